This design comes from an exercise in tuning for small area on the open sky130 flow, not from production work.
RTL that was checked went through simulation tests only; none was proved equivalent to the original.
Order is by start time. A run may have started before the one above it ended, and the first run may already hold edits.
Not every run is shown, and edits may drop behaviour that the tests do not exercise.
No functional check of the RTL was part of runs 2 to 4.
Power is estimated from default activity; no workload was simulated. The flow treats the clock pin as an ideal source, which a real chip does not have.

==> design/flow/design.v <==
package boreal_ledger_pkg;
  localparam logic [31:0] LEDGER_CHAIN_SEED = 32'hB0EA_1000;
  localparam int COMMITTED_BIT = 0;
  localparam int POLICY_LSB    = 1;
  localparam int NONCE_LSB     = 33;
  localparam int OPCODE_LSB    = 65;
  localparam int ENTRY_W       = 97;
  function automatic logic [31:0] ledger_chain_mix(
    input logic [31:0] chain,
    input logic [31:0] seq,
    input logic [31:0] opcode,
    input logic [31:0] nonce,
    input logic [31:0] policy_hash,
    input logic        committed
  );
    ledger_chain_mix = {chain[26:0], chain[31:27]} ^ seq ^ opcode ^ nonce ^ policy_hash
           ^ {31'b0, committed};
  endfunction
endpackage
import boreal_ledger_pkg::*;
module boreal_ledger_mem
#(
  parameter int DEPTH = 16,
  parameter int AW    = $clog2(DEPTH)
) (
  input  logic               clk,
  input  logic               wr_en,
  input  logic [AW-1:0]      wr_addr,
  input  logic [ENTRY_W-1:0] wr_data,
  input  logic [AW-1:0]      rd_addr,
  output logic [ENTRY_W-1:0] rd_data
);
  logic [ENTRY_W-1:0] mem [DEPTH];
  always_ff @(posedge clk) begin
    if (wr_en) begin
      mem[wr_addr] <= wr_data;
    end
  end
  assign rd_data = mem[rd_addr];
endmodule
import boreal_ledger_pkg::*;
module boreal_ledger
#(
  parameter int DEPTH = 16,
  parameter int AW    = $clog2(DEPTH)
) (
  input  logic          clk,
  input  logic          rst,
  input  logic          ledger_wr_en,
  input  logic [31:0]   wr_opcode,
  input  logic [31:0]   wr_nonce,
  input  logic          wr_committed,
  input  logic [31:0]   wr_policy_hash,
  input  logic          rd_ready,
  output logic          rd_valid,
  output logic [31:0]   rd_seq,
  output logic [31:0]   rd_opcode,
  output logic [31:0]   rd_nonce,
  output logic [31:0]   rd_policy_hash,
  output logic          rd_committed,
  output logic [31:0]   rd_chain,
  output logic [AW:0]   ledger_count,
  output logic          ledger_full,
  output logic          overflow,
  output logic [15:0]   drop_count,
  output logic [31:0]   chain_head
);
  logic [31:0]        seq_ctr;
  logic [31:0]        prev_chain;
  logic               pop;
  logic               wr_accept;
  logic [31:0]        chain_next;
  logic [AW:0]        count_next;
  logic [ENTRY_W-1:0] wr_data;
  logic [ENTRY_W-1:0] rd_data;
  assign pop = rd_valid && rd_ready;
  assign wr_accept = ledger_wr_en && (!ledger_count[AW] || pop);
  assign chain_next = boreal_ledger_pkg::ledger_chain_mix(chain_head, seq_ctr, wr_opcode,
                                       wr_nonce, wr_policy_hash,
                                       wr_committed);
  assign wr_data = {wr_opcode, wr_nonce, wr_policy_hash, wr_committed};
  always_comb begin
    count_next = ledger_count;
    case ({wr_accept, pop})
      2'b10:   count_next = ledger_count + 1'b1;
      2'b01:   count_next = ledger_count - 1'b1;
      default: count_next = ledger_count;
    endcase
  end
  always_ff @(posedge clk) begin
    if (rst) begin
      seq_ctr      <= '0;
      chain_head   <= LEDGER_CHAIN_SEED;
      ledger_count <= '0;
      overflow     <= 1'b0;
      drop_count   <= '0;
    end else begin
      if (wr_accept) begin
        seq_ctr    <= seq_ctr + 32'd1;
        chain_head <= chain_next;
      end else if (ledger_wr_en) begin
        overflow <= 1'b1;
        if (drop_count != 16'hFFFF) begin
          drop_count <= drop_count + 16'd1;
        end
      end
      ledger_count <= count_next;
    end
  end
  assign ledger_full = ledger_count[AW];
  always_ff @(posedge clk) begin
    if (rst) begin
      rd_valid   <= 1'b0;
      prev_chain <= LEDGER_CHAIN_SEED;
    end else if (!rd_valid) begin
      if (ledger_count != '0) begin
        rd_valid <= 1'b1;
      end
    end else if (rd_ready) begin
      rd_valid   <= 1'b0;
      prev_chain <= rd_chain;
    end
  end
  assign rd_seq = seq_ctr - {{(31-AW){1'b0}}, ledger_count};
  boreal_ledger_mem #(
    .DEPTH (DEPTH),
    .AW    (AW)
  ) u_mem (
    .clk     (clk),
    .wr_en   (wr_accept),
    .wr_addr (seq_ctr[AW-1:0]),
    .wr_data (wr_data),
    .rd_addr (rd_seq[AW-1:0]),
    .rd_data (rd_data)
  );
  assign rd_opcode      = rd_data[OPCODE_LSB +: 32];
  assign rd_nonce       = rd_data[NONCE_LSB +: 32];
  assign rd_policy_hash = rd_data[POLICY_LSB +: 32];
  assign rd_committed   = rd_data[COMMITTED_BIT];
  assign rd_chain       = boreal_ledger_pkg::ledger_chain_mix(prev_chain, rd_seq, rd_opcode,
                                       rd_nonce, rd_policy_hash,
                                       rd_committed);
endmodule
==> design/flow/run.sh <==
#!/bin/bash
# synth_recipe.tcl (not shown) runs the flow's synth.tcl, then flattens the netlist and writes it again
# the make line also repeats each setting of config.mk as NAME=value (left out here)
make -C /OpenROAD-flow-scripts/flow DESIGN_CONFIG=/design/flow/config.mk WORK_HOME=/design/flow/orfs CLKGATE_MAP_FILE= SYNTH_SCRIPT=/design/flow/synth_recipe.tcl finish
==> design/flow/config.mk <==
export PLATFORM = sky130hd
export DESIGN_NAME = boreal_ledger
export DESIGN_NICKNAME = boreal_ledger
export VERILOG_FILES = /design/flow/design.v
export SDC_FILE = /design/flow/constraint.sdc
export NUM_CORES = 4
export LEC_CHECK = 0
export CAP_MARGIN = 20
export CORE_MARGIN = 2
export CORE_UTILIZATION = 40
export SLEW_MARGIN = 20
==> design/flow/constraint.sdc <==
create_clock -name core_clock -period 5.0 [get_ports {clk}]
set_input_delay 1.0000 -clock core_clock [delete_from_list [all_inputs] [get_ports {clk}]]
set_output_delay 1.0000 -clock core_clock [all_outputs]
set_load 0.01 [all_outputs]
==> flow_metrics.tcl, run 1 <==
set metrics [dict create \
    worstSetupStartpointType "flip-flop" \
    p_leak_nw 28.39 \
    switching_share_pct 35.99 \
    area_growth_pct 25.99 \
    synthCells 3296 \
    drtAntennaViolNets 0 \
    rr_worst_depth 18 \
    coreArea_sq_um 167200 \
    p_int_mw 44.61 \
    place_congestion 0.8238 \
    placementRows 150 \
    combPwrFrac_pct 59.0 \
    fin_crit_sh_pct 110.1 \
    crit_type "reg -> out" \
    grt.total_usage_pct 22.67 \
    wire_per_inst_um 30.49 \
    vias 36360 \
    met1_length_mm 80.55 \
    cp-end-kind "primary output" \
    r2r-start "seq_ctr[0]" \
    clk_latency_ns 0.82 \
    r2r_slack_ns 0.88 \
    cts_tree "done" \
    fmax_mhz 181.6 \
    yosysSeqAreaShare_pct 72.75 \
    so.violations "setup timing" \
    grt_overflow 0 \
    grt_pass1_wl_mm 276.5 \
    numPortBuffers 317 \
    antenna_found_initial 18 \
    vias_per_cell 5.602 \
    route.met3.wl_mm 13.70 \
    drc_errors 0 \
    worst_slack_ns -0.5073 \
    die_h_um 414.3 \
    hold_violations 0 \
    fill_cells 13390 \
    clkSinkCount 1671 \
    ys_types 74 \
    detailedRoute.firstPassIterationCount 6 \
    met2WireLength_mm 96.48 \
    start_util_pct 40.27 \
    async_flop_share_pct 0 \
    tightestPinTransition_ns 0.9967 \
    die-area_sq_um 171600 \
    cts.path.max_buffers 3 \
    top_layer "met5" \
    netlist_area_sq_um 67330 \
    status "complete, but fails checks" \
    synth.most_common_cell "edfxtp_1" \
    numCtsBuffers 173 \
    routed_wl_mm 197.9 \
    p_per_area_nw_per_um2 821.6 \
    fin_setup_tns_ns -13.00 \
    cap_violations 0 \
    finClkSkew_ns 0.05863 \
    cp-endpoint "rd_chain[21]" \
    ios 318 \
    yosys_warnings 2 \
    synth_top_area_share_pct 69.21 \
    required_ns 4.00 \
    synthTopCellsByCount "1552 x edfxtp_1, 433 x mux4_2, 195 x xnor2_1, 127 x nor2_1, 119 x dfxtp_1" \
    seqPwrFrac_pct 22.8 \
    ir_drop_v 0.001032 \
    ctsHtreeMaxLevel 4 \
    synth-edff-count 1552 \
    setup.worst_path.start "seq_ctr[0]" \
    cts_hold_buffers 0 \
    ys.flop_type "edfxtp_1" \
    final_nets 4256 \
    hold_path_class "reg -> reg" \
    ys_ff_latch 1671 \
    rsz0062_at_grt "yes" \
    layout-drive-gt1-share_pct 34.70 \
    cp.arrival_ns 4.51 \
    syn_avg_cell_area_sq_um 20.43 \
    finalSetupViolations 58 \
    ys_top_cells_by_area "edfxtp_1 69%, mux4_2 14%, dfxtp_1 3.5%" \
    chipWidth_um 414.3 \
    power.switching_mw 25.09 \
    min_period_ns 5.507 \
    grt_max_degree 80 \
    power_frac_clock_pct 18.1 \
    synth_nets 3414 \
    slew_violations 0 \
    grt_pass1_vias 36280 \
    clk_pin_slew_ns 0.06 \
    crit_fanout 5 \
    cts-root-buf "clkbuf_16" \
    r2r-end "prev_chain[6]" \
    hold_ws_ns 0.4882 \
    slew_headroom_pct 33.55 \
    yosysTopAreaCell "edfxtp_1" \
    dpl.hpwl_mm 119.2 \
    drt_iter0_markers 3882 \
]
## kinds of logic after synthesis
| family | share of synthesized area, % |
|---|---|
| AO/OA/AOI/OAI | 1.706 |
| AND/OR/NAND/NOR | 3.302 |
| XOR/XNOR | 4.746 |
| flip-flops | 72.75 |
| adder cells (fa/ha/maj) | 0.3382 |
| multiplexers | 15.34 |
| buffers and inverters | 1.821 |
## power groups by stage
stage	Sequential, mW	Combinational, mW	Clock, mW
4_1_cts	15.9	39.3	12.9
3_3_place_gp	16.2	34.5	0
2_1_floorplan	16.1	15.5	0
6_report	15.9	41.1	12.6
3_5_place_dp	16.2	34.5	0
5_1_grt	15.9	42.6	13.4
## worst max-delay path, cell delays in order (launching register included)
cell and delay [ns]:
dfxtp_2 0.32, inv_2 0.07, ha_4 0.13, inv_2 0.03
fa_4 0.79, buf_12 0.14, buf_12 0.12, buf_8 0.12
buf_12 0.11, mux4_2 0.31, xor2_1 0.18, mux4_2 0.55
xnor2_4 0.25, xnor3_2 0.39, buf_6 0.17
## metrics by stage
step / std cells / utilization (%) / instance area [sq um] / power (mW) / worst slack (ns)
2_1_floorplan: 3296 / - / 67440 / 31.63 / -0.2738
3_3_place_gp: 5952 / 45.30 / 75750 / 50.70 / -0.2707
3_5_place_dp: 5952 / 45.30 / 75750 / 50.66 / -0.2151
4_1_cts: 6431 / 50.20 / 83950 / 68.09 / -0.6093
5_1_grt: 6489 / 50.73 / 84830 / 71.95 / -0.5611
6_report: 6490 / 50.73 / 84830 / 69.70 / -0.5073
## cell type report
type	count	area, sq um	area share (%)
timing repair buffer	860	9383	11.06
multi-input combinational	1409	18000	21.22
inverter	23	98.84	0.1165
clock inverter	99	1022	1.205
sequential	1671	48990	57.75
tap	2204	2758	3.251
antenna	3	7.507	0.008849
clock buffer	221	4572	5.389
## timing repair
item,4_1_cts,5_1_grt
endpoints found under the setup margin,132,118
endpoints found under the hold margin,0,0
pin swaps,78,60
setup buffers,155,62
resized for setup,639,174
gates cloned,15,8
## routing by layer
metal,global-route usage [%],vias to the layer above
li1,-,15080
met1,30.94,19520
met2,36.74,1449
met3,4.277,285
met4,7.587,20
met5,0,-
## registers in the layout, indices dropped and copies added (netlist names)
register	count
u_mem.mem	1552
chain_head	32
prev_chain	32
seq_ctr	32
drop_count	16
ledger_count	5
overflow	1
rd_valid	1
## layout by cell type (no fill, tap or decap), types with 31 or more instances in the layout
cell	Yosys	routed
clkinv_1	0	46
mux4_2	433	440
buf_4	13	304
dfxtp_1	119	113
clkbuf_16	0	183
buf_6	20	155
o211ai_1	31	31
buf_12	6	95
nor2_1	127	127
xor2_1	83	74
a21oi_1	48	45
edfxtp_1	1552	1552
mux2i_1	39	32
nand4_1	54	54
xnor2_1	195	176
clkdlybuf4s50_1	0	187
nand2_1	112	106
clkbuf_1	82	44
## worst min path at each step
stage / start / end / slack [ns] / cells past startpoint
6_report: chain_head[1] / chain_head[1] / 0.49 / 2
5_1_grt: chain_head[1] / chain_head[1] / 0.51 / 2
4_1_cts: chain_head[1] / chain_head[1] / 0.49 / 2
3_5_place_dp: chain_head[1] / chain_head[1] / 0.48 / 2
3_3_place_gp: chain_head[7] / chain_head[7] / 0.47 / 2
2_1_floorplan: prev_chain[10] / prev_chain[10] / 0.47 / 2
==> inputs of run 2 (changes only) <==
--- a/design/flow/design.v
+++ b/design/flow/design.v
@@ -27,7 +27,7 @@
   input  logic               wr_en,
   input  logic [AW-1:0]      wr_addr,
   input  logic [ENTRY_W-1:0] wr_data,
-  input  logic [AW-1:0]      rd_addr,
+  input  logic [DEPTH-1:0]   rd_sel,
   output logic [ENTRY_W-1:0] rd_data
 );
   logic [ENTRY_W-1:0] mem [DEPTH];
@@ -36,7 +36,12 @@
       mem[wr_addr] <= wr_data;
     end
   end
-  assign rd_data = mem[rd_addr];
+  always_comb begin
+    rd_data = '0;
+    for (int i = 0; i < DEPTH; i++) begin
+      rd_data = rd_data | ({ENTRY_W{rd_sel[i]}} & mem[i]);
+    end
+  end
 endmodule
 import boreal_ledger_pkg::*;
 module boreal_ledger
@@ -67,6 +72,7 @@
 );
   logic [31:0]        seq_ctr;
   logic [31:0]        prev_chain;
+  logic [DEPTH-1:0]   rd_sel;
   logic               pop;
   logic               wr_accept;
   logic [31:0]        chain_next;
@@ -112,6 +118,7 @@
     if (rst) begin
       rd_valid   <= 1'b0;
       prev_chain <= LEDGER_CHAIN_SEED;
+      rd_sel     <= DEPTH'(1);
     end else if (!rd_valid) begin
       if (ledger_count != '0) begin
         rd_valid <= 1'b1;
@@ -119,6 +126,7 @@
     end else if (rd_ready) begin
       rd_valid   <= 1'b0;
       prev_chain <= rd_chain;
+      rd_sel     <= {rd_sel[DEPTH-2:0], rd_sel[DEPTH-1]};
     end
   end
   assign rd_seq = seq_ctr - {{(31-AW){1'b0}}, ledger_count};
@@ -130,7 +138,7 @@
     .wr_en   (wr_accept),
     .wr_addr (seq_ctr[AW-1:0]),
     .wr_data (wr_data),
-    .rd_addr (rd_seq[AW-1:0]),
+    .rd_sel  (rd_sel),
     .rd_data (rd_data)
   );
   assign rd_opcode      = rd_data[OPCODE_LSB +: 32];
==> flow_metrics.tcl, run 2 <==
set metrics [dict create \
    yosysTopAreaCell "edfxtp_1" \
    synth_top_area_share_pct 73.61 \
    synth.most_common_cell "edfxtp_1" \
    dpl_worst_slack_ns -0.02178 \
    hold_path_class "reg -> reg" \
    place_area_sq_um 70300 \
    worst_slack_ns 0.06774 \
    clk_latency_ns 0.81 \
    cap_violations 0 \
    synth-edff-count 1552 \
    ys.flop_type "edfxtp_1" \
    netlist_area_sq_um 63320 \
    synth_nets 3698 \
    syn_avg_cell_area_sq_um 17.68 \
    slew_headroom_pct 26.23 \
    detailedRoute.firstPassIterationCount 5 \
    cp-end-kind "primary output" \
    drc_errors 0 \
    layout_commonest_cell "edfxtp_1" \
    start_util_pct 40.12 \
    numPortBuffers 317 \
    final_nets 4245 \
    die-area_sq_um 161500 \
    crit_path_cell_trace "buf_12 > buf_4 > a22o_1 > a221oi_1 > nand4_1 > xor2_1 > buf_4 > xnor3_1 > xnor2_1 > buf_4 > clkdlybuf4s50_1" \
    die_h_um 401.9 \
    largest_register_ff_count 1552 \
    async_flop_share_pct 0 \
    grt_overflow 0 \
    grt.total_usage_pct 27.56 \
    synthCells 3581 \
    wire_per_inst_um 35.90 \
    cts_hold_buffers 0 \
    grt_max_degree 80 \
    status "timing/DRC/antenna clean" \
    placementRows 146 \
    cpMostUsedCell "buf_4" \
    coreArea_sq_um 157800 \
    layout-drive-gt1-share_pct 15.04 \
    p_per_area_nw_per_um2 491.2 \
    slew_violations 0 \
    hold_violations 0 \
    cp_slowest_cell "clkdlybuf4s50_1" \
    layout_common_cells "1552 x edfxtp_1, 382 x a22o_1, 348 x a221oi_1" \
    cts-root-buf "clkbuf_16" \
    clk_pin_slew_ns 0.06 \
    yosys_warnings 2 \
    fin_area_sq_um 77490 \
    area_growth_pct 22.39 \
    ctsHtreeMaxLevel 4 \
    yosysSeqAreaShare_pct 77.87 \
    cts.path.max_buffers 3 \
    top_register "u_mem.mem" \
    numCtsBuffers 170 \
    fin_setup_tns_ns 0 \
    routed_wl_mm 227.9 \
    min_period_ns 4.932 \
    drtAntennaViolNets 0 \
    chipWidth_um 401.9 \
    required_ns 4.00 \
    tightestPinTransition_ns 1.098 \
    finalSetupViolations 0 \
    grt_pass1_vias 37410 \
    ir_drop_v 0.0006702 \
    drt_iter0_markers 5603 \
    vias 39620 \
    ys_ff_latch 1687 \
    p_leak_nw 25.19 \
    r2r-start "rd_sel[5]" \
    ios 318 \
    place_congestion 0.8985 \
    hold_path_startpoint "overflow" \
    clkSinkCount 1687 \
    grt_pass1_wl_mm 310.4 \
    worstSetupStartpointType "flip-flop" \
    ys_top_cells_by_area "edfxtp_1 74%, a22o_1 5.3%, a221oi_1 5.0%" \
    synthTopCellsByCount "1552 x edfxtp_1, 382 x a22o_1, 360 x a221oi_1, 186 x xnor2_1, 151 x clkbuf_1" \
    cts_tree "done" \
    fin_crit_sh_pct 98.65 \
    antenna_found_initial 20 \
    crit_type "reg -> out" \
    setup.worst_path.start "rd_sel[4]" \
    dpl.hpwl_mm 129.5 \
    vias_per_cell 6.242 \
    finClkSkew_ns 0.03849 \
    ys_types 57 \
    crit_fanout 9 \
    cp.arrival_ns 3.93 \
    cpPeakStageDelay_ns 0.55 \
    fmax_mhz 202.7 \
]
[run 2: layout make-up]
class	instances	area, sq um
clock inverter	84	870.8
antenna	6	15.01
multi-input combinational	1625	13510
clock buffer	229	4611
timing repair buffer	607	6377
fill	13170	80340
sequential	1687	49370
tap	2072	2592
inverter	37	143.9
[run 2: critical path: cells and delay by family (launching register included)]
kind                      cells  cell delay (ns)
and+or+nand+nor               1             0.18
buffers and inverters         5             1.31
AOI/OAI and AO/OA             2             0.43
xor gates and xnor gates      3             0.75
DFF                           1             0.45
[run 2: cells by family (layout without fill, tap and decap cells)]
| kind of cell | count (synthesis) | count (layout) | synth area share (%) |
|---|---|---|---|
| multiplexers | 1 | 1 | 0.01581 |
| flip-flops | 1687 | 1687 | 77.87 |
| AO/OA/AOI/OAI | 890 | 890 | 11.81 |
| AND/OR/NAND/NOR | 413 | 413 | 3.359 |
| adder cells (fa/ha/maj) | 16 | 16 | 0.3399 |
| buffers and inverters | 269 | 957 | 1.709 |
| other | 0 | 6 | 0 |
| XOR/XNOR | 305 | 305 | 4.891 |
[run 2: final timing paths]
| path | slack (ns) | end | cells after the start |
|---|---|---|---|
| worst min-delay path | 0.45 | overflow | 2 |
| worst min register to register | 0.45 | overflow | 2 |
| worst max-delay path | 0.07 | rd_chain[6] | 11 |
| worst max register to register | 1.88 | prev_chain[26] | 13 |
[run 2: stage by stage]
step                      hold slack (ns)  cells  total power [mW]  utilization [%]
after floorplan                    0.4383   3581             19.58                -
after global placement             0.4360   5922             24.90            44.54
after detailed placement           0.4402   5922             24.87            44.54
after CTS                          0.4565   6307             37.83            48.81
after global routing               0.4832   6345             38.97            49.10
final                              0.4532   6347             38.06            49.10
[run 2: report_power, final]
part	internal [mW]	switching, mW	total, mW
Sequential	15.8	0.253	16.0
Clock	7.18	5.46	12.6
Combinational	4.18	5.22	9.41
[run 2: timing repair]
| action | in CTS | in global routing |
|---|---|---|
| gates resized for setup | 67 | 31 |
| pin swaps | 34 | 23 |
| endpoints found under the setup margin | 42 | 28 |
| setup buffers | 72 | 34 |
| cloned | 0 | 0 |
[run 2: routing by layer]
layer | routed length [um] | track usage (%) | vias up | part of all wire, %
met1 | 89270 | 38.22 | 20810 | 39
met3 | 25990 | 7.134 | 392 | 11
li1 | - | - | 15820 | -
met4 | 9487 | 10.97 | 14 | 4.2
met2 | 103000 | 41.55 | 2587 | 45
met5 | 88 | 0 | - | 0.039
==> inputs of run 3 (changes only) <==
--- a/design/flow/design.v
+++ b/design/flow/design.v
@@ -24,16 +24,16 @@
   parameter int AW    = $clog2(DEPTH)
 ) (
   input  logic               clk,
-  input  logic               wr_en,
-  input  logic [AW-1:0]      wr_addr,
+  input  logic [DEPTH-1:0]   row_we,
+  input  logic [DEPTH-1:0]   row_keep,
   input  logic [ENTRY_W-1:0] wr_data,
   input  logic [DEPTH-1:0]   rd_sel,
   output logic [ENTRY_W-1:0] rd_data
 );
   logic [ENTRY_W-1:0] mem [DEPTH];
   always_ff @(posedge clk) begin
-    if (wr_en) begin
-      mem[wr_addr] <= wr_data;
+    for (int i = 0; i < DEPTH; i++) begin
+      mem[i] <= (mem[i] & {ENTRY_W{row_keep[i]}}) | (wr_data & {ENTRY_W{row_we[i]}});
     end
   end
   always_comb begin
@@ -73,6 +73,7 @@
   logic [31:0]        seq_ctr;
   logic [31:0]        prev_chain;
   logic [DEPTH-1:0]   rd_sel;
+  logic [DEPTH-1:0]   row_we;
   logic               pop;
   logic               wr_accept;
   logic [31:0]        chain_next;
@@ -130,13 +131,18 @@
     end
   end
   assign rd_seq = seq_ctr - {{(31-AW){1'b0}}, ledger_count};
+  always_comb begin
+    for (int i = 0; i < DEPTH; i++) begin
+      row_we[i] = wr_accept && (seq_ctr[AW-1:0] == AW'(i));
+    end
+  end
   boreal_ledger_mem #(
     .DEPTH (DEPTH),
     .AW    (AW)
   ) u_mem (
     .clk     (clk),
-    .wr_en   (wr_accept),
-    .wr_addr (seq_ctr[AW-1:0]),
+    .row_we  (row_we),
+    .row_keep(~row_we),
     .wr_data (wr_data),
     .rd_sel  (rd_sel),
     .rd_data (rd_data)
--- a/design/flow/config.mk
+++ b/design/flow/config.mk
@@ -9,3 +9,4 @@
 export CORE_MARGIN = 2
 export CORE_UTILIZATION = 40
 export SLEW_MARGIN = 20
+export SYNTH_HIERARCHICAL = 1
==> flow_metrics.tcl, run 3 <==
set metrics [dict create \
    cpMostUsedCell "xnor2_1" \
    yosys_warnings 9 \
    grt_max_degree 98 \
    p_leak_nw 29.94 \
    grt_pass1_wl_mm 383.3 \
    synth_xor_area_share_pct 4.799 \
    cpPeakStageDelay_ns 0.56 \
    dpl_worst_slack_ns -0.02972 \
    status "complete, but fails checks" \
    cts-root-buf "clkbuf_16" \
    synth.most_common_cell "a22o_1" \
    worstSetupStartpointType "flip-flop" \
    place_congestion 0.9373 \
    crit_type "reg -> out" \
    coreArea_sq_um 160200 \
    vias_per_cell 6.700 \
    ys_types 62 \
    synth-edff-count 0 \
    power_frac_clock_pct 31.2 \
    cp-end-kind "primary output" \
    finalSetupViolations 1 \
    fin_crit_sh_pct 100.6 \
    crit_fanout 29 \
    p_per_area_nw_per_um2 561.1 \
    synthTopCellsByCount "1940 x a22o_1, 1687 x dfxtp_1, 546 x clkbuf_1, 387 x a221oi_1, 259 x xnor2_1" \
    so.violations "setup timing" \
    synth_fa_ha_area_share_pct 0.3539 \
    yosysSeqAreaShare_pct 52.48 \
    ys_ff_latch 1687 \
    layout_commonest_cell "a22o_1" \
    yosysTopAreaCell "dfxtp_1" \
    clk_pin_slew_ns 0.06 \
    p_int_mw 29.65 \
    grt_pass1_vias 50860 \
    start_util_pct 40.17 \
    routed_wl_mm 274.1 \
    antenna_found_initial 22 \
    hold_violations 0 \
    layout_common_cells "1940 x a22o_1, 1669 x dfxtp_1, 355 x buf_4" \
    die_h_um 405.1 \
    cap_violations 0 \
    ys_top_cells_by_area "dfxtp_1 52%, a22o_1 26%, a221oi_1 5.3%" \
    hold_path_class "reg -> reg" \
    power.switching_mw 14.16 \
    tightestPinTransition_ns 1.240 \
    clk_latency_ns 0.85 \
    netlist_area_sq_um 64350 \
    ys.flop_type "dfxtp_1" \
    vias 55260 \
    synth_nets 5926 \
    ctsHtreeMaxLevel 4 \
    multiInputGateArea_sq_um 27890 \
    final_nets 6062 \
    slew_headroom_pct 17.33 \
    clkSinkCount 1687 \
    synth_compound_area_share_pct 32.76 \
    placementRows 147 \
    cp.arrival_ns 4.03 \
    largest_register_ff_count 1552 \
    r2r_slack_ns 1.72 \
    min_period_ns 5.032 \
    ir_drop_v 0.0007399 \
    regArea_sq_um 33840 \
    die-area_sq_um 164100 \
    cts_tree "done" \
    rsz0062_at_grt "yes" \
    crit_path_cell_trace "buf_12 > buf_4 > a221oi_1 > nand4_1 > xor2_1 > xnor2_1 > xnor2_1 > clkdlybuf4s50_1" \
    synth-simple-area-share_pct 3.966 \
    seqPwrFrac_pct 37.3 \
    drt_iter0_markers 7920 \
    finClkSkew_ns 0.06189 \
    cts.path.max_buffers 3 \
    drc_errors 0 \
    place_area_sq_um 70190 \
    synth_comb_area_leader "compound AO/OA/AOI/OAI gates" \
    async_flop_share_pct 0 \
    cp_slowest_cell "clkdlybuf4s50_1" \
    top_register "u_mem.mem" \
    fmax_mhz 198.7 \
    fin_area_sq_um 78080 \
    dpl.hpwl_mm 167.8 \
    required_ns 4.00 \
    ios 318 \
    wire_per_inst_um 33.24 \
    fill_cells 14200 \
    worst_slack_ns -0.03245 \
    synth_top_area_share_pct 52.48 \
    numCtsBuffers 175 \
    muxShareOfSynthArea_pct 0.1244 \
    numPortBuffers 317 \
    layout-drive-gt1-share_pct 14.32 \
    slew_violations 0 \
    syn_avg_cell_area_sq_um 11.08 \
    combPwrFrac_pct 31.5 \
    grt_overflow 0 \
    detailedRoute.firstPassIterationCount 6 \
    drtAntennaViolNets 0 \
    synthCells 5808 \
    switching_share_pct 32.31 \
    area_growth_pct 21.33 \
    chipWidth_um 405.1 \
    grt.total_usage_pct 31.94 \
]
## run 3: cells by family after synthesis
logic type      after synthesis
simple gates                497
compound gates             2433
fa+ha+maj                    17
mux                           8
flops                      1687
xor+xnor                    337
buf+inv                     829
## run 3: final timing paths
path | from | end | cells past startpoint
max | rd_sel[8] | rd_chain[19] | 8
min | overflow | overflow | 2
max reg2reg | rd_valid | u_mem.mem[5][67] | 7
min reg2reg | overflow | overflow | 2
## run 3: worst max-delay path, delay by kind of cell, from the launching register on
family / cells / cell delay (ns)
compound gates: 1 / 0.39
simple gates: 1 / 0.40
buf+inv: 3 / 1.04
xor+xnor: 3 / 0.82
flops: 1 / 0.55
## run 3: layout make-up
class | instances | share of cell area (%)
antenna | 3 | 0.009615
inverter | 37 | 0.2804
tap | 2160 | 3.461
clock inverter | 51 | 0.9599
clock buffer | 266 | 6.759
timing repair buffer | 751 | 9.467
multi-input combinational | 3292 | 35.73
sequential | 1687 | 43.34
## run 3: what timing repair did
| item | 4_1_cts | 5_1_grt |
|---|---|---|
| pin swaps | 53 | 27 |
| setup buffers | 80 | 39 |
| setup endpoints to repair | 48 | 40 |
| hold buffers | 0 | 0 |
| resized for setup | 73 | 58 |
## run 3: power by group through the flow
| stage | Combinational [mW] | Clock, mW | Sequential (mW) |
|---|---|---|---|
| 6_report | 13.8 | 13.7 | 16.3 |
| 5_1_grt | 14.3 | 14.3 | 16.4 |
| 4_1_cts | 13.1 | 13.7 | 16.2 |
| 3_5_place_dp | 12.2 | 0 | 16.5 |
| 3_3_place_gp | 12.2 | 0 | 16.5 |
| 2_1_floorplan | 5.94 | 0 | 16.2 |
## run 3: through the flow
stage               hold WS (ns)  total power [mW]  utilization (%)  std cells  TNS (ns)
global route              0.4753             45.00            48.74       8246   -0.3412
finish                    0.4499             43.81            48.74       8247  -0.03245
floorplan                 0.4398             22.10                -       5808         0
CTS                       0.4518             43.05            48.29       8205         0
global placement          0.4397             28.67            43.81       7808  -0.05545
detailed placement        0.4427             28.73            43.81       7808  -0.02972
## run 3: routing by layer
metal / global-route usage (%) / share of wire, % / wire (um)
met5: 0 / 0.032 / 89
met4: 13.57 / 4.5 / 12470
met3: 9.618 / 13 / 34300
met2: 46.19 / 42 / 114800
met1: 43.92 / 41 / 112500
==> inputs of run 4 (changes only) <==
--- a/design/flow/design.v
+++ b/design/flow/design.v
@@ -24,16 +24,16 @@
   parameter int AW    = $clog2(DEPTH)
 ) (
   input  logic               clk,
-  input  logic [DEPTH-1:0]   row_we,
-  input  logic [DEPTH-1:0]   row_keep,
+  input  logic               wr_en,
+  input  logic [AW-1:0]      wr_addr,
   input  logic [ENTRY_W-1:0] wr_data,
   input  logic [DEPTH-1:0]   rd_sel,
   output logic [ENTRY_W-1:0] rd_data
 );
   logic [ENTRY_W-1:0] mem [DEPTH];
   always_ff @(posedge clk) begin
-    for (int i = 0; i < DEPTH; i++) begin
-      mem[i] <= (mem[i] & {ENTRY_W{row_keep[i]}}) | (wr_data & {ENTRY_W{row_we[i]}});
+    if (wr_en) begin
+      mem[wr_addr] <= wr_data;
     end
   end
   always_comb begin
@@ -71,9 +71,7 @@
   output logic [31:0]   chain_head
 );
   logic [31:0]        seq_ctr;
-  logic [31:0]        prev_chain;
   logic [DEPTH-1:0]   rd_sel;
-  logic [DEPTH-1:0]   row_we;
   logic               pop;
   logic               wr_accept;
   logic [31:0]        chain_next;
@@ -118,31 +116,28 @@
   always_ff @(posedge clk) begin
     if (rst) begin
       rd_valid   <= 1'b0;
-      prev_chain <= LEDGER_CHAIN_SEED;
+      rd_chain   <= LEDGER_CHAIN_SEED;
       rd_sel     <= DEPTH'(1);
     end else if (!rd_valid) begin
       if (ledger_count != '0) begin
         rd_valid <= 1'b1;
+        rd_chain <= boreal_ledger_pkg::ledger_chain_mix(rd_chain, rd_seq, rd_opcode,
+                                       rd_nonce, rd_policy_hash,
+                                       rd_committed);
       end
     end else if (rd_ready) begin
       rd_valid   <= 1'b0;
-      prev_chain <= rd_chain;
       rd_sel     <= {rd_sel[DEPTH-2:0], rd_sel[DEPTH-1]};
     end
   end
   assign rd_seq = seq_ctr - {{(31-AW){1'b0}}, ledger_count};
-  always_comb begin
-    for (int i = 0; i < DEPTH; i++) begin
-      row_we[i] = wr_accept && (seq_ctr[AW-1:0] == AW'(i));
-    end
-  end
   boreal_ledger_mem #(
     .DEPTH (DEPTH),
     .AW    (AW)
   ) u_mem (
     .clk     (clk),
-    .row_we  (row_we),
-    .row_keep(~row_we),
+    .wr_en   (wr_accept),
+    .wr_addr (seq_ctr[AW-1:0]),
     .wr_data (wr_data),
     .rd_sel  (rd_sel),
     .rd_data (rd_data)
@@ -151,7 +146,4 @@
   assign rd_nonce       = rd_data[NONCE_LSB +: 32];
   assign rd_policy_hash = rd_data[POLICY_LSB +: 32];
   assign rd_committed   = rd_data[COMMITTED_BIT];
-  assign rd_chain       = boreal_ledger_pkg::ledger_chain_mix(prev_chain, rd_seq, rd_opcode,
-                                       rd_nonce, rd_policy_hash,
-                                       rd_committed);
 endmodule
--- a/design/flow/config.mk
+++ b/design/flow/config.mk
@@ -9,4 +9,3 @@
 export CORE_MARGIN = 2
 export CORE_UTILIZATION = 40
 export SLEW_MARGIN = 20
-export SYNTH_HIERARCHICAL = 1
==> flow_metrics.tcl, run 4 <==
set metrics [dict create \
    status "timing/DRC/antenna clean" \
    synthCells 3569 \
    synth_nets 3686 \
    finClkSkew_ns 0.02564 \
    fmax_mhz 203.2 \
    syn_avg_cell_area_sq_um 17.70 \
    synth_comb_area_leader "compound AO/OA/AOI/OAI gates" \
    drt_iter0_markers 5601 \
    drc_errors 0 \
    synth-simple-area-share_pct 3.314 \
    ctsHtreeMaxLevel 4 \
    synth.most_common_cell "edfxtp_1" \
    synth_compound_area_share_pct 11.95 \
    vias 38430 \
    required_ns 4.00 \
    async_flop_share_pct 0 \
    layout-drive-gt1-share_pct 10.32 \
    die_h_um 401.4 \
    finalSetupViolations 0 \
    vias_per_cell 6.238 \
    area_growth_pct 19.27 \
    wire_per_inst_um 35.14 \
    yosysTopAreaCell "edfxtp_1" \
    final_nets 4075 \
    rsz0062_at_grt "yes" \
    top_register "u_mem.mem" \
    antenna_found_initial 27 \
    cp-end-kind "primary output" \
    synth-edff-count 1552 \
    hold_ws_ns 0.4776 \
    yosysSeqAreaShare_pct 78.06 \
    ys_top_cells_by_area "edfxtp_1 74%, a22o_1 5.4%, a221oi_1 5.2%" \
    chipWidth_um 401.4 \
    netlist_area_sq_um 63160 \
    ys_types 52 \
    largest_register_ff_count 1552 \
    ys.flop_type "edfxtp_1" \
    dpl.hpwl_mm 124.8 \
    finalPower_mw 35.02 \
    placementRows 145 \
    place_congestion 0.8885 \
    routed_wl_mm 216.5 \
    numCtsBuffers 168 \
    crit_fanout 6 \
    dp_cells 5842 \
    ys_ff_latch 1687 \
    drtAntennaViolNets 0 \
    synth_fa_ha_area_share_pct 0.3407 \
    cp.arrival_ns 3.92 \
    worstSetupStartpointType "flip-flop" \
    die-area_sq_um 161100 \
    slew_headroom_pct 21.66 \
    utilization_pct 48.12 \
    grt_pass1_wl_mm 295.6 \
    layout_common_cells "1552 x edfxtp_1, 391 x a22o_1, 374 x a221oi_1" \
    muxShareOfSynthArea_pct 0 \
    tightestPinTransition_ns 1.175 \
    clk_latency_ns 0.82 \
    cap_violations 0 \
    fin_crit_sh_pct 98.41 \
    min_period_ns 4.920 \
    grt_pass1_vias 36040 \
    grt_overflow 0 \
    crit_type "reg -> out" \
    numPortBuffers 317 \
    clkSinkCount 1687 \
    cts.path.max_buffers 3 \
    cts-root-buf "clkbuf_16" \
    cts_hold_buffers 0 \
    grt.total_usage_pct 26.24 \
    coreArea_sq_um 156600 \
    synth_top_area_share_pct 73.78 \
    clk_pin_slew_ns 0.06 \
    dpl_worst_slack_ns 0.4748 \
    finalNonFillerCells 6160 \
    detailedRoute.firstPassIterationCount 6 \
    worst_slack_ns 0.07972 \
    hold_violations 0 \
    synth_xor_area_share_pct 4.812 \
    start_util_pct 40.34 \
    p_leak_nw 24.00 \
    fin_setup_tns_ns 0 \
    cts_tree "done" \
    hold_path_class "reg -> reg" \
    layout_commonest_cell "edfxtp_1" \
    place_area_sq_um 69810 \
    grt_max_degree 84 \
    ios 318 \
    synthTopCellsByCount "1552 x edfxtp_1, 391 x a22o_1, 374 x a221oi_1, 173 x clkbuf_1, 170 x xnor2_1" \
    yosys_warnings 2 \
    fill_cells 12980 \
    ir_drop_v 0.0003049 \
    fin_area_sq_um 75340 \
    slew_violations 0 \
    p_per_area_nw_per_um2 464.8 \
]
[run 4: changes by cell type after synthesis, sizes merged, moves of 28 or more]
cell and change:
a22o -1549, dfxtp -1552, clkbuf -373, edfxtp +1552, xnor2 -91, buf -190
a22oi +28
[run 4: cells by family after synthesis]
family          count (synthesis)
fa+ha+maj                      16
compound gates                904
simple gates                  418
xor+xnor                      292
flops                        1687
buf+inv                       252
[run 4: timing repair]
action | in CTS | in global routing
endpoints found under the hold margin | 0 | 0
pin swaps | 1 | 5
endpoints found under the setup margin | 15 | 10
setup buffers | 0 | 4
gates resized for setup | 16 | 11
[run 4: final timing paths]
| path | start | endpoint | slack, ns | cells past startpoint |
|---|---|---|---|---|
| setup reg to reg | rd_sel[15] | rd_chain[28] | 1.40 | 8 |
| hold / removal | overflow | overflow | 0.48 | 2 |
| setup / recovery | ledger_count[4] | rd_seq[13] | 0.08 | 7 |
| hold reg to reg | overflow | overflow | 0.48 | 2 |
[run 4: critical path, cell delays in order (launching register included)]
cell	delay (ns)
dfxtp_1	0.34
inv_1	0.05
ha_1	0.26
nor4_4	0.36
nand2_1	0.22
or3_1	0.46
xnor2_1	0.72
clkdlybuf4s50_1	0.70
[run 4: layout make-up]
cell class	count	area, sq um	share of cell area [%]
clock buffers	234	4616	6.127
flip-flops and latches	1687	49370	65.53
multi-input cells	1630	13200	17.52
repair buffers	448	4773	6.336
inverters	23	86.33	0.1146
well taps	2058	2575	3.418
clock inverters	75	705.7	0.9367
diodes	5	12.51	0.01661
[run 4: power by group]
| part | switching, mW | internal, mW | total (mW) |
|---|---|---|---|
| Sequential | 0.402 | 15.8 | 16.2 |
| Combinational | 3.84 | 2.73 | 6.57 |
| Clock | 5.38 | 6.91 | 12.3 |
| Total | 9.62 | 25.4 | 35.0 |
[run 4: metal layers]
layer / track usage (%) / up-vias / share of wire, %
li1: - / 15530 / -
met1: 36.62 / 20110 / 40
met2: 40.22 / 2445 / 45
met3: 6.927 / 320 / 11
met4: 8.090 / 28 / 3.0
met5: 0 / - / 0.082
==> inputs of run 5 (changes only) <==
--- a/design/flow/design.v
+++ b/design/flow/design.v
@@ -24,16 +24,16 @@
   parameter int AW    = $clog2(DEPTH)
 ) (
   input  logic               clk,
-  input  logic               wr_en,
-  input  logic [AW-1:0]      wr_addr,
+  input  logic [DEPTH-1:0]   row_we,
+  input  logic [DEPTH-1:0]   row_keep,
   input  logic [ENTRY_W-1:0] wr_data,
   input  logic [DEPTH-1:0]   rd_sel,
   output logic [ENTRY_W-1:0] rd_data
 );
   logic [ENTRY_W-1:0] mem [DEPTH];
   always_ff @(posedge clk) begin
-    if (wr_en) begin
-      mem[wr_addr] <= wr_data;
+    for (int i = 0; i < DEPTH; i++) begin
+      mem[i] <= (mem[i] & {ENTRY_W{row_keep[i]}}) | (wr_data & {ENTRY_W{row_we[i]}});
     end
   end
   always_comb begin
@@ -72,6 +72,7 @@
 );
   logic [31:0]        seq_ctr;
   logic [DEPTH-1:0]   rd_sel;
+  logic [DEPTH-1:0]   row_we;
   logic               pop;
   logic               wr_accept;
   logic [31:0]        chain_next;
@@ -131,13 +132,18 @@
     end
   end
   assign rd_seq = seq_ctr - {{(31-AW){1'b0}}, ledger_count};
+  always_comb begin
+    for (int i = 0; i < DEPTH; i++) begin
+      row_we[i] = wr_accept && (seq_ctr[AW-1:0] == AW'(i));
+    end
+  end
   boreal_ledger_mem #(
     .DEPTH (DEPTH),
     .AW    (AW)
   ) u_mem (
     .clk     (clk),
-    .wr_en   (wr_accept),
-    .wr_addr (seq_ctr[AW-1:0]),
+    .row_we  (row_we),
+    .row_keep(~row_we),
     .wr_data (wr_data),
     .rd_sel  (rd_sel),
     .rd_data (rd_data)
--- a/design/flow/config.mk
+++ b/design/flow/config.mk
@@ -9,3 +9,4 @@
 export CORE_MARGIN = 2
 export CORE_UTILIZATION = 40
 export SLEW_MARGIN = 20
+export SYNTH_HIERARCHICAL = 1
==> flow_metrics.tcl, run 5 <==
set metrics [dict create \
    status "timing/DRC/antenna clean" \
    fill_cells 14330 \
    crit_fanout 53 \
    min_period_ns 4.918 \
    combPwrFrac_pct 25.4 \
    hold_path_class "reg -> reg" \
    synth-edff-count 0 \
    wire_per_inst_um 33.01 \
    dp_cells 7590 \
    synthTopCellsByCount "1940 x a22o_1, 1687 x dfxtp_1, 547 x clkbuf_1, 387 x a221oi_1, 252 x xnor2_1" \
    routed_wl_mm 261.2 \
    ys_ff_latch 1687 \
    dpl.hpwl_mm 159.3 \
    finClkSkew_ns 0.05725 \
    numPortBuffers 317 \
    required_ns 4.00 \
    finalPower_mw 39.95 \
    fin_crit_sh_pct 98.36 \
    worstSetupStartpointType "flip-flop" \
    synth.most_common_cell "a22o_1" \
    drc_errors 0 \
    synthCells 5763 \
    yosysTopAreaCell "dfxtp_1" \
    vias_per_cell 6.722 \
    cp.arrival_ns 3.92 \
    clkSinkCount 1687 \
    cts-root-buf "clkbuf_16" \
    netlist_area_sq_um 63930 \
    fmax_mhz 203.3 \
    grt_pass1_vias 50390 \
    final_nets 5814 \
    slew_headroom_pct 17.80 \
    hold_violations 0 \
    finalNonFillerCells 7913 \
    die-area_sq_um 163000 \
    crit_type "reg -> out" \
    syn_avg_cell_area_sq_um 11.09 \
    start_util_pct 40.32 \
    yosysSeqAreaShare_pct 52.83 \
    layout_commonest_cell "a22o_1" \
    met1_length_mm 105.3 \
    clk_pin_slew_ns 0.06 \
    place_congestion 0.9001 \
    cts_tree "done" \
    yosys_warnings 9 \
    antenna_found_initial 15 \
    vias 53190 \
    fin_setup_tns_ns 0 \
    p_int_mw 27.32 \
    synth_nets 5881 \
    p_per_area_nw_per_um2 535.9 \
    grt_max_degree 98 \
    numCtsBuffers 175 \
    top_layer "met5" \
    ys_top_cells_by_area "dfxtp_1 53%, a22o_1 27%, a221oi_1 5.3%" \
    top_register "u_mem.mem" \
    layout-drive-gt1-share_pct 9.950 \
    cap_violations 0 \
    clk_latency_ns 0.83 \
    ios 318 \
    worst_slack_ns 0.08196 \
    detailedRoute.firstPassIterationCount 5 \
    rsz0062_at_grt "no" \
    chipWidth_um 403.8 \
    dpl_worst_slack_ns 0.6622 \
    slew_violations 0 \
    seqPwrFrac_pct 41.1 \
    ctsHtreeMaxLevel 4 \
    tightestPinTransition_ns 1.233 \
    coreArea_sq_um 158600 \
    largest_register_ff_count 1552 \
    die_h_um 403.8 \
    cts.path.max_buffers 3 \
    grt.total_usage_pct 30.80 \
    synth_top_area_share_pct 52.83 \
    route.met3.wl_mm 31.32 \
    power.switching_mw 12.63 \
    met2WireLength_mm 111.1 \
    finalSetupViolations 0 \
    ys.flop_type "dfxtp_1" \
    placementRows 146 \
    ir_drop_v 0.0004187 \
    switching_share_pct 31.61 \
    layout_common_cells "1940 x a22o_1, 1669 x dfxtp_1, 387 x a221oi_1" \
    area_growth_pct 16.60 \
    ys_types 50 \
    drtAntennaViolNets 0 \
    async_flop_share_pct 0 \
    grt_overflow 0 \
    cts_hold_buffers 0 \
    drt_iter0_markers 6922 \
    p_leak_nw 28.23 \
    cp-end-kind "primary output" \
    grt_pass1_wl_mm 371.2 \
    power_frac_clock_pct 33.5 \
]
[run 5: cell types whose count changed in the layout (fill, tap and decap cells not counted), sizes merged, moves of 19 or more]
cell / change
xnor2: +82
a22o: +1549
dfxtp: +1552
buf: +94
a22oi: -28
clkbuf: +32
edfxtp: -1552
xor2: -22
clkinv: -22
nor2: -19
[run 5: path summary, 6_finish.rpt]
kind                         from            endpoint  slack (ns)  depth (start not counted)
setup / recovery        rd_sel[4]  rd_policy_hash[25]        0.08                          5
hold / removal    u_mem.mem[7][1]     u_mem.mem[7][1]        0.48                          1
setup reg to reg        rd_sel[1]        rd_chain[11]        0.76                          8
hold reg to reg   u_mem.mem[7][1]     u_mem.mem[7][1]        0.48                          1
[run 5: routing by layer]
layer	vias up	track usage, %
met4	18	14.79
met5	-	0
met2	3321	45.24
met1	27000	40.46
met3	603	10.32
li1	22250	-
[run 5: layout make-up]
cell class | instances | area [sq um] | area share, %
multi-input combinational | 3257 | 26880 | 36.06
tap | 2072 | 2592 | 3.478
clock buffer | 266 | 5233 | 7.019
antenna | 2 | 5.005 | 0.006714
sequential | 1687 | 33840 | 45.39
clock inverter | 54 | 636.9 | 0.8543
inverter | 33 | 203.9 | 0.2736
timing repair buffer | 542 | 5160 | 6.922
[run 5: power by group through the flow]
stage / clock, mW / sequential, mW / combinational [mW]
finish: 13.4 / 16.4 / 10.1
global route: 14.0 / 16.6 / 10.6
global placement: 0 / 16.5 / 9.81
detailed placement: 0 / 16.6 / 9.90
CTS: 13.5 / 16.3 / 9.99
floorplan: 0 / 16.2 / 5.32
[run 5: cells by family (layout without fill, tap and decap cells)]
kind of cell | count (synthesis) | in the layout | synth area share (%)
AOI/OAI and AO/OA | 2463 | 2463 | 33.11
buffers and inverters | 819 | 895 | 5.505
xor gates and xnor gates | 324 | 324 | 4.568
and+or+nand+nor | 451 | 451 | 3.597
adders and majority gates | 17 | 17 | 0.3562
muxes | 2 | 2 | 0.03132
DFF | 1687 | 1687 | 52.83
other | 0 | 2 | 0
[run 5: stage by stage]
stage / util (%) / instance area, sq um / hold WS, ns
after global placement: 43.25 / 68580 / 0.4527
after CTS: 46.99 / 74510 / 0.4730
final: 47.01 / 74540 / 0.4770
after floorplan: - / 63930 / 0.4398
after detailed placement: 43.25 / 68580 / 0.4539
after global routing: 47.01 / 74540 / 0.4874
[run 5: worst max-delay path, cell delays in order, from the launching register on]
cell and delay, ns:
dfxtp_4 0.63, buf_4 0.37, a22o_1 0.23, a221oi_1 0.46
nand4_1 0.66, clkdlybuf4s50_1 0.69
[run 5: timing repair]
item	4_1_cts	5_1_grt
endpoints found under the setup margin	11	5
pin swaps	0	1
setup buffers	0	1
gates resized for setup	13	3
==> inputs of run 6 (changes only) <==
==> design/flow/flow/run.sh (new file) <==
#!/bin/bash
# The standard layout (standard.sh, unchanged synthesis, floorplan,
# power grid and routing), with two placement/CTS choices changed:
#   - port buffers are sky130_fd_sc_hd__buf_1 instead of the resizer's pick
#     (a clkdlybuf4s50_1 delay cell); every port still gets its own buffer;
#   - clock tree synthesis inserts no dummy loads and builds the tree of
#     clkbuf_8 cells.
# Each make step's full output is in orfs/logs/...; make's own output goes to
# flow_make.log in this folder.
set -euo pipefail
export BUFFER_PORTS_ARGS="-buffer_cell sky130_fd_sc_hd__buf_1"
export CTS_ARGS="-sink_clustering_enable -repair_clock_nets -dont_use_dummy_load -buf_list sky130_fd_sc_hd__clkbuf_8"
bash standard.sh finish > flow_make.log 2>&1
==> design/flow/standard.sh (new file) <==
#!/bin/bash
# synth_recipe.tcl (not shown) runs the flow's synth.tcl, then flattens the netlist and writes it again
# the make line also repeats each setting of config.mk as NAME=value (left out here)
make -C /OpenROAD-flow-scripts/flow DESIGN_CONFIG=/design/flow/config.mk WORK_HOME=/design/flow/orfs CLKGATE_MAP_FILE= SYNTH_SCRIPT=/design/flow/synth_recipe.tcl "${@:-finish}"
removed: design/flow/run.sh
==> flow_metrics.tcl, run 6 <==
set metrics [dict create \
    area_growth_pct 10.54 \
    antenna_found_initial 19 \
    setup.worst_path.start "ledger_count[2]" \
    ir_drop_v 0.0003164 \
    hold_path_class "in -> reg" \
    vias 53840 \
    cts.path.max_buffers 4 \
    start_util_pct 40.32 \
    chipWidth_um 403.8 \
    final_nets 5900 \
    grt_overflow 0 \
    layout_common_cells "1940 x a22o_1, 1671 x dfxtp_1, 387 x a221oi_1" \
    ctsHtreeMaxLevel 5 \
    die_h_um 403.8 \
    syn_avg_cell_area_sq_um 11.09 \
    synth.most_common_cell "a22o_1" \
    clk_pin_slew_ns 0.06 \
    tightestPinTransition_ns 1.186 \
    hold_violations 0 \
    detailedRoute.firstPassIterationCount 8 \
    ios 318 \
    drc_errors 0 \
    fin_crit_sh_pct 98.67 \
    top_register "u_mem.mem" \
    largest_register_ff_count 1552 \
    die-area_sq_um 163000 \
    coreArea_sq_um 158600 \
    ys_top_cells_by_area "dfxtp_1 53%, a22o_1 27%, a221oi_1 5.3%" \
    grt_pass1_wl_mm 374.5 \
    grt_max_degree 106 \
    placementRows 146 \
    cp.arrival_ns 3.93 \
    cts-root-buf "clkbuf_8" \
    layout-drive-gt1-share_pct 9.689 \
    p_per_area_nw_per_um2 509.0 \
    cp_slowest_cell "xnor2_1" \
    crit_fanout 13 \
    crit_path_cell_trace "inv_1 > ha_1 > nor2b_1 > o31a_2 > nor2_2 > nand3b_1 > xnor2_1 > buf_1" \
    cts_hold_buffers 0 \
    finClkSkew_ns 0.04985 \
    hold_path_startpoint "rst" \
    r2r-start "rd_sel[14]" \
    worstSetupStartpointType "flip-flop" \
    p_leak_nw 26.47 \
    grt.total_usage_pct 31.22 \
    min_period_ns 4.933 \
    vias_per_cell 6.843 \
    netlist_area_sq_um 63930 \
    synth_top_area_share_pct 52.83 \
    drt_iter0_markers 7446 \
    layout_commonest_cell "a22o_1" \
    ys_ff_latch 1687 \
    crit_type "reg -> out" \
    yosysTopAreaCell "dfxtp_1" \
    postCtsSetupRepairBufs 0 \
    cp-end-kind "primary output" \
    yosys_warnings 9 \
    numCtsBuffers 294 \
    synth_nets 5881 \
    synth-edff-count 0 \
    grt_pass1_vias 51160 \
    clk_latency_ns 1.02 \
    synthCells 5763 \
    crit_family "simple AND/OR/NAND/NOR gates" \
    slew_headroom_pct 20.64 \
    ys_types 50 \
    drtAntennaViolNets 0 \
    critPathBufInv 2 \
    fin_setup_tns_ns 0 \
    ys.flop_type "dfxtp_1" \
    cpPeakStageDelay_ns 0.57 \
    cts_tree "done" \
    yosysSeqAreaShare_pct 52.83 \
    cap_violations 0 \
    dpl.hpwl_mm 159.6 \
    async_flop_share_pct 0 \
    clkSinkCount 1687 \
    routed_wl_mm 265.0 \
    slew_violations 0 \
    wire_per_inst_um 33.68 \
    finalPower_mw 35.97 \
    synthTopCellsByCount "1940 x a22o_1, 1687 x dfxtp_1, 547 x clkbuf_1, 387 x a221oi_1, 252 x xnor2_1" \
    numPortBuffers 317 \
    status "timing/DRC/antenna clean" \
    place_congestion 0.9070 \
    fmax_mhz 202.7 \
    finalSetupViolations 0 \
    required_ns 4.00 \
    rsz0062_at_grt "no" \
]
[run 6: path summary, 6_finish.rpt]
check	to	slack, ns	cells after the start
setup / recovery	rd_seq[10]	0.07	8
hold / removal	chain_head[7]	0.33	2
setup reg to reg	rd_chain[4]	1.14	8
hold reg to reg	overflow	0.46	2
[run 6: kinds of logic after synthesis]
kind of cell               after synthesis  synth area share (%)
AOI/OAI and AO/OA                     2463                 33.11
xor gates and xnor gates               324                 4.568
adders and majority gates               17                0.3562
buffers and inverters                  819                 5.505
muxes                                    2               0.03132
DFF                                   1687                 52.83
and+or+nand+nor                        451                 3.597
[run 6: area by class of cell]
cell class / count / area (sq um)
diodes: 16 / 40.04
clock buffers: 294 / 4046
fillers: 14780 / 87890
inverters: 33 / 203.9
multi-input cells: 3257 / 26830
flip-flops and latches: 1687 / 33830
well taps: 2072 / 2592
repair buffers: 509 / 3122
[run 6: stage by stage]
stage	setup WS, ns	cell area, sq um	util, %	hold slack (ns)	std cells
global route	0.01645	70640	44.55	0.3357	7856
finish	0.06664	70670	44.57	0.3290	7868
floorplan	1.428	63930	-	0.4398	5763
CTS	0.009683	70610	44.53	0.2786	7851
detailed placement	0.8353	66540	41.96	0.4541	7557
global placement	0.6070	66520	41.95	0.4528	7556
[run 6: worst register-to-register path, delay by kind of cell, from the launching register on]
family	cells	cell delay, ns
simple gates	2	0.65
xor+xnor	3	1.50
flops	1	0.56
compound gates	3	1.07
[run 6: where the power goes]
| part | total, mW | internal, mW | leakage, nW | switching [mW] |
|---|---|---|---|---|
| Sequential | 16.4 | 15.2 | 13.7 | 1.21 |
| Combinational | 9.22 | 3.58 | 10.6 | 5.64 |
| Clock | 10.4 | 5.19 | 2.11 | 5.16 |
| Total | 36.0 | 24.0 | 26.5 | 12.0 |
[run 6: metal layers]
layer  wire, um  vias up  track usage, %  part of all wire, %
li1           -    22270               -                    -
met1     106000    27120           41.00                   40
met2     111400     3679           45.40                   42
met3      32880      746           10.22                   12
met4      14500       22           16.45                  5.5
met5        141        -               0                0.053
[run 6: repair_timing]
| item | in CTS | in global routing |
|---|---|---|
| setup endpoints to repair | 4 | 7 |
| endpoints found under the hold margin | 0 | 0 |
| gates resized for setup | 4 | 3 |
==> inputs of run 7 (changes only) <==
==> design/flow/flow/run.sh (replaced) <==
#!/bin/bash
# The standard layout (standard.sh, unchanged synthesis, floorplan,
# power grid and routing), with two placement/CTS choices changed:
#   - port buffers are sky130_fd_sc_hd__buf_1 instead of the resizer's pick
#     (a clkdlybuf4s50_1 delay cell); every port still gets its own buffer;
#   - clock tree synthesis inserts no dummy loads.
# Each make step's full output is in orfs/logs/...; make's own output goes to
# flow_make.log in this folder.
set -euo pipefail
export BUFFER_PORTS_ARGS="-buffer_cell sky130_fd_sc_hd__buf_1"
export CTS_ARGS="-sink_clustering_enable -repair_clock_nets -dont_use_dummy_load"
bash standard.sh finish > flow_make.log 2>&1
==> flow_metrics.tcl, run 7 <==
set metrics [dict create \
    drt_iter0_markers 7180 \
    yosysSeqAreaShare_pct 52.83 \
    grt_overflow 0 \
    hold_violations 0 \
    ys_ff_latch 1687 \
    vias 53160 \
    cap_violations 0 \
    largest_register_ff_count 1552 \
    numPortBuffers 317 \
    netlist_area_sq_um 63930 \
    ctsHtreeMaxLevel 4 \
    die_h_um 403.8 \
    cts.path.max_buffers 3 \
    routed_wl_mm 262.8 \
    tightestPinTransition_ns 1.215 \
    crit_type "reg -> out" \
    min_period_ns 4.941 \
    fin_crit_sh_pct 98.82 \
    ios 318 \
    p_per_area_nw_per_um2 517.6 \
    layout_commonest_cell "a22o_1" \
    fin_setup_tns_ns 0 \
    ys.flop_type "dfxtp_1" \
    ys_top_cells_by_area "dfxtp_1 53%, a22o_1 27%, a221oi_1 5.3%" \
    synth.most_common_cell "a22o_1" \
    grt_pass1_wl_mm 371.8 \
    hold_path_class "reg -> reg" \
    coreArea_sq_um 158600 \
    synth-edff-count 0 \
    cts-root-buf "clkbuf_16" \
    layout-drive-gt1-share_pct 7.686 \
    grt_max_degree 106 \
    place_congestion 0.9070 \
    antenna_found_initial 16 \
    dpl.hpwl_mm 159.6 \
    finClkSkew_ns 0.06880 \
    top_register "u_mem.mem" \
    clk_pin_slew_ns 0.05 \
    syn_avg_cell_area_sq_um 11.09 \
    place_area_sq_um 66540 \
    vias_per_cell 6.864 \
    async_flop_share_pct 0 \
    fmax_mhz 202.4 \
    drc_errors 0 \
    hold_ws_ns 0.4647 \
    grt_pass1_vias 50300 \
    clk_latency_ns 0.82 \
    synthCells 5763 \
    placementRows 146 \
    synth_nets 5881 \
    clkSinkCount 1687 \
    detailedRoute.firstPassIterationCount 6 \
    yosys_warnings 9 \
    slew_violations 0 \
    synthTopCellsByCount "1940 x a22o_1, 1687 x dfxtp_1, 547 x clkbuf_1, 387 x a221oi_1, 252 x xnor2_1" \
    finalPower_mw 36.73 \
    synth_top_area_share_pct 52.83 \
    numCtsBuffers 175 \
    cpPeakStageDelay_ns 0.67 \
    finalSetupViolations 0 \
    start_util_pct 40.32 \
    area_growth_pct 11.00 \
    ys_types 50 \
    drtAntennaViolNets 0 \
    chipWidth_um 403.8 \
    slew_headroom_pct 18.99 \
    rsz0062_at_grt "no" \
    required_ns 4.00 \
    status "timing/DRC/antenna clean" \
    crit_fanout 13 \
    cts_tree "done" \
    crit_path_cell_trace "inv_1 > ha_1 > o21a_1 > o31a_1 > or4_1 > xnor2_1 > buf_1" \
    die-area_sq_um 163000 \
    cts_hold_buffers 0 \
    final_nets 5780 \
    cp.arrival_ns 3.94 \
    p_leak_nw 26.50 \
    wire_per_inst_um 33.93 \
    fin_area_sq_um 70960 \
    cp_slowest_cell "or4_1" \
    yosysTopAreaCell "dfxtp_1" \
    layout_common_cells "1940 x a22o_1, 1671 x dfxtp_1, 387 x a221oi_1" \
    grt.total_usage_pct 31.02 \
    ir_drop_v 0.0003799 \
    worstSetupStartpointType "flip-flop" \
    cp-end-kind "primary output" \
]
## run 7: cell counts after synthesis
No cell type changed its count.
## run 7: through the flow
stage	setup slack, ns	utilization, %	instances
2_1_floorplan	1.428	-	5763
3_3_place_gp	0.6070	41.95	7556
3_5_place_dp	0.8353	41.96	7557
4_1_cts	0.1789	44.72	7732
5_1_grt	0.03932	44.74	7734
6_report	0.05893	44.75	7745
## run 7: logic make-up after synthesis
kind of cell	count (synthesis)	share of synthesized area, %
simple gates	451	3.597
xor+xnor	324	4.568
fa+ha+maj	17	0.3562
buf+inv	819	5.505
flops	1687	52.83
compound gates	2463	33.11
mux	2	0.03132
## run 7: routing by layer
| layer | vias up | part of all wire, % | global-route usage [%] |
|---|---|---|---|
| met1 | 27000 | 40 | 41.25 |
| met5 | - | 0.048 | 0 |
| li1 | 22060 | - | - |
| met2 | 3471 | 42 | 45.60 |
| met4 | 20 | 5.0 | 15.02 |
| met3 | 607 | 12 | 9.508 |
## run 7: repair_timing
| item | 4_1_cts | 5_1_grt |
|---|---|---|
| setup buffers | 0 | 0 |
| endpoints found under the setup margin | 0 | 1 |
| resized for setup | 0 | 1 |
## run 7: path summary, 6_finish.rpt
check	start	end	slack (ns)	cells past startpoint
max	ledger_count[3]	rd_seq[22]	0.06	7
min	overflow	overflow	0.46	2
max reg2reg	rd_sel[5]	rd_chain[25]	1.16	8
min reg2reg	overflow	overflow	0.46	2
## run 7: power breakdown
| group | switching, mW | internal, mW |
|---|---|---|
| Clock | 5.05 | 6.10 |
| Combinational | 5.62 | 3.56 |
| Sequential | 1.21 | 15.2 |
| Total | 11.9 | 24.9 |
## run 7: final cells by class
class,count,area [sq um]
clock buffer,175,4379
antenna,13,32.53
tap,2072,2592
sequential,1687,33830
inverter,33,203.9
timing repair buffer,508,3110
fill,14660,87600
multi-input combinational,3257,26810
## run 7: worst max-delay path, delay by kind of cell, from the launching register on
kind / cells / cell delay, ns
compound gates: 2 / 0.55
xor+xnor: 1 / 0.61
fa+ha+maj: 1 / 0.41
buf+inv: 2 / 0.32
flops: 1 / 0.62
simple gates: 1 / 0.67
==> inputs of run 8 (changes only) <==
==> design/flow/flow/run.sh (replaced) <==
#!/bin/bash
# The standard layout (standard.sh, unchanged synthesis, floorplan,
# power grid and routing), with two placement/CTS choices changed:
#   - port buffers are sky130_fd_sc_hd__buf_1 instead of the resizer's pick
#     (a clkdlybuf4s50_1 delay cell); every port still gets its own buffer;
#   - clock tree synthesis inserts no dummy loads and clusters up to 30
#     sinks (150 um across) under each clkbuf_16 leaf buffer.
# Each make step's full output is in orfs/logs/...; make's own output goes to
# flow_make.log in this folder.
set -euo pipefail
export BUFFER_PORTS_ARGS="-buffer_cell sky130_fd_sc_hd__buf_1"
export CTS_ARGS="-sink_clustering_enable -repair_clock_nets -dont_use_dummy_load -buf_list sky130_fd_sc_hd__clkbuf_16 -sink_clustering_size 30 -sink_clustering_max_diameter 150"
bash standard.sh finish > flow_make.log 2>&1
--- a/design/flow/config.mk
+++ b/design/flow/config.mk
@@ -7,6 +7,6 @@
 export LEC_CHECK = 0
 export CAP_MARGIN = 20
 export CORE_MARGIN = 2
-export CORE_UTILIZATION = 40
+export CORE_UTILIZATION = 60
 export SLEW_MARGIN = 20
 export SYNTH_HIERARCHICAL = 1
==> flow_metrics.tcl, run 8 <==
set metrics [dict create \
    status "timing/DRC/antenna clean" \
    crit_type "reg -> out" \
    rr_worst_depth 8 \
    power_frac_clock_pct 20.9 \
    drt_iter0_markers 7918 \
    yosysTopAreaCell "dfxtp_1" \
    required_ns 4.00 \
    synth-edff-count 0 \
    largest_register_ff_count 1552 \
    grt.total_usage_pct 42.73 \
    grt_pass1_vias 47950 \
    grt_max_degree 98 \
    synth_nets 5881 \
    place_congestion 0.9308 \
    netlist_area_sq_um 63930 \
    slew_headroom_pct 18.10 \
    p_per_area_nw_per_um2 470.7 \
    cts.path.max_buffers 3 \
    synth.most_common_cell "a22o_1" \
    critPathBufInv 1 \
    synthTopCellsByCount "1940 x a22o_1, 1687 x dfxtp_1, 547 x clkbuf_1, 387 x a221oi_1, 252 x xnor2_1" \
    hold_violations 0 \
    dpl_worst_slack_ns 1.017 \
    min_period_ns 4.805 \
    chipWidth_um 330.4 \
    clk_pin_slew_ns 0.12 \
    die_h_um 330.4 \
    numCtsBuffers 66 \
    synthCells 5763 \
    switching_share_pct 33.32 \
    worst_slack_ns 0.1949 \
    vias 52450 \
    p_leak_nw 25.00 \
    dpl.hpwl_mm 146.6 \
    wire_per_inst_um 34.95 \
    placementRows 119 \
    cts_resized 0 \
    ctsHtreeMaxLevel 3 \
    worstSetupStartpointType "flip-flop" \
    slew_violations 0 \
    start_util_pct 60.65 \
    cts_hold_buffers 0 \
    layout-drive-gt1-share_pct 5.481 \
    cp_num_cells 7 \
    ys_types 50 \
    p_int_mw 21.03 \
    grt_pass1_wl_mm 344.2 \
    ir_drop_v 0.0003325 \
    syn_avg_cell_area_sq_um 11.09 \
    routed_wl_mm 241.9 \
    cap_violations 0 \
    yosys_warnings 9 \
    combPwrFrac_pct 27.2 \
    cpPeakStageDelay_ns 0.82 \
    top_register "u_mem.mem" \
    finalNonFillerCells 6922 \
    dp_cells 6851 \
    cp.arrival_ns 3.81 \
    antenna_found_initial 18 \
    vias_per_cell 7.577 \
    hold_depth 1 \
    finalSetupViolations 0 \
    ys.flop_type "dfxtp_1" \
    hold_path_class "reg -> reg" \
    cts_tree "done" \
    clkSinkCount 1687 \
    ios 318 \
    layout_common_cells "1940 x a22o_1, 1671 x dfxtp_1, 387 x a221oi_1" \
    fin_crit_sh_pct 96.10 \
    seqPwrFrac_pct 51.9 \
    drtAntennaViolNets 0 \
    finClkSkew_ns 0.05095 \
    cp_slowest_cell "xnor2_1" \
    ys_top_cells_by_area "dfxtp_1 53%, a22o_1 27%, a221oi_1 5.3%" \
    cp-end-kind "primary output" \
    clk_latency_ns 0.70 \
    detailedRoute.firstPassIterationCount 9 \
    crit_path_cell_trace "ha_1 > nor2b_1 > o31a_1 > nor2_1 > nand2_1 > xnor2_1 > buf_1" \
    postCtsSetupRepairBufs 0 \
    layout_commonest_cell "a22o_1" \
    coreArea_sq_um 105400 \
    yosysSeqAreaShare_pct 52.83 \
    rsz0062_at_grt "no" \
    crit_family "XOR/XNOR gates" \
    area_growth_pct 4.787 \
    power.switching_mw 10.51 \
    numPortBuffers 317 \
    fin_setup_tns_ns 0 \
    fmax_mhz 208.1 \
    drc_errors 0 \
    synth_top_area_share_pct 52.83 \
    die-area_sq_um 109200 \
    tightestPinTransition_ns 1.228 \
    grt_overflow 0 \
    crit_fanout 13 \
    final_nets 5648 \
    async_flop_share_pct 0 \
    cts-root-buf "clkbuf_16" \
    ys_ff_latch 1687 \
    fill_cells 8677 \
]
==> run 8: worst register-to-register path, stage by stage (launching register included) <==
cell and delay (ns):
dfxtp_4 0.52, buf_4 0.43, a22o_1 0.38, a221oi_1 0.35, nand4_1 0.73, xnor2_1 0.66, xnor2_1 0.21, xnor3_1 0.25
o21a_1 0.17
==> run 8: cells by family after synthesis <==
group	after synthesis	share of synthesized area, %
fa+ha+maj	17	0.3562
flops	1687	52.83
buf+inv	819	5.505
simple gates	451	3.597
compound gates	2463	33.11
xor+xnor	324	4.568
mux	2	0.03132
==> run 8: through the flow <==
| step | power (mW) | util, % | area (sq um) | hold slack (ns) |
|---|---|---|---|---|
| after global placement | 24.71 | 61.93 | 65280 | 0.4501 |
| after floorplan | 21.55 | - | 63930 | 0.4398 |
| after global routing | 32.47 | 63.54 | 66980 | 0.5006 |
| final | 31.53 | 63.55 | 66990 | 0.4767 |
| after detailed placement | 24.86 | 61.94 | 65300 | 0.4560 |
| after CTS | 31.18 | 63.51 | 66950 | 0.4798 |
==> run 8: final cells by class <==
cell class / count / area (sq um) / area share (%)
Multi-Input combinational cell: 3257 / 26800 / 40.01
Tap cell: 1391 / 1740 / 2.598
Clock buffer: 66 / 1652 / 2.465
Antenna cell: 3 / 7.507 / 0.01121
Timing Repair Buffer: 485 / 2748 / 4.102
Sequential cell: 1687 / 33830 / 50.50
Inverter: 33 / 206.4 / 0.3082
==> run 8: per-layer routing <==
metal  track usage [%]  wire length (um)  share of wire [%]  vias to the layer above
li1                  -                 -                  -                    21760
met1             58.61             96060                 40                    26470
met2             60.13             99060                 41                     3544
met3             14.35             32970                 14                      640
met4             20.82             13620                5.6                       32
met5                 0               205              0.085                        -
==> run 8: final timing paths <==
path / slack [ns] / startpoint / endpoint
hold reg to reg: 0.48 / u_mem.mem[13][39] / u_mem.mem[13][39]
hold / removal: 0.48 / u_mem.mem[13][39] / u_mem.mem[13][39]
setup reg to reg: 1.22 / rd_sel[11] / rd_chain[25]
setup / recovery: 0.19 / seq_ctr[2] / rd_seq[14]
==> run 8: power groups by stage <==
stage	Sequential [mW]	Clock, mW	Combinational [mW]
after floorplan	16.2	0	5.32
after global placement	16.5	0	8.18
after detailed placement	16.6	0	8.29
after CTS	16.3	6.59	8.31
after global routing	16.5	7.04	8.94
final	16.4	6.60	8.57
==> inputs of run 9 (changes only) <==
==> design/flow/flow/run.sh (replaced) <==
#!/bin/bash
# The standard layout (standard.sh, unchanged synthesis, floorplan,
# power grid and routing), with two placement/CTS choices changed:
#   - port buffers are sky130_fd_sc_hd__buf_1 instead of the resizer's pick
#     (a clkdlybuf4s50_1 delay cell); every port still gets its own buffer;
#   - clock tree synthesis inserts no dummy loads and clusters up to 24
#     sinks (120 um across) under each clkbuf_16 leaf buffer.
# Each make step's full output is in orfs/logs/...; make's own output goes to
# flow_make.log in this folder.
set -euo pipefail
export BUFFER_PORTS_ARGS="-buffer_cell sky130_fd_sc_hd__buf_1"
export CTS_ARGS="-sink_clustering_enable -repair_clock_nets -dont_use_dummy_load -buf_list sky130_fd_sc_hd__clkbuf_16 -sink_clustering_size 24 -sink_clustering_max_diameter 120"
bash standard.sh finish > flow_make.log 2>&1
--- a/design/flow/config.mk
+++ b/design/flow/config.mk
@@ -7,6 +7,6 @@
 export LEC_CHECK = 0
 export CAP_MARGIN = 20
 export CORE_MARGIN = 2
-export CORE_UTILIZATION = 60
+export CORE_UTILIZATION = 40
 export SLEW_MARGIN = 20
 export SYNTH_HIERARCHICAL = 1
==> flow_metrics.tcl, run 9 <==
set metrics [dict create \
    finalSetupViolations 0 \
    placementRows 146 \
    yosys_warnings 9 \
    required_ns 4.00 \
    tightestPinTransition_ns 1.196 \
    crit_fanout 8 \
    cp.arrival_ns 3.86 \
    min_period_ns 4.860 \
    hold_violations 0 \
    finalNonFillerCells 7645 \
    place_congestion 0.9070 \
    antenna_found_initial 16 \
    crit_family "simple AND/OR/NAND/NOR gates" \
    hold_path_class "reg -> reg" \
    area_growth_pct 7.275 \
    hold_depth 2 \
    yosysTopAreaCell "dfxtp_1" \
    crit_type "reg -> out" \
    dpl.hpwl_mm 159.6 \
    layout_commonest_cell "a22o_1" \
    synthTopCellsByCount "1940 x a22o_1, 1687 x dfxtp_1, 547 x clkbuf_1, 387 x a221oi_1, 252 x xnor2_1" \
    cp_slowest_cell "nor4_1" \
    netlist_area_sq_um 63930 \
    layout-drive-gt1-share_pct 6.128 \
    finClkSkew_ns 0.05780 \
    cap_violations 0 \
    numPortBuffers 317 \
    final_nets 5685 \
    die-area_sq_um 163000 \
    clkSinkCount 1687 \
    fin_setup_tns_ns 0 \
    grt_pass1_vias 49290 \
    slew_violations 0 \
    ys_top_cells_by_area "dfxtp_1 53%, a22o_1 27%, a221oi_1 5.3%" \
    rr_worst_depth 9 \
    cp_num_cells 5 \
    dp_cells 7557 \
    detailedRoute.firstPassIterationCount 6 \
    syn_avg_cell_area_sq_um 11.09 \
    cpPeakStageDelay_ns 0.82 \
    synth_nets 5881 \
    yosysSeqAreaShare_pct 52.83 \
    ios 318 \
    grt_pass1_wl_mm 368.4 \
    vias_per_cell 6.868 \
    ctsHtreeMaxLevel 3 \
    finalPower_mw 32.75 \
    slew_headroom_pct 19.98 \
    grt_overflow 0 \
    async_flop_share_pct 0 \
    crit_path_cell_trace "nor4_1 > nand3_1 > or4_1 > xnor2_1 > buf_1" \
    clk_latency_ns 0.74 \
    drt_iter0_markers 7455 \
    rsz0062_at_grt "no" \
    cts_tree "done" \
    drtAntennaViolNets 0 \
    numCtsBuffers 80 \
    ys_ff_latch 1687 \
    largest_register_ff_count 1552 \
    synth_top_area_share_pct 52.83 \
    start_util_pct 40.32 \
    fmax_mhz 205.8 \
    status "timing/DRC/antenna clean" \
    synth-edff-count 0 \
    wire_per_inst_um 34.17 \
    critPathBufInv 1 \
    chipWidth_um 403.8 \
    cts-root-buf "clkbuf_16" \
    clk_pin_slew_ns 0.10 \
    coreArea_sq_um 158600 \
    layout_common_cells "1940 x a22o_1, 1671 x dfxtp_1, 387 x a221oi_1" \
    top_register "u_mem.mem" \
    synthCells 5763 \
    worstSetupStartpointType "flip-flop" \
    ys.flop_type "dfxtp_1" \
    p_leak_nw 25.33 \
    postCtsSetupRepairBufs 0 \
    synth.most_common_cell "a22o_1" \
    cp-end-kind "primary output" \
    cts.path.max_buffers 3 \
    grt_max_degree 106 \
    die_h_um 403.8 \
    fin_crit_sh_pct 97.20 \
    grt.total_usage_pct 30.70 \
    ir_drop_v 0.0003032 \
    p_per_area_nw_per_um2 477.6 \
    drc_errors 0 \
    ys_types 50 \
    vias 52510 \
    routed_wl_mm 261.2 \
]
[run 9: cell type report]
| cell class | instances | area, sq um |
|---|---|---|
| antenna | 8 | 20.02 |
| clock buffer | 80 | 2002 |
| fill | 14870 | 89980 |
| inverter | 33 | 203.9 |
| multi-input combinational | 3257 | 26820 |
| sequential | 1687 | 33830 |
| tap | 2072 | 2592 |
| timing repair buffer | 508 | 3110 |
[run 9: worst min-delay path, stage by stage, from the launching register on]
cell and delay (ns):
dfxtp_1 0.34, nor2_1 0.05, nor2_1 0.06
[run 9: per-stage QoR]
step	util (%)	setup slack, ns	hold WS, ns	instance area [sq um]
2_1_floorplan	-	1.428	0.4398	63930
3_3_place_gp	41.95	0.6070	0.4528	66520
3_5_place_dp	41.96	0.8353	0.4541	66540
4_1_cts	43.22	0.2215	0.4825	68540
5_1_grt	43.24	0.06194	0.4968	68570
6_report	43.25	0.1399	0.4747	68580
[run 9: worst paths after layout]
path                                  from      endpoint  slack (ns)
worst min-delay path              overflow      overflow        0.47
worst max-delay path            seq_ctr[7]    rd_seq[22]        0.14
worst min register to register    overflow      overflow        0.47
worst max register to register  rd_sel[13]  rd_chain[28]        1.14
[run 9: what timing repair did]
item / 4_1_cts / 5_1_grt
endpoints found under the setup margin: 0 / 1
gates resized for setup: 0 / 1
hold buffers: 0 / 0
hold endpoints to repair: 0 / 0
[run 9: routing by layer]
| metal | GRT usage [%] | part of all wire, % |
|---|---|---|
| met5 | 0 | 0.063 |
| met1 | 41.21 | 41 |
| met4 | 14.70 | 5.2 |
| met3 | 9.082 | 12 |
| met2 | 45.00 | 42 |
[run 9: power by group]
| group | switching [mW] | internal, mW |
|---|---|---|
| Combinational | 5.60 | 3.57 |
| Clock | 4.34 | 2.88 |
| Sequential | 1.21 | 15.2 |
| Total | 11.1 | 21.6 |
[run 9: cells by family (layout without fill, tap and decap cells)]
| logic type | count (synthesis) | after routing | synth area share [%] |
|---|---|---|---|
| fa+ha+maj | 17 | 17 | 0.3562 |
| flops | 1687 | 1687 | 52.83 |
| compound gates | 2463 | 2463 | 33.11 |
| mux | 2 | 2 | 0.03132 |
| simple gates | 451 | 451 | 3.597 |
| xor+xnor | 324 | 324 | 4.568 |
| buf+inv | 819 | 621 | 5.505 |
| other cells | 0 | 8 | 0 |
==> inputs of run 10 (changes only) <==
--- a/design/flow/config.mk
+++ b/design/flow/config.mk
@@ -7,6 +7,6 @@
 export LEC_CHECK = 0
 export CAP_MARGIN = 20
 export CORE_MARGIN = 2
-export CORE_UTILIZATION = 40
+export CORE_UTILIZATION = 60
 export SLEW_MARGIN = 20
 export SYNTH_HIERARCHICAL = 1
==> flow_metrics.tcl, run 10 <==
set metrics [dict create \
    cts_tree "done" \
    place_area_sq_um 65300 \
    ys.flop_type "dfxtp_1" \
    coreArea_sq_um 105400 \
    ir_drop_v 0.0003423 \
    layout_commonest_cell "a22o_1" \
    antenna_found_initial 18 \
    worstSetupStartpointType "flip-flop" \
    dp_cells 6851 \
    numPortBuffers 317 \
    routed_wl_mm 243.2 \
    numCtsBuffers 80 \
    synth_fa_ha_area_share_pct 0.3562 \
    grt_max_degree 98 \
    synthTopCellsByCount "1940 x a22o_1, 1687 x dfxtp_1, 547 x clkbuf_1, 387 x a221oi_1, 252 x xnor2_1" \
    place_congestion 0.9308 \
    layout-drive-gt1-share_pct 5.702 \
    die-area_sq_um 109200 \
    required_ns 4.00 \
    synth_xor_area_share_pct 4.568 \
    fin_setup_tns_ns 0 \
    synth_compound_area_share_pct 33.11 \
    synthCells 5763 \
    crit_fanout 13 \
    clkSinkCount 1687 \
    top_layer "met5" \
    muxShareOfSynthArea_pct 0.03131 \
    crit_type "reg -> out" \
    route.met3.wl_mm 33.74 \
    fin_crit_sh_pct 95.71 \
    finClkSkew_ns 0.03512 \
    grt_pass1_wl_mm 345.1 \
    setup.worst_path.start "seq_ctr[2]" \
    cts_resized 0 \
    chipWidth_um 330.4 \
    yosysTopAreaCell "dfxtp_1" \
    postCtsSetupRepairBufs 0 \
    die_h_um 330.4 \
    p_per_area_nw_per_um2 477.0 \
    ys_top_cells_by_area "dfxtp_1 53%, a22o_1 27%, a221oi_1 5.3%" \
    synth_nets 5881 \
    clk_latency_ns 0.70 \
    synth-simple-area-share_pct 3.597 \
    synth_top_area_share_pct 52.83 \
    synth_comb_area_leader "compound AO/OA/AOI/OAI gates" \
    ys_types 50 \
    detailedRoute.firstPassIterationCount 6 \
    hold_path_startpoint "overflow" \
    cpPeakStageDelay_ns 0.79 \
    yosys_warnings 9 \
    grt.total_usage_pct 42.81 \
    start_util_pct 60.65 \
    met1_length_mm 96.32 \
    hold_path_class "reg -> reg" \
    cap_violations 0 \
    vias_per_cell 7.578 \
    top_register "u_mem.mem" \
    synth.most_common_cell "a22o_1" \
    wire_per_inst_um 35.03 \
    grt_overflow 0 \
    finalPower_mw 32.14 \
    cts.path.max_buffers 3 \
    placementRows 119 \
    met2WireLength_mm 99.80 \
    yosysSeqAreaShare_pct 52.83 \
    cts-root-buf "clkbuf_16" \
    rsz0062_at_grt "no" \
    netlist_area_sq_um 63930 \
    cp_slowest_cell "xnor2_1" \
    crit_family "XOR/XNOR gates" \
    slew_headroom_pct 17.15 \
    synth-edff-count 0 \
    ios 318 \
    min_period_ns 4.786 \
    fin_area_sq_um 67370 \
    grt_pass1_vias 48130 \
    clk_pin_slew_ns 0.10 \
    p_leak_nw 25.18 \
    tightestPinTransition_ns 1.243 \
    vias 52620 \
    cts_hold_buffers 0 \
    syn_avg_cell_area_sq_um 11.09 \
    slew_violations 0 \
    hold_violations 0 \
    hold_ws_ns 0.4768 \
    drtAntennaViolNets 0 \
    area_growth_pct 5.386 \
    status "timing/DRC/antenna clean" \
    finalNonFillerCells 6943 \
    dpl.hpwl_mm 146.6 \
    ctsHtreeMaxLevel 3 \
    drt_iter0_markers 7863 \
    fmax_mhz 209.0 \
    async_flop_share_pct 0 \
    cp.arrival_ns 3.79 \
    layout_common_cells "1940 x a22o_1, 1671 x dfxtp_1, 387 x a221oi_1" \
    critPathBufInv 1 \
    crit_path_cell_trace "ha_1 > nor2b_1 > o31a_1 > nor2_1 > nand2_1 > xnor2_1 > buf_1" \
    finalSetupViolations 0 \
    r2r-start "rd_sel[11]" \
    final_nets 5662 \
    drc_errors 0 \
    largest_register_ff_count 1552 \
    ys_ff_latch 1687 \
    cp-end-kind "primary output" \
]
[run 10: worst paths after layout]
kind,depth (start not counted),to,slack [ns]
setup / recovery,7,rd_seq[14],0.21
hold reg to reg,2,overflow,0.48
hold / removal,2,overflow,0.48
setup reg to reg,10,rd_chain[19],1.20
[run 10: logic make-up after synthesis]
| kind of cell | count (synthesis) |
|---|---|
| AOI/OAI and AO/OA | 2463 |
| xor gates and xnor gates | 324 |
| adders and majority gates | 17 |
| buffers and inverters | 819 |
| DFF | 1687 |
| muxes | 2 |
| and+or+nand+nor | 451 |
[run 10: tightest hold or removal path, stage by stage, from the launching register on]
cell,delay (ns)
dfxtp_1,0.34
nor2_1,0.05
nor2_1,0.06
[run 10: layer usage]
layer	track usage, %	vias up
li1	-	21800
met5	0	-
met1	58.07	26630
met3	15.39	632
met2	60.50	3537
met4	20.34	24
[run 10: power by group]
part           internal, mW  switching (mW)
registers              15.2            1.20
clock network          2.88            4.30
logic                  3.46            5.14
total                  21.5            10.6
[run 10: stage by stage]
| step | setup WS [ns] | utilization (%) |
|---|---|---|
| after global routing | 0.2104 | 63.89 |
| final | 0.2143 | 63.91 |
| after floorplan | 1.428 | - |
| after CTS | 0.3989 | 63.84 |
| after detailed placement | 1.017 | 61.94 |
| after global placement | 1.015 | 61.93 |
[run 10: final cells by class]
cell class | instances | area (sq um)
Antenna cell | 10 | 25.02
Clock buffer | 80 | 2002
Fill cell | 8626 | 38040
Inverter | 33 | 206.4
Multi-Input combinational cell | 3257 | 26800
Sequential cell | 1687 | 33830
Tap cell | 1391 | 1740
Timing Repair Buffer | 485 | 2763
==> inputs of run 11 (changes only) <==
--- a/design/flow/design.v
+++ b/design/flow/design.v
@@ -36,12 +36,48 @@
       mem[i] <= (mem[i] & {ENTRY_W{row_keep[i]}}) | (wr_data & {ENTRY_W{row_we[i]}});
     end
   end
-  always_comb begin
-    rd_data = '0;
-    for (int i = 0; i < DEPTH; i++) begin
-      rd_data = rd_data | ({ENTRY_W{rd_sel[i]}} & mem[i]);
+  localparam int NGRP = (DEPTH + 2) / 3;
+  logic [ENTRY_W-1:0] grp_n [NGRP];
+  for (genvar g = 0; g < NGRP; g++) begin : g_grp
+    if (3 * g + 2 < DEPTH) begin : g_three
+      boreal_ledger_aoi3 #(.W(ENTRY_W)) u_aoi (
+        .a   (mem[3*g]),   .sa (rd_sel[3*g]),
+        .b   (mem[3*g+1]), .sb (rd_sel[3*g+1]),
+        .c   (mem[3*g+2]), .sc (rd_sel[3*g+2]),
+        .y_n (grp_n[g])
+      );
+    end else if (3 * g + 1 < DEPTH) begin : g_two
+      boreal_ledger_aoi3 #(.W(ENTRY_W)) u_aoi (
+        .a   (mem[3*g]),   .sa (rd_sel[3*g]),
+        .b   (mem[3*g+1]), .sb (rd_sel[3*g+1]),
+        .c   ('0),         .sc (1'b0),
+        .y_n (grp_n[g])
+      );
+    end else begin : g_one
+      assign grp_n[g] = ~(mem[3*g] & {ENTRY_W{rd_sel[3*g]}});
     end
   end
+  always_comb begin
+    rd_data = '1;
+    for (int g = 0; g < NGRP; g++) begin
+      rd_data = rd_data & grp_n[g];
+    end
+    rd_data = ~rd_data;
+  end
+endmodule
+module boreal_ledger_aoi3
+#(
+  parameter int W = 1
+) (
+  input  logic [W-1:0] a,
+  input  logic         sa,
+  input  logic [W-1:0] b,
+  input  logic         sb,
+  input  logic [W-1:0] c,
+  input  logic         sc,
+  output logic [W-1:0] y_n
+);
+  assign y_n = ~((a & {W{sa}}) | (b & {W{sb}}) | (c & {W{sc}}));
 endmodule
 import boreal_ledger_pkg::*;
 module boreal_ledger
--- a/design/flow/config.mk
+++ b/design/flow/config.mk
@@ -7,6 +7,7 @@
 export LEC_CHECK = 0
 export CAP_MARGIN = 20
 export CORE_MARGIN = 2
-export CORE_UTILIZATION = 60
+export CORE_UTILIZATION = 50
 export SLEW_MARGIN = 20
 export SYNTH_HIERARCHICAL = 1
+export SYNTH_MINIMUM_KEEP_SIZE = 0
==> flow_metrics.tcl, run 11 <==
set metrics [dict create \
    status "timing/DRC/antenna clean" \
    postCtsSetupRepairBufs 0 \
    top_register "u_mem.mem" \
    place_area_sq_um 65280 \
    ys_types 63 \
    vias_per_cell 7.228 \
    cts_hold_buffers 0 \
    hold_path_startpoint "u_mem.mem[11][50]" \
    ys_ff_latch 1687 \
    min_period_ns 4.795 \
    antenna_found_initial 13 \
    die-area_sq_um 132700 \
    syn_avg_cell_area_sq_um 11.36 \
    vias 52480 \
    p_int_mw 21.40 \
    critPathBufInv 2 \
    place_congestion 0.9392 \
    finClkSkew_ns 0.05215 \
    utilization_pct 52.13 \
    cts_resized 0 \
    dpl.hpwl_mm 156.7 \
    grt_overflow 0 \
    crit_path_cell_trace "ha_1 > inv_1 > fa_1 > nand3b_1 > a22oi_1 > nor4b_1 > xor2_1 > buf_1" \
    yosysTopAreaCell "dfxtp_1" \
    async_flop_share_pct 0 \
    ys.flop_type "dfxtp_1" \
    numPortBuffers 317 \
    drc_errors 0 \
    power.switching_mw 11.10 \
    layout_common_cells "1671 x dfxtp_1, 1552 x a22o_1, 485 x a222oi_1" \
    cts-root-buf "clkbuf_16" \
    cp.arrival_ns 3.80 \
    rsz0062_at_grt "no" \
    largest_register_ff_count 1552 \
    layout-drive-gt1-share_pct 6.244 \
    dp_cells 7171 \
    placementRows 132 \
    p_per_area_nw_per_um2 482.8 \
    start_util_pct 50.25 \
    synth_fa_ha_area_share_pct 0.3509 \
    grt_pass1_wl_mm 358.8 \
    hold_path_end "u_mem.mem[11][50]" \
    layout_commonest_cell "dfxtp_1" \
    area_growth_pct 3.746 \
    cp_slowest_cell "dfxtp_1" \
    hold_violations 0 \
    synth_comb_area_leader "compound AO/OA/AOI/OAI gates" \
    chipWidth_um 364.3 \
    clk_latency_ns 0.71 \
    fmax_mhz 208.5 \
    fin_crit_sh_pct 95.91 \
    yosysSeqAreaShare_pct 52.04 \
    crit_type "reg -> out" \
    yosys_warnings 12 \
    cts.path.max_buffers 3 \
    tightestPinTransition_ns 1.194 \
    muxShareOfSynthArea_pct 0.06362 \
    synth-edff-count 0 \
    synthTopCellsByCount "1687 x dfxtp_1, 1552 x a22o_1, 485 x a222oi_1, 274 x buf_2, 263 x xnor2_1" \
    dpl_worst_slack_ns 0.9163 \
    worstSetupStartpointType "flip-flop" \
    worst_slack_ns 0.2047 \
    fin_area_sq_um 67330 \
    drtAntennaViolNets 0 \
    finalNonFillerCells 7261 \
    finalSetupViolations 0 \
    hold_path_class "reg -> reg" \
    synth_compound_area_share_pct 29.67 \
    p_leak_nw 24.87 \
    cpPeakStageDelay_ns 0.60 \
    r2r_slack_ns 0.90 \
    crit_fanout 9 \
    clk_pin_slew_ns 0.11 \
    synth_nets 5829 \
    grt_max_degree 105 \
    grt_pass1_vias 48090 \
    ys_top_cells_by_area "dfxtp_1 52%, a22o_1 21%, a222oi_1 7.5%" \
    final_nets 5629 \
    required_ns 4.00 \
    netlist_area_sq_um 64900 \
    routed_wl_mm 255.0 \
    r2r-end "rd_chain[31]" \
    drt_iter0_markers 10450 \
    combPwrFrac_pct 27.7 \
    die_h_um 364.3 \
    hold_depth 1 \
    synth_top_area_share_pct 52.04 \
    synth-simple-area-share_pct 5.350 \
    cts_tree "done" \
    ctsHtreeMaxLevel 3 \
    clkSinkCount 1687 \
    ios 318 \
    fin_setup_tns_ns 0 \
    rr_worst_depth 10 \
    coreArea_sq_um 129200 \
    numCtsBuffers 80 \
    crit_family "simple AND/OR/NAND/NOR gates" \
    r2r-start "rd_sel[6]" \
    ir_drop_v 0.0002721 \
    wire_per_inst_um 35.11 \
    switching_share_pct 34.16 \
    synth_xor_area_share_pct 4.467 \
    synthCells 5711 \
    slew_headroom_pct 20.40 \
    slew_violations 0 \
    cap_violations 0 \
    grt.total_usage_pct 36.82 \
    power_frac_clock_pct 22.1 \
    detailedRoute.firstPassIterationCount 10 \
    cp-end-kind "primary output" \
    synth.most_common_cell "dfxtp_1" \
    seqPwrFrac_pct 50.2 \
]
==> run 11: changes by cell type after synthesis, sizes merged, moves of 25 or more <==
cell | before | now
buf | 239 | 550
and3 | 12 | 107
nand2 | 116 | 218
a222oi | 0 | 485
nor2 | 85 | 110
clkbuf | 547 | 243
a22o | 1940 | 1552
a221oi | 388 | 0
==> run 11: how the worst max path moves through the flow <==
stage,cells after the start,end,start
finish,8,rd_seq[20],ledger_count[0]
global route,9,rd_seq[30],ledger_count[0]
CTS,8,rd_seq[20],ledger_count[0]
detailed placement,9,u_mem.mem[11][82],ledger_wr_en
global placement,9,u_mem.mem[8][8],ledger_wr_en
floorplan,10,rd_seq[29],ledger_count[4]
==> run 11: routing by layer <==
layer  up-vias  GRT usage [%]  wire length (um)
li1      21810              -                 -
met1     26330          50.29            102100
met2      3788          53.67            107700
met3       544          10.11             31890
met4        10          17.56             13240
met5         -              0                62
==> run 11: per-stage QoR <==
stage	total power, mW	hold WS, ns
finish	32.50	0.4731
global route	33.52	0.4852
CTS	32.24	0.4744
detailed placement	25.25	0.4522
global placement	25.16	0.4512
floorplan	21.47	0.4388
==> run 11: cells by family (layout without fill, tap and decap cells) <==
family                   count (synthesis)  after routing
AO/OA/AOI/OAI                         2163           2163
AND/OR/NAND/NOR                        684            684
buffers and inverters                  836            634
flip-flops                            1687           1687
XOR/XNOR                               320            320
other                                    0             10
adder cells (fa/ha/maj)                 17             17
multiplexers                             4              4
==> run 11: area by class of cell <==
type                    instances  area [sq um]
inverters                      42         237.7
repair buffers                512          2938
diodes                         10         25.02
clock buffers                  80          2002
multi-input cells            3188         26120
fillers                     11410         61820
well taps                    1742          2180
flip-flops and latches       1687         33830
==> run 11: power by group through the flow <==
stage	Sequential, mW	Clock [mW]	Combinational [mW]
finish	16.3	7.19	8.99
global route	16.5	7.72	9.34
CTS	16.2	7.24	8.77
detailed placement	16.5	0	8.75
global placement	16.5	0	8.66
floorplan	16.2	0	5.26
==> inputs of run 12 (changes only) <==
--- a/design/flow/config.mk
+++ b/design/flow/config.mk
@@ -7,7 +7,7 @@
 export LEC_CHECK = 0
 export CAP_MARGIN = 20
 export CORE_MARGIN = 2
-export CORE_UTILIZATION = 50
+export CORE_UTILIZATION = 60
 export SLEW_MARGIN = 20
 export SYNTH_HIERARCHICAL = 1
 export SYNTH_MINIMUM_KEEP_SIZE = 0
==> flow_metrics.tcl, run 12 <==
set metrics [dict create \
    status "timing/DRC/antenna clean" \
    yosysSeqAreaShare_pct 52.04 \
    p_int_mw 21.36 \
    synth.most_common_cell "dfxtp_1" \
    ir_drop_v 0.0003252 \
    finalPower_mw 32.37 \
    grt_overflow 0 \
    required_ns 4.00 \
    fin_area_sq_um 66840 \
    rr_worst_depth 8 \
    grt_max_degree 98 \
    clkSinkCount 1687 \
    seqPwrFrac_pct 50.5 \
    power.switching_mw 11.01 \
    synthTopCellsByCount "1687 x dfxtp_1, 1552 x a22o_1, 485 x a222oi_1, 274 x buf_2, 263 x xnor2_1" \
    switching_share_pct 34.01 \
    tightestPinTransition_ns 1.251 \
    crit_type "reg -> out" \
    antenna_found_initial 20 \
    die_h_um 332.9 \
    combPwrFrac_pct 27.4 \
    ys.flop_type "dfxtp_1" \
    cap_violations 0 \
    vias_per_cell 7.638 \
    layout_commonest_cell "dfxtp_1" \
    grt_pass1_vias 48630 \
    crit_fanout 9 \
    numPortBuffers 317 \
    r2r-end "rd_chain[8]" \
    grt.total_usage_pct 42.92 \
    cp-endpoint "rd_seq[30]" \
    numCtsBuffers 80 \
    cts-root-buf "clkbuf_16" \
    synth_top_area_share_pct 52.04 \
    routed_wl_mm 247.8 \
    synth-edff-count 0 \
    place_area_sq_um 64780 \
    fmax_mhz 207.9 \
    r2r_slack_ns 0.91 \
    chipWidth_um 332.9 \
    rsz0062_at_grt "no" \
    ys_types 63 \
    dpl_worst_slack_ns 0.7158 \
    power_frac_clock_pct 22.1 \
    synth_nets 5829 \
    r2r-start "rd_sel[9]" \
    yosys_warnings 12 \
    fin_setup_tns_ns 0 \
    wire_per_inst_um 35.80 \
    min_period_ns 4.810 \
    cp.arrival_ns 3.81 \
    drtAntennaViolNets 0 \
    p_per_area_nw_per_um2 484.3 \
    ios 318 \
    largest_register_ff_count 1552 \
    p_leak_nw 24.85 \
    layout_common_cells "1671 x dfxtp_1, 1552 x a22o_1, 485 x a222oi_1" \
    place_congestion 0.9362 \
    netlist_area_sq_um 64900 \
    slew_headroom_pct 16.59 \
    worst_slack_ns 0.1901 \
    cts_hold_buffers 0 \
    setup.worst_path.start "ledger_count[4]" \
    slew_violations 0 \
    detailedRoute.firstPassIterationCount 10 \
    postCtsSetupRepairBufs 0 \
    cts.path.max_buffers 3 \
    clk_pin_slew_ns 0.10 \
    dpl.hpwl_mm 150.2 \
    worstSetupStartpointType "flip-flop" \
    fin_crit_sh_pct 96.20 \
    die-area_sq_um 110800 \
    area_growth_pct 2.994 \
    hold_violations 0 \
    async_flop_share_pct 0 \
    placementRows 120 \
    synthCells 5711 \
    ctsHtreeMaxLevel 3 \
    finalSetupViolations 0 \
    fill_cells 8847 \
    clk_latency_ns 0.69 \
    layout-drive-gt1-share_pct 6.208 \
    start_util_pct 60.54 \
    yosysTopAreaCell "dfxtp_1" \
    hold_path_class "reg -> reg" \
    top_register "u_mem.mem" \
    utilization_pct 62.35 \
    grt_pass1_wl_mm 353.4 \
    cp-end-kind "primary output" \
    ys_top_cells_by_area "dfxtp_1 52%, a22o_1 21%, a222oi_1 7.5%" \
    cts_tree "done" \
    finClkSkew_ns 0.03181 \
    final_nets 5629 \
    ys_ff_latch 1687 \
    coreArea_sq_um 107200 \
    vias 52880 \
    drc_errors 0 \
    syn_avg_cell_area_sq_um 11.36 \
    drt_iter0_markers 10710 \
]
run 12: worst max-delay path, stage by stage, from the launching register on:
cell	delay, ns
dfxtp_1	0.57
inv_1	0.16
ha_1	0.44
o21ai_0	0.19
a22oi_1	0.87
nor3_2	0.15
nand2_1	0.22
xnor2_1	0.31
buf_1	0.21
run 12: routing by layer:
metal,track usage (%),part of all wire [%]
met3,11.70,14
met4,26.06,6.9
met1,58.19,38
met5,0,0.036
met2,60.77,41
run 12: how the worst min path moves through the flow:
stage | startpoint | to | slack (ns) | cells past startpoint
6_report | u_mem.mem[12][41] | u_mem.mem[12][41] | 0.47 | 1
5_1_grt | u_mem.mem[14][41] | u_mem.mem[14][41] | 0.49 | 1
4_1_cts | u_mem.mem[12][41] | u_mem.mem[12][41] | 0.47 | 1
3_5_place_dp | u_mem.mem[12][51] | u_mem.mem[12][51] | 0.45 | 1
3_3_place_gp | u_mem.mem[0][29] | u_mem.mem[0][29] | 0.45 | 1
2_1_floorplan | u_mem.mem[10][67] | u_mem.mem[10][67] | 0.44 | 1
run 12: final cells by class:
cell class	count	area (sq um)	share of cell area, %
Sequential cell	1687	33830	50.62
Clock buffer	80	2002	2.995
Inverter	42	237.7	0.3557
Multi-Input combinational cell	3188	26110	39.07
Timing Repair Buffer	512	2874	4.300
Tap cell	1403	1755	2.626
Antenna cell	11	27.53	0.04118
run 12: power groups by stage:
stage	logic [mW]	registers, mW	clock network [mW]
after floorplan	5.26	16.2	0
after global placement	8.44	16.5	0
after detailed placement	8.55	16.5	0
after CTS	8.58	16.3	7.18
after global routing	9.19	16.5	7.62
final	8.88	16.3	7.15
run 12: cell families after synthesis:
group,after synthesis,synth area share (%)
flip-flops,1687,52.04
multiplexers,4,0.06362
buffers and inverters,836,8.057
AND/OR/NAND/NOR,684,5.350
XOR/XNOR,320,4.467
adder cells (fa/ha/maj),17,0.3509
AO/OA/AOI/OAI,2163,29.67
run 12: timing repair:
item                       CTS  global route
gates resized for setup      0             1
hold endpoints to repair     0             0
setup endpoints to repair    0             1
run 12: through the flow:
stage	hold WS [ns]	instances
final	0.4738	6923
after global routing	0.4852	6918
after CTS	0.4739	6910
after detailed placement	0.4522	6830
after global placement	0.4513	6829
after floorplan	0.4388	5711
==> inputs of run 13 (changes only) <==
==> design/flow/flow/run.sh (replaced) <==
#!/bin/bash
# The standard layout (standard.sh, unchanged synthesis, floorplan,
# power grid and routing), with two placement/CTS choices changed:
#   - port buffers are sky130_fd_sc_hd__buf_1 instead of the resizer's pick
#     (a clkdlybuf4s50_1 delay cell); every port still gets its own buffer;
#   - clock tree synthesis inserts no dummy loads and clusters up to 30
#     sinks (120 um across) under each clkbuf_16 leaf buffer.
# Each make step's full output is in orfs/logs/...; make's own output goes to
# flow_make.log in this folder.
set -euo pipefail
export BUFFER_PORTS_ARGS="-buffer_cell sky130_fd_sc_hd__buf_1"
export CTS_ARGS="-sink_clustering_enable -repair_clock_nets -dont_use_dummy_load -buf_list sky130_fd_sc_hd__clkbuf_16 -sink_clustering_size 30 -sink_clustering_max_diameter 120"
bash standard.sh finish > flow_make.log 2>&1
==> flow_metrics.tcl, run 13 <==
set metrics [dict create \
    largest_register_ff_count 1552 \
    cts_tree "done" \
    synth_top_area_share_pct 52.04 \
    top_register "u_mem.mem" \
    detailedRoute.firstPassIterationCount 11 \
    rr_worst_depth 8 \
    cts-root-buf "clkbuf_16" \
    fmax_mhz 205.4 \
    yosys_warnings 12 \
    vias_per_cell 7.655 \
    drc_errors 0 \
    grt_pass1_vias 48570 \
    cts_hold_buffers 0 \
    postCtsSetupRepairBufs 0 \
    synth_nets 5829 \
    utilization_pct 62.05 \
    tightestPinTransition_ns 1.259 \
    ios 318 \
    crit_type "reg -> out" \
    hold_path_class "reg -> reg" \
    ir_drop_v 0.0003671 \
    synth-edff-count 0 \
    coreArea_sq_um 107200 \
    rsz0062_at_grt "no" \
    layout_common_cells "1671 x dfxtp_1, 1552 x a22o_1, 485 x a222oi_1" \
    slew_headroom_pct 16.04 \
    cp-end-kind "primary output" \
    synth.most_common_cell "dfxtp_1" \
    clkSinkCount 1687 \
    grt_pass1_wl_mm 353.4 \
    p_leak_nw 24.69 \
    finalSetupViolations 0 \
    clk_pin_slew_ns 0.12 \
    ys_ff_latch 1687 \
    die-area_sq_um 110800 \
    vias 52890 \
    required_ns 4.00 \
    fin_crit_sh_pct 97.37 \
    cap_violations 0 \
    cp.arrival_ns 3.87 \
    area_growth_pct 2.493 \
    ys_top_cells_by_area "dfxtp_1 52%, a22o_1 21%, a222oi_1 7.5%" \
    synthCells 5711 \
    yosysTopAreaCell "dfxtp_1" \
    route.met3.wl_mm 32.70 \
    syn_avg_cell_area_sq_um 11.36 \
    hold_depth 1 \
    cts.path.max_buffers 3 \
    dp_cells 6830 \
    fin_setup_tns_ns 0 \
    ys.flop_type "dfxtp_1" \
    slew_violations 0 \
    start_util_pct 60.54 \
    numPortBuffers 317 \
    dpl.hpwl_mm 150.2 \
    chipWidth_um 332.9 \
    top_layer "met5" \
    die_h_um 332.9 \
    numCtsBuffers 66 \
    netlist_area_sq_um 64900 \
    layout_commonest_cell "dfxtp_1" \
    r2r_slack_ns 0.95 \
    grt.total_usage_pct 42.88 \
    async_flop_share_pct 0 \
    routed_wl_mm 248.3 \
    clk_latency_ns 0.69 \
    placementRows 120 \
    grt_overflow 0 \
    layout-drive-gt1-share_pct 5.986 \
    antenna_found_initial 20 \
    worstSetupStartpointType "flip-flop" \
    grt_max_degree 98 \
    r2r-end "rd_chain[8]" \
    met1_length_mm 95.79 \
    min_period_ns 4.868 \
    ys_types 63 \
    hold_path_startpoint "u_mem.mem[0][49]" \
    synthTopCellsByCount "1687 x dfxtp_1, 1552 x a22o_1, 485 x a222oi_1, 274 x buf_2, 263 x xnor2_1" \
    hold_path_end "u_mem.mem[0][49]" \
    yosysSeqAreaShare_pct 52.04 \
    crit_fanout 9 \
    drtAntennaViolNets 0 \
    finalNonFillerCells 6909 \
    final_nets 5616 \
    status "timing/DRC/antenna clean" \
    ctsHtreeMaxLevel 3 \
    r2r-start "rd_sel[9]" \
    place_congestion 0.9362 \
    drt_iter0_markers 10700 \
    hold_violations 0 \
    met2WireLength_mm 103.3 \
    wire_per_inst_um 35.94 \
    finClkSkew_ns 0.04595 \
    p_per_area_nw_per_um2 478.4 \
]
[run 13: power breakdown]
group,internal [mW],switching [mW],total [mW]
Combinational,3.33,5.57,8.90
Sequential,15.2,1.19,16.3
Clock,2.41,4.17,6.57
[run 13: logic make-up (layout without fill, tap and decap cells)]
group / after synthesis / after routing / synth area share, %
mux: 4 / 4 / 0.06362
flops: 1687 / 1687 / 52.04
simple gates: 684 / 684 / 5.350
xor+xnor: 320 / 320 / 4.467
other cells: 0 / 10 / 0
fa+ha+maj: 17 / 17 / 0.3509
compound gates: 2163 / 2163 / 29.67
buf+inv: 836 / 621 / 8.057
[run 13: layer usage]
metal | global-route usage, % | up-vias
li1 | - | 21770
met1 | 58.27 | 26330
met2 | 60.98 | 4092
met3 | 11.60 | 676
met4 | 25.32 | 14
met5 | 0 | -
[run 13: how the worst max path moves through the flow]
stage,from,to,cells after the start
after floorplan,ledger_count[4],rd_seq[29],10
after global placement,ledger_wr_en,u_mem.mem[6][25],7
after detailed placement,ledger_wr_en,u_mem.mem[6][88],7
after CTS,ledger_count[4],rd_seq[29],8
after global routing,ledger_count[4],rd_seq[28],7
final,ledger_count[4],rd_seq[30],8
[run 13: worst max-delay path: stages, from the launching register on]
cell and delay (ns):
dfxtp_1 0.58, inv_1 0.16, ha_1 0.44, o21ai_0 0.19
a22oi_1 0.90, nor3_2 0.16, nand2_1 0.22, xnor2_1 0.31
buf_1 0.21
[run 13: what timing repair did]
item | CTS | global route
resized for setup | 0 | 1
endpoints found under the hold margin | 0 | 0
endpoints found under the setup margin | 0 | 1
[run 13: layout make-up]
cell class	instances	area [sq um]
Tap cell	1403	1755
Inverter	42	237.7
Multi-Input combinational cell	3188	26110
Antenna cell	10	25.02
Timing Repair Buffer	513	2902
Sequential cell	1687	33830
Clock buffer	66	1652
Fill cell	8866	40690
[run 13: metrics by stage]
stage	area, sq um	setup slack [ns]	hold slack (ns)	power [mW]
after floorplan	64900	1.514	0.4388	21.47
after global placement	64760	0.8032	0.4513	24.97
after detailed placement	64780	0.7158	0.4522	25.07
after CTS	66430	0.08101	0.4739	31.43
after global routing	66500	0.07197	0.4898	32.71
final	66520	0.1316	0.4714	31.82
==> inputs of run 14 (changes only) <==
--- a/design/flow/config.mk
+++ b/design/flow/config.mk
@@ -7,7 +7,7 @@
 export LEC_CHECK = 0
 export CAP_MARGIN = 20
 export CORE_MARGIN = 2
-export CORE_UTILIZATION = 60
+export CORE_UTILIZATION = 70
 export SLEW_MARGIN = 20
 export SYNTH_HIERARCHICAL = 1
 export SYNTH_MINIMUM_KEEP_SIZE = 0
==> flow_metrics.tcl, run 14 <==
set metrics [dict create \
    yosysTopAreaCell "dfxtp_1" \
    fin_area_sq_um 66310 \
    combPwrFrac_pct 27.7 \
    finalSetupViolations 0 \
    worstSetupStartpointType "flip-flop" \
    min_period_ns 4.895 \
    routed_wl_mm 238.2 \
    grt_pass1_wl_mm 340.5 \
    grt_max_degree 98 \
    ys.flop_type "dfxtp_1" \
    fin_setup_tns_ns 0 \
    hold_depth 1 \
    final_nets 5617 \
    cts.path.max_buffers 3 \
    crit_type "reg -> out" \
    tightestPinTransition_ns 1.217 \
    finClkSkew_ns 0.05669 \
    power_frac_clock_pct 20.6 \
    clk_pin_slew_ns 0.12 \
    synthTopCellsByCount "1687 x dfxtp_1, 1552 x a22o_1, 485 x a222oi_1, 274 x buf_2, 263 x xnor2_1" \
    crit_fanout 14 \
    crit_family "simple AND/OR/NAND/NOR gates" \
    vias 53590 \
    largest_register_ff_count 1552 \
    numPortBuffers 317 \
    dp_cells 6673 \
    rsz0062_at_grt "no" \
    fmax_mhz 204.3 \
    met2WireLength_mm 95.92 \
    cp.arrival_ns 3.89 \
    ios 318 \
    place_congestion 0.9687 \
    cap_violations 0 \
    drt_iter0_markers 11920 \
    finalPower_mw 31.62 \
    yosys_warnings 12 \
    wire_per_inst_um 35.28 \
    switching_share_pct 33.94 \
    antenna_found_initial 18 \
    synthCells 5711 \
    numCtsBuffers 66 \
    route.met3.wl_mm 37.18 \
    fin_crit_sh_pct 97.90 \
    power.switching_mw 10.73 \
    r2r-end "rd_chain[19]" \
    drtAntennaViolNets 0 \
    ys_types 63 \
    hold_ws_ns 0.4698 \
    status "timing/DRC/antenna clean" \
    die_h_um 308.5 \
    chipWidth_um 308.5 \
    p_leak_nw 24.69 \
    ir_drop_v 0.0003767 \
    cpPeakStageDelay_ns 0.78 \
    layout-drive-gt1-share_pct 6.094 \
    utilization_pct 72.24 \
    dpl.hpwl_mm 144.6 \
    clk_latency_ns 0.70 \
    async_flop_share_pct 0 \
    yosysSeqAreaShare_pct 52.04 \
    layout_common_cells "1671 x dfxtp_1, 1552 x a22o_1, 485 x a222oi_1" \
    grt_pass1_vias 49210 \
    cp_slowest_cell "nor3_2" \
    top_register "u_mem.mem" \
    layout_commonest_cell "dfxtp_1" \
    place_area_sq_um 64590 \
    slew_violations 0 \
    required_ns 4.00 \
    ctsHtreeMaxLevel 3 \
    crit_path_cell_trace "nor4_1 > nand3_2 > nor3_2 > nand2_1 > xnor2_1 > buf_1" \
    r2r_slack_ns 1.01 \
    grt_overflow 0 \
    ys_top_cells_by_area "dfxtp_1 52%, a22o_1 21%, a222oi_1 7.5%" \
    cp-endpoint "rd_seq[30]" \
    worst_slack_ns 0.1052 \
    dpl_worst_slack_ns 0.8618 \
    setup.worst_path.start "seq_ctr[5]" \
    start_util_pct 70.69 \
    postCtsSetupRepairBufs 0 \
    top_layer "met5" \
    grt.total_usage_pct 48.34 \
    slew_headroom_pct 18.31 \
    coreArea_sq_um 91800 \
    fill_cells 6744 \
    synth.most_common_cell "dfxtp_1" \
    hold_violations 0 \
    die-area_sq_um 95160 \
    placementRows 111 \
    ys_ff_latch 1687 \
    finalNonFillerCells 6750 \
    critPathBufInv 1 \
    synth_top_area_share_pct 52.04 \
    cts_tree "done" \
    syn_avg_cell_area_sq_um 11.36 \
    p_int_mw 20.89 \
    drc_errors 0 \
    detailedRoute.firstPassIterationCount 14 \
    rr_worst_depth 9 \
    synth-edff-count 0 \
    netlist_area_sq_um 64900 \
    cts-root-buf "clkbuf_16" \
    r2r-start "rd_sel[7]" \
    vias_per_cell 7.939 \
    cp-end-kind "primary output" \
    hold_path_class "reg -> reg" \
    cp_num_cells 6 \
    area_growth_pct 2.182 \
    p_per_area_nw_per_um2 476.9 \
    met1_length_mm 86.74 \
    seqPwrFrac_pct 51.7 \
    clkSinkCount 1687 \
    synth_nets 5829 \
]
run 14: cell counts after synthesis:
No cell type changed its count.
run 14: timing repair:
action / CTS / global route
setup endpoints to repair: 0 / 3
resized for setup: 0 / 1
hold buffers: 0 / 0
run 14: worst reg2reg max path: stages, from the launching register on:
cell and delay, ns:
dfxtp_4 0.62, buf_4 0.38, a222oi_1 0.34, and3_1 0.29
nand4_1 0.30, xor2_1 1.00, xnor2_1 0.20, or3_1 0.33
or3_1 0.31, o311a_1 0.13
run 14: worst min path at each step:
stage,start,endpoint
floorplan,u_mem.mem[10][67],u_mem.mem[10][67]
global placement,u_mem.mem[13][15],u_mem.mem[13][15]
detailed placement,u_mem.mem[1][47],u_mem.mem[1][47]
CTS,u_mem.mem[14][47],u_mem.mem[14][47]
global route,u_mem.mem[14][47],u_mem.mem[14][47]
finish,u_mem.mem[14][47],u_mem.mem[14][47]
run 14: cell type report:
type | instances | area (sq um) | share of cell area [%]
clock buffer | 66 | 1652 | 2.491
timing repair buffer | 514 | 2885 | 4.351
antenna | 10 | 25.02 | 0.03774
inverter | 42 | 237.7 | 0.3585
sequential | 1687 | 33830 | 51.02
tap | 1243 | 1555 | 2.345
multi-input combinational | 3188 | 26130 | 39.40
run 14: kinds of logic (layout without fill, tap and decap cells):
family | count (synthesis) | in the layout | share of synthesized area, %
adder cells (fa/ha/maj) | 17 | 17 | 0.3509
flip-flops | 1687 | 1687 | 52.04
other | 0 | 10 | 0
buffers and inverters | 836 | 622 | 8.057
multiplexers | 4 | 4 | 0.06362
AND/OR/NAND/NOR | 684 | 684 | 5.350
AO/OA/AOI/OAI | 2163 | 2163 | 29.67
XOR/XNOR | 320 | 320 | 4.467
run 14: metal layers:
metal | vias up | GRT usage [%]
li1 | 21760 | -
met1 | 26240 | 63.48
met2 | 4681 | 66.39
met3 | 896 | 17.23
met4 | 14 | 32.42
met5 | - | 1.085
run 14: power by group through the flow:
stage               registers [mW]  clock network, mW  logic, mW
CTS                           16.3               6.49       8.33
floorplan                     16.2                  0       5.26
global route                  16.5               6.90       9.00
detailed placement            16.5                  0       8.29
finish                        16.4               6.51       8.76
global placement              16.5                  0       8.16
==> inputs of run 15 (changes only) <==
--- a/design/flow/config.mk
+++ b/design/flow/config.mk
@@ -7,7 +7,8 @@
 export LEC_CHECK = 0
 export CAP_MARGIN = 20
 export CORE_MARGIN = 2
-export CORE_UTILIZATION = 70
+export CORE_UTILIZATION = 60
+export PLACE_DENSITY = 0.75
 export SLEW_MARGIN = 20
 export SYNTH_HIERARCHICAL = 1
 export SYNTH_MINIMUM_KEEP_SIZE = 0
==> flow_metrics.tcl, run 15 <==
set metrics [dict create \
    synth-edff-count 0 \
    cts-root-buf "clkbuf_16" \
    fin_setup_tns_ns 0 \
    crit_fanout 9 \
    final_nets 5583 \
    finalSetupViolations 0 \
    yosysTopAreaCell "dfxtp_1" \
    slew_headroom_pct 11.17 \
    cts_tree "done" \
    rr_worst_depth 10 \
    drc_errors 0 \
    slew_violations 0 \
    async_flop_share_pct 0 \
    yosys_warnings 12 \
    finalPower_mw 31.64 \
    fmax_mhz 206.3 \
    worstSetupStartpointType "flip-flop" \
    tightestPinTransition_ns 1.328 \
    vias_per_cell 7.780 \
    drt_iter0_markers 12200 \
    layout-drive-gt1-share_pct 5.418 \
    cp_slowest_cell "a22oi_1" \
    ys_top_cells_by_area "dfxtp_1 52%, a22o_1 21%, a222oi_1 7.5%" \
    ys.flop_type "dfxtp_1" \
    crit_type "reg -> out" \
    hold_depth 1 \
    fill_cells 8687 \
    met2WireLength_mm 98.42 \
    required_ns 4.00 \
    layout_common_cells "1671 x dfxtp_1, 1552 x a22o_1, 485 x a222oi_1" \
    yosysSeqAreaShare_pct 52.04 \
    cts.path.max_buffers 3 \
    route.met3.wl_mm 40.81 \
    synth_nets 5829 \
    drtAntennaViolNets 0 \
    worst_slack_ns 0.1531 \
    cp-end-kind "primary output" \
    postCtsSetupRepairBufs 0 \
    layout_commonest_cell "dfxtp_1" \
    ys_types 63 \
    top_register "u_mem.mem" \
    dp_cells 6798 \
    area_growth_pct 2.128 \
    grt_overflow 0 \
    grt.total_usage_pct 41.95 \
    cp-endpoint "rd_seq[20]" \
    dpl.hpwl_mm 142.3 \
    crit_path_cell_trace "inv_1 > ha_1 > o21ai_0 > a22oi_1 > nor4b_1 > xor2_1 > buf_1" \
    setup.worst_path.start "ledger_count[4]" \
    start_util_pct 60.54 \
    rsz0062_at_grt "no" \
    placementRows 120 \
    chipWidth_um 332.9 \
    r2r-start "rd_sel[4]" \
    synth.most_common_cell "dfxtp_1" \
    hold_violations 0 \
    netlist_area_sq_um 64900 \
    die_h_um 332.9 \
    place_congestion 0.9546 \
    cts_resized 0 \
    wire_per_inst_um 35.47 \
    ys_ff_latch 1687 \
    synthTopCellsByCount "1687 x dfxtp_1, 1552 x a22o_1, 485 x a222oi_1, 274 x buf_2, 263 x xnor2_1" \
    cts_hold_buffers 0 \
    antenna_found_initial 20 \
    fin_crit_sh_pct 96.94 \
    routed_wl_mm 243.9 \
    clk_latency_ns 0.71 \
    crit_family "compound AO/OA/AOI/OAI gates" \
    detailedRoute.firstPassIterationCount 10 \
    cap_violations 0 \
    synth_top_area_share_pct 52.04 \
    r2r-end "rd_chain[23]" \
    grt_pass1_wl_mm 348.1 \
    numPortBuffers 317 \
    top_layer "met5" \
    vias 53510 \
    ios 318 \
    ctsHtreeMaxLevel 3 \
    largest_register_ff_count 1552 \
    grt_max_degree 98 \
    clkSinkCount 1687 \
    critPathBufInv 2 \
    cp.arrival_ns 3.85 \
    die-area_sq_um 110800 \
    status "timing/DRC/antenna clean" \
    dpl_worst_slack_ns 0.9377 \
    clk_pin_slew_ns 0.08 \
    finalNonFillerCells 6878 \
    numCtsBuffers 66 \
    r2r_slack_ns 1.05 \
    cpPeakStageDelay_ns 0.83 \
    p_per_area_nw_per_um2 477.4 \
    syn_avg_cell_area_sq_um 11.36 \
    ir_drop_v 0.0002890 \
    synthCells 5711 \
    finClkSkew_ns 0.07167 \
    cp_num_cells 7 \
    grt_pass1_vias 49650 \
    min_period_ns 4.847 \
    hold_path_class "reg -> reg" \
    coreArea_sq_um 107200 \
    met1_length_mm 88.42 \
    p_leak_nw 24.53 \
]
run 15: cell counts after synthesis:
Identical to the previous run, type by type.
run 15: layer usage:
metal / global-route usage (%) / vias to the layer above
met5: 0.5211 / -
met4: 23.94 / 22
met3: 17.25 / 892
met2: 58.83 / 4720
met1: 54.15 / 26160
li1: - / 21720
run 15: power by group:
group,internal (mW),leakage (nW),switching [mW]
Clock,2.41,0.813,4.12
Combinational,3.33,9.97,5.47
Sequential,15.2,13.7,1.16
Total,20.9,24.5,10.8
run 15: how the worst min path moves through the flow:
stage | to | slack (ns) | startpoint
finish | u_mem.mem[11][54] | 0.48 | u_mem.mem[11][54]
floorplan | u_mem.mem[10][67] | 0.44 | u_mem.mem[10][67]
global placement | u_mem.mem[13][47] | 0.45 | u_mem.mem[13][47]
global route | u_mem.mem[12][54] | 0.49 | u_mem.mem[12][54]
CTS | u_mem.mem[1][53] | 0.48 | u_mem.mem[1][53]
detailed placement | u_mem.mem[1][53] | 0.45 | u_mem.mem[1][53]
run 15: cell type report:
| type | count | area (sq um) | share of cell area, % |
|---|---|---|---|
| diodes | 12 | 30.03 | 0.04531 |
| clock buffers | 66 | 1652 | 2.492 |
| inverters | 42 | 242.7 | 0.3662 |
| multi-input cells | 3188 | 26110 | 39.39 |
| flip-flops and latches | 1687 | 33830 | 51.04 |
| well taps | 1403 | 1755 | 2.649 |
| repair buffers | 480 | 2660 | 4.013 |
run 15: kinds of logic (layout without fill, tap and decap cells):
logic type	count (synthesis)	in the layout	synth area share, %
AO/OA/AOI/OAI	2163	2163	29.67
multiplexers	4	4	0.06362
buffers and inverters	836	588	8.057
AND/OR/NAND/NOR	684	684	5.350
XOR/XNOR	320	320	4.467
other	0	12	0
adder cells (fa/ha/maj)	17	17	0.3509
flip-flops	1687	1687	52.04
run 15: per-stage QoR:
| stage | instance area, sq um | util, % | hold WS [ns] |
|---|---|---|---|
| floorplan | 64900 | - | 0.4388 |
| global placement | 64530 | 60.19 | 0.4510 |
| detailed placement | 64530 | 60.19 | 0.4521 |
| CTS | 66180 | 61.73 | 0.4791 |
| global route | 66260 | 61.81 | 0.4873 |
| finish | 66280 | 61.83 | 0.4786 |

## re-timing with driven ports
In the flow no input, the clock included, has a driving cell. The finished layouts below were timed again as built, in two steps. Step 1: set_driving_cell puts a clkbuf_16 on clk and a buf_2 on each other input, an assumption about the parent block. Step 2 also shifts input and output timing later by t, the mid clock arrival at the registers, as if the neighbouring blocks saw the same clock. a / b / c = no drivers / after step 1 / after step 2; a / b = the first two.
run	t, ns	setup WS [ns]	worst hold slack (ns)	worst setup path after step 2	pins driven straight from the clock port
run 1	0.887	-0.507 / -0.597 / 0.290	0.488 / 0.488 / 0.488	register to output	1
run 2	0.879	0.068 / -0.017 / 0.862	0.453 / 0.453 / 0.453	register to output	1
run 3	0.897	-0.032 / -0.115 / 0.625	0.450 / 0.450 / 0.450	input to register	1
run 4	0.890	0.080 / -0.008 / 0.848	0.478 / 0.478 / 0.478	input to register	1
run 5	0.881	0.082 / -0.002 / 0.681	0.477 / 0.477 / 0.477	input to register	1
run 6	1.069	0.067 / -0.020 / 0.684	0.329 / 0.268 / 0.464	input to register	1
run 7	0.869	0.059 / -0.026 / 0.630	0.465 / 0.465 / 0.465	input to register	1
run 8	0.762	0.195 / 0.118 / 0.864	0.477 / 0.477 / 0.477	input to register	1
run 9	0.800	0.140 / 0.055 / 0.691	0.475 / 0.475 / 0.475	input to register	1
run 10	0.765	0.214 / 0.135 / 0.872	0.477 / 0.477 / 0.477	input to register	1
run 11	0.772	0.205 / 0.122 / 0.796	0.473 / 0.473 / 0.473	input to register	1
run 12	0.764	0.190 / 0.112 / 0.507	0.474 / 0.474 / 0.474	input to register	1
run 13	0.761	0.132 / 0.052 / 0.459	0.471 / 0.471 / 0.471	input to register	1
run 14	0.756	0.105 / 0.022 / 0.778	0.470 / 0.470 / 0.470	register to output	1
run 15	0.755	0.153 / 0.072 / 0.827	0.479 / 0.479 / 0.479	register to output	1
